This is an optimization exercise on Yosys and OpenROAD, whose aim is a short achievable clock period and few clock cycles per item, not a production implementation.
Where RTL was checked, it was by simulation tests only, not by an equivalence proof against the original.
Order is by start time. A run may have started before the one above it ended, and the first run may already hold edits.
The series may have gaps, and a smaller design here may also do less where the tests do not look.
For runs 2 and 4, only the layout was checked, not whether the RTL still works.
Power and IR drop assume default switching activity.

<file path="flow/config.mk">
export PLATFORM = sky130hd
export DESIGN_NAME = cpu_top
export DESIGN_NICKNAME = cpu_top
export VERILOG_FILES = /design/flow/design.v
export SDC_FILE = /design/flow/constraint.sdc
export NUM_CORES = 4
export LEC_CHECK = 0
export CAP_MARGIN = 20
export CELL_PAD_IN_SITES_DETAIL_PLACEMENT = 1
export CELL_PAD_IN_SITES_GLOBAL_PLACEMENT = 2
export CORE_MARGIN = 2
export CORE_UTILIZATION = 30
export SLEW_MARGIN = 20
</file>
<file path="flow/constraint.sdc">
create_clock -name core_clock -period 9.0 [get_ports {clk}]
set_input_delay 1.8000 -clock core_clock [delete_from_list [all_inputs] [get_ports {clk}]]
set_output_delay 1.8000 -clock core_clock [all_outputs]
set_load 0.01 [all_outputs]
</file>
<file path="flow/design.v">
package cpu_pkg;
    localparam int data_w     = 32;
    localparam int reg_addr_w = 4;
    localparam int imm_w      = 10;
    localparam int opcode_w   = 7;
    localparam int num_regs   = 1 << reg_addr_w;
    localparam int flag_w     = 4;
    localparam int op_msb  = 31;
    localparam int op_lsb  = 25;
    localparam int rd_msb  = 24;
    localparam int rd_lsb  = 21;
    localparam int rn_msb  = 20;
    localparam int rn_lsb  = 17;
    localparam int rm_msb  = 16;
    localparam int rm_lsb  = 13;
    localparam int p_bit   = 12;
    localparam int u_bit   = 11;
    localparam int w_bit   = 10;
    localparam int imm_msb = 9;
    localparam int imm_lsb = 0;
    localparam int op_a_rn_bit  = 3;
    localparam int op_b_rm_bit  = 4;
    localparam int op_store_bit = 5;
    localparam int op_mem_bit   = 6;
    localparam int flag_n = 3;
    localparam int flag_z = 2;
    localparam int flag_c = 1;
    localparam int flag_v = 0;
    localparam logic [data_w-1:0] reset_pc = '0;
    localparam logic [data_w-1:0] pc_step  = 32'd4;
    typedef enum logic [opcode_w-1:0] {
        NOP   = 7'b000_0000,
        HLT   = 7'b000_0001,
        MOV_I = 7'b000_0010,
        ADD_I = 7'b000_1000,
        SUB_I = 7'b000_1001,
        ADD_R = 7'b001_1000,
        SUB_R = 7'b001_1001,
        AND_R = 7'b001_1010,
        ORR_R = 7'b001_1011,
        XOR_R = 7'b001_1100,
        CMP_R = 7'b001_1101,
        LDR_I = 7'b100_1000,
        LDR_R = 7'b101_1000,
        STR_I = 7'b110_1000,
        STR_R = 7'b111_1000
    } op_e;
    typedef enum logic [3:0] {
        reset,
        load_pc_start,
        load_pc_loop,
        fetch,
        fetch_wait,
        decode,
        execute,
        memory,
        memory_wait,
        write_back,
        halt
    } ctrl_state_e;
    typedef enum logic [2:0] {
        ADD = 3'd0,
        SUB = 3'd1,
        AND = 3'd2,
        ORR = 3'd3,
        XOR = 3'd4
    } alu_op_e;
endpackage
`timescale 1ns/10ps
import cpu_pkg::*;
module cpu_controller
(
    input  logic    clk,
    input  logic    rst_n,
    input  cpu_pkg::op_e     opcode,
    input  logic    P,
    input  logic    U,
    input  logic    W,
    input  logic    wb_ack,
    output logic    load_pc,
    output logic    sel_pc,
    output logic    load_ir,
    output logic    w_en1,
    output logic    w_en2,
    output logic    w_en3,
    output logic    en_A,
    output logic    en_B,
    output logic    sel_A,
    output logic    sel_B,
    output logic    sel_post_indexing,
    output cpu_pkg::alu_op_e alu_op,
    output logic    en_C,
    output logic    en_status,
    output logic    bus_req,
    output logic    bus_we,
    output logic    sel_addr_data,
    output logic    halted
);
    cpu_pkg::ctrl_state_e state;
    logic        is_mem;
    logic        is_store;
    logic        writes_rd;
    assign is_mem   = opcode[op_mem_bit];
    assign is_store = opcode[op_store_bit];
    assign writes_rd = !is_mem && (opcode != CMP_R) && (opcode != NOP);
    always_ff @(posedge clk or negedge rst_n) begin
        if (!rst_n) begin
            state <= reset;
        end else begin
            case (state)
                reset:         state <= load_pc_start;
                load_pc_start: state <= fetch;
                load_pc_loop:  state <= fetch;
                fetch: begin
                    if (wb_ack) begin
                        state <= fetch_wait;
                    end
                end
                fetch_wait:    state <= decode;
                decode: begin
                    if (opcode == HLT) begin
                        state <= halt;
                    end else begin
                        state <= execute;
                    end
                end
                execute:       state <= memory;
                memory: begin
                    if (!is_mem || wb_ack) begin
                        state <= memory_wait;
                    end
                end
                memory_wait:   state <= write_back;
                write_back:    state <= load_pc_loop;
                halt:          state <= halt;
                default:       state <= reset;
            endcase
        end
    end
    always_comb begin
        load_pc           = 1'b0;
        sel_pc            = 1'b0;
        load_ir           = 1'b0;
        w_en1             = 1'b0;
        w_en2             = 1'b0;
        w_en3             = 1'b0;
        en_A              = 1'b0;
        en_B              = 1'b0;
        sel_A             = 1'b0;
        sel_B             = 1'b0;
        sel_post_indexing = 1'b0;
        alu_op            = ADD;
        en_C              = 1'b0;
        en_status         = 1'b0;
        bus_req           = 1'b0;
        bus_we            = 1'b0;
        sel_addr_data     = 1'b0;
        halted            = 1'b0;
        case (state)
            load_pc_start: begin
                load_pc = 1'b1;
                sel_pc  = 1'b1;
            end
            load_pc_loop: begin
                load_pc = 1'b1;
            end
            fetch: begin
                bus_req = 1'b1;
            end
            fetch_wait: begin
                load_ir = 1'b1;
            end
            execute: begin
                en_A  = 1'b1;
                en_B  = 1'b1;
                sel_A = !opcode[op_a_rn_bit];
                sel_B = !opcode[op_b_rm_bit];
            end
            memory: begin
                en_C = 1'b1;
                if (is_mem) begin
                    alu_op            = U ? ADD : SUB;
                    sel_post_indexing = !P;
                    bus_req           = 1'b1;
                    bus_we            = is_store;
                    sel_addr_data     = 1'b1;
                    w_en2             = wb_ack && (!P || W);
                end else begin
                    case (opcode)
                        SUB_R, SUB_I, CMP_R: alu_op = SUB;
                        AND_R:               alu_op = AND;
                        ORR_R:               alu_op = ORR;
                        XOR_R:               alu_op = XOR;
                        default:             alu_op = ADD;
                    endcase
                    w_en1     = writes_rd;
                    en_status = (opcode == CMP_R);
                end
            end
            write_back: begin
                w_en3 = is_mem && !is_store;
            end
            halt: begin
                halted = 1'b1;
            end
            default: begin
            end
        endcase
    end
endmodule
`timescale 1ns/10ps
import cpu_pkg::*;
module instr_fetch
(
    input  logic                  clk,
    input  logic                  rst_n,
    input  logic                  load_pc,
    input  logic                  sel_pc,
    input  logic                  load_ir,
    input  logic [data_w-1:0]     wb_dat_i,
    input  logic                  wb_ack,
    output logic [data_w-1:0]     pc,
    output cpu_pkg::op_e                   opcode,
    output logic [reg_addr_w-1:0] rd,
    output logic [reg_addr_w-1:0] rn,
    output logic [reg_addr_w-1:0] rm,
    output logic                  P,
    output logic                  U,
    output logic                  W,
    output logic [imm_w-1:0]      imm
);
    logic [data_w-1:0] fetch_buf;
    logic [data_w-1:0] ir;
    always_ff @(posedge clk) begin
        if (wb_ack) begin
            fetch_buf <= wb_dat_i;
        end
    end
    always_ff @(posedge clk or negedge rst_n) begin
        if (!rst_n) begin
            pc <= reset_pc;
            ir <= '0;
        end else begin
            if (load_pc) begin
                pc <= sel_pc ? reset_pc : pc + pc_step;
            end
            if (load_ir) begin
                ir <= fetch_buf;
            end
        end
    end
    assign opcode = cpu_pkg::op_e'(ir[op_msb:op_lsb]);
    assign rd     = ir[rd_msb:rd_lsb];
    assign rn     = ir[rn_msb:rn_lsb];
    assign rm     = ir[rm_msb:rm_lsb];
    assign P      = ir[p_bit];
    assign U      = ir[u_bit];
    assign W      = ir[w_bit];
    assign imm    = ir[imm_msb:imm_lsb];
endmodule
`timescale 1ns/10ps
import cpu_pkg::*;
module register_file
(
    input  logic                  clk,
    input  logic                  rst_n,
    input  logic [reg_addr_w-1:0] rd,
    input  logic [reg_addr_w-1:0] rn,
    input  logic [reg_addr_w-1:0] rm,
    input  logic                  w_en1,
    input  logic                  w_en2,
    input  logic                  w_en3,
    input  logic [data_w-1:0]     alu_result,
    input  logic [data_w-1:0]     base_result,
    input  logic [data_w-1:0]     load_data,
    output logic [data_w-1:0]     rn_data,
    output logic [data_w-1:0]     rm_data,
    output logic [data_w-1:0]     rd_data
);
    logic [data_w-1:0] regs [num_regs];
    always_ff @(posedge clk or negedge rst_n) begin
        if (!rst_n) begin
            for (int i = 0; i < num_regs; i++) begin
                regs[i] <= '0;
            end
        end else begin
            if (w_en2) begin
                regs[rn] <= base_result;
            end
            if (w_en1) begin
                regs[rd] <= alu_result;
            end else if (w_en3) begin
                regs[rd] <= load_data;
            end
        end
    end
    assign rn_data = regs[rn];
    assign rm_data = regs[rm];
    assign rd_data = regs[rd];
endmodule
`timescale 1ns/10ps
import cpu_pkg::*;
module execute_datapath
(
    input  logic               clk,
    input  logic               rst_n,
    input  logic               en_A,
    input  logic               en_B,
    input  logic               sel_A,
    input  logic               sel_B,
    input  logic               sel_post_indexing,
    input  cpu_pkg::alu_op_e            alu_op,
    input  logic               en_C,
    input  logic               en_status,
    input  logic [data_w-1:0]  rn_data,
    input  logic [data_w-1:0]  rm_data,
    input  logic [data_w-1:0]  rd_data,
    input  logic [imm_w-1:0]   imm,
    input  logic [data_w-1:0]  pc,
    input  logic               sel_addr_data,
    input  logic [data_w-1:0]  wb_dat_i,
    input  logic               wb_ack,
    output logic [data_w-1:0]  alu_result,
    output logic [data_w-1:0]  base_result,
    output logic [data_w-1:0]  load_data,
    output logic [data_w-1:0]  bus_adr,
    output logic [data_w-1:0]  bus_dat,
    output logic [flag_w-1:0]  status_flags
);
    logic [data_w-1:0] a_reg;
    logic [data_w-1:0] b_reg;
    logic [data_w-1:0] c_reg;
    logic [data_w-1:0] imm_ext;
    logic [data_w-1:0] alu_out;
    logic [data_w:0]   wide;
    logic              carry;
    logic              ovf;
    logic [flag_w-1:0] flags_next;
    assign imm_ext = {{(data_w - imm_w){1'b0}}, imm};
    always_ff @(posedge clk) begin
        if (en_A) begin
            a_reg <= sel_A ? '0 : rn_data;
        end
        if (en_B) begin
            b_reg <= sel_B ? imm_ext : rm_data;
        end
        if (en_C) begin
            c_reg <= alu_out;
        end
        if (wb_ack && sel_addr_data) begin
            load_data <= wb_dat_i;
        end
    end
    always_comb begin
        wide    = '0;
        carry   = 1'b0;
        ovf     = 1'b0;
        alu_out = a_reg;
        case (alu_op)
            ADD: begin
                wide    = {1'b0, a_reg} + {1'b0, b_reg};
                alu_out = wide[data_w-1:0];
                carry   = wide[data_w];
                ovf     = (a_reg[data_w-1] == b_reg[data_w-1]) &&
                          (alu_out[data_w-1] != a_reg[data_w-1]);
            end
            SUB: begin
                wide    = {1'b0, a_reg} + {1'b0, ~b_reg} + {{data_w{1'b0}}, 1'b1};
                alu_out = wide[data_w-1:0];
                carry   = wide[data_w];
                ovf     = (a_reg[data_w-1] != b_reg[data_w-1]) &&
                          (alu_out[data_w-1] != a_reg[data_w-1]);
            end
            AND:     alu_out = a_reg & b_reg;
            ORR:     alu_out = a_reg | b_reg;
            XOR:     alu_out = a_reg ^ b_reg;
            default: alu_out = a_reg;
        endcase
    end
    always_comb begin
        flags_next         = '0;
        flags_next[flag_n] = alu_out[data_w-1];
        flags_next[flag_z] = (alu_out == '0);
        flags_next[flag_c] = carry;
        flags_next[flag_v] = ovf;
    end
    always_ff @(posedge clk or negedge rst_n) begin
        if (!rst_n) begin
            status_flags <= '0;
        end else if (en_status) begin
            status_flags <= flags_next;
        end
    end
    assign alu_result  = en_C ? alu_out : c_reg;
    assign base_result = alu_out;
    assign bus_adr = sel_addr_data ? (sel_post_indexing ? a_reg : alu_out) : pc;
    assign bus_dat = rd_data;
endmodule
`timescale 1ns/10ps
import cpu_pkg::*;
module cpu_top
(
    input  logic              clk,
    input  logic              rst_n,
    output logic              wb_cyc,
    output logic              wb_stb,
    output logic              wb_we,
    output logic [data_w-1:0] wb_adr,
    output logic [data_w-1:0] wb_dat_o,
    input  logic [data_w-1:0] wb_dat_i,
    input  logic              wb_ack,
    output logic              halted,
    output logic [flag_w-1:0] status_flags
);
    logic                  load_pc;
    logic                  sel_pc;
    logic                  load_ir;
    logic                  w_en1;
    logic                  w_en2;
    logic                  w_en3;
    logic                  en_A;
    logic                  en_B;
    logic                  sel_A;
    logic                  sel_B;
    logic                  sel_post_indexing;
    cpu_pkg::alu_op_e               alu_op;
    logic                  en_C;
    logic                  en_status;
    logic                  sel_addr_data;
    cpu_pkg::op_e                   opcode;
    logic                  P;
    logic                  U;
    logic                  W;
    logic [data_w-1:0]     pc;
    logic [reg_addr_w-1:0] rd;
    logic [reg_addr_w-1:0] rn;
    logic [reg_addr_w-1:0] rm;
    logic [imm_w-1:0]      imm;
    logic [data_w-1:0]     rn_data;
    logic [data_w-1:0]     rm_data;
    logic [data_w-1:0]     rd_data;
    logic [data_w-1:0]     alu_result;
    logic [data_w-1:0]     base_result;
    logic [data_w-1:0]     load_data;
    assign wb_stb = wb_cyc;
    cpu_controller u_ctrl (
        .clk               (clk),
        .rst_n             (rst_n),
        .opcode            (opcode),
        .P                 (P),
        .U                 (U),
        .W                 (W),
        .wb_ack            (wb_ack),
        .load_pc           (load_pc),
        .sel_pc            (sel_pc),
        .load_ir           (load_ir),
        .w_en1             (w_en1),
        .w_en2             (w_en2),
        .w_en3             (w_en3),
        .en_A              (en_A),
        .en_B              (en_B),
        .sel_A             (sel_A),
        .sel_B             (sel_B),
        .sel_post_indexing (sel_post_indexing),
        .alu_op            (alu_op),
        .en_C              (en_C),
        .en_status         (en_status),
        .bus_req           (wb_cyc),
        .bus_we            (wb_we),
        .sel_addr_data     (sel_addr_data),
        .halted            (halted)
    );
    instr_fetch u_fetch (
        .clk      (clk),
        .rst_n    (rst_n),
        .load_pc  (load_pc),
        .sel_pc   (sel_pc),
        .load_ir  (load_ir),
        .wb_dat_i (wb_dat_i),
        .wb_ack   (wb_ack),
        .pc       (pc),
        .opcode   (opcode),
        .rd       (rd),
        .rn       (rn),
        .rm       (rm),
        .P        (P),
        .U        (U),
        .W        (W),
        .imm      (imm)
    );
    register_file u_regs (
        .clk         (clk),
        .rst_n       (rst_n),
        .rd          (rd),
        .rn          (rn),
        .rm          (rm),
        .w_en1       (w_en1),
        .w_en2       (w_en2),
        .w_en3       (w_en3),
        .alu_result  (alu_result),
        .base_result (base_result),
        .load_data   (load_data),
        .rn_data     (rn_data),
        .rm_data     (rm_data),
        .rd_data     (rd_data)
    );
    execute_datapath u_exec (
        .clk               (clk),
        .rst_n             (rst_n),
        .en_A              (en_A),
        .en_B              (en_B),
        .sel_A             (sel_A),
        .sel_B             (sel_B),
        .sel_post_indexing (sel_post_indexing),
        .alu_op            (alu_op),
        .en_C              (en_C),
        .en_status         (en_status),
        .rn_data           (rn_data),
        .rm_data           (rm_data),
        .rd_data           (rd_data),
        .imm               (imm),
        .pc                (pc),
        .sel_addr_data     (sel_addr_data),
        .wb_dat_i          (wb_dat_i),
        .wb_ack            (wb_ack),
        .alu_result        (alu_result),
        .base_result       (base_result),
        .load_data         (load_data),
        .bus_adr           (wb_adr),
        .bus_dat           (wb_dat_o),
        .status_flags      (status_flags)
    );
endmodule
</file>
<file path="flow/run.sh">
#!/bin/bash
# synth_recipe.tcl (not shown) runs the flow's synth.tcl, then flattens the netlist and writes it again
# the make line also repeats each setting of config.mk as NAME=value (left out here)
make -C /OpenROAD-flow-scripts/flow DESIGN_CONFIG=/design/flow/config.mk WORK_HOME=/design/flow/orfs CLKGATE_MAP_FILE= SYNTH_SCRIPT=/design/flow/synth_recipe.tcl finish
</file>
==> results.toml, run 1 <==
[sta]
min_period_ns = 7.58
slew_violations = 0
fmax_mhz = 132
finalCritPeriodShare = 0.842
clock_skew_ns = 0.0366
relSlewSlack = 0.117
hold_viol_final = 0
worst_pin_slew_ns = 1.31
tns_ns = 0
setup_viol = 0
grt_setup_unrepaired = "no"

[drt]
wl_per_cell_um = 43.1
drtIter0Drc = 7542
drc_errors = 0
vias = 52200
detail_route.vias_per_cell = 6.97
drt_wl_total_mm = 323
drtPass1Iterations = 7
drtAntennaViolNets = 0

[pwr]
ir_drop_uv = 173
finalPower_mw = 22.0
powerDensity_nw_per_um2 = 408
power_leakage_nw = 20.1

[cts]
clk_pin_slew_ns = 0.06
cts_hold_buffers = 0
htreeDepth = 3
post_cts_buffers = 0
insertion_delay_ns = 0.73
cts_resized = 0
clk_path_buf_depth = 3
cts_sinks = 740
numCtsBuffers = 95
root_buffer = "clkbuf_16"
tritoncts = "built"

[logic_synthesis]
synth_top_area_share = 0.311
synthTopCellsByCount = "nor2_1, a21oi_1, dfrtp_1"
synthArstFlopShare = 0.786
yosys.cell_types.count = 106
synth_edf_count = 128
avgSynthCellArea_um2 = 8.49
synthesis.area_um2 = 46800
ys_ff_latch = 740
yosys-top-cells-area = "dfrtp_1, a22oi_1, edfxtp_1"
syn_nets = 5662
synth_cells = 5514
synth-main-ff-cell = "dfrtp_1"
synth.yosys.seq_area_share = 0.406
yosysMostFrequentCell = "nor2_1"
yosysTopAreaCell = "dfrtp_1"
yosysWarnings = 5

[layout]
drive_above_1_share = 0.112
regMostFlops = "u_regs.regs"
final_cells = 7496
final_nets = 5523
post-route-util = 0.348
synthToLayoutAreaGrowth_pct = 15.0
largest_reg_flops = 512
fillers = 17800

[grt]
grt_max_degree = 131
track_usage = 0.396
antenna_found_initial = 20
grt_pass1_vias = 50900
grt_pass1_wl_mm = 439
grt_overflow = 0

[hold_path]
hold_end = "u_exec.c_reg[5]$_DFF_P_"
worstHoldStart = "u_exec.c_reg[5]$_DFF_P_"
hold_path.class = "register to register"
worst_hold_path.num_cells = 2

[critical_path]
worstPathRequired_ns = 7.20
r2r-end = "u_exec.status_flags[2]$_DFFE_PN0P_"
end_kind = "output pin"
cp_max_fo = 24
cp-start-kind = "register"
ff2ff_setup_slack_ns = 3.56
rr_worst_depth = 13
reg2reg_from = "u_ctrl.state[3]$_DFFE_PN0P_"
cp-startpoint = "u_ctrl.state[2]$_DFFE_PN0P_"
critPathKind = "register to output pin"
arrival_ns = 5.78

[placement]
io_buffers = 106
place_congestion = 0.950
post-place-cells = 7318
hpwl_mm = 200

[floorplanning]
core_um2 = 155000
die_h_um = 399
die-area_um2 = 159000
placementRows = 144
die_x_um = 399
num_io_pins = 107
start_util = 0.303

[run_status]
status = "finished clean"

[flow_run]
drv_cap = 0
cell type report:
class	instances	area, um2	share of cell area
antenna	4	10.0	0.000186
multi-input combinational	4109	25900	0.480
tap	2044	2560	0.0475
sequential	740	19000	0.353
clock inverter	40	469	0.00871
timing repair buffer	323	2790	0.0517
inverter	106	399	0.00741
clock buffer	130	2750	0.0511
stage by stage:
stage | cell area (um2) | hold slack [ns] | worst slack, ns
after detailed placement | 50500 | 0.450 | 2.27
after global routing | 53900 | 0.476 | 1.22
after global placement | 50500 | 0.447 | 2.33
after CTS | 53800 | 0.465 | 1.46
final | 53900 | 0.466 | 1.42
after floorplan | 46800 | 0.426 | 3.92
per-layer routing:
layer / up-vias / GRT usage / part of all wire
li1: 20700 / - / -
met1: 26800 / 0.501 / 0.39
met2: 3538 / 0.591 / 0.43
met3: 1149 / 0.123 / 0.11
met4: 16 / 0.237 / 0.071
met5: - / 0 / 0.00036
placed cells by master, fill, tap and decap left out, drive strengths merged, types with 15 or more instances in the layout:
cell           count
nand3            113
clkbuf           130
and3              20
a211oi           156
a31oi             16
a21oi            636
nand4            142
edfxtp           128
o22a              31
o31ai             19
o211ai            30
nand2            239
clkinv            22
buf              219
a22o              77
mux2i             20
ha               111
and2              26
o32ai             90
nor2             868
o22ai            305
a221oi            79
clkdlybuf4s50    104
nor3             114
inv              110
a21o              24
o21a              26
nor4              26
o21ai            154
dfxtp             30
nor2b             15
nand2b            20
a22oi            548
dfrtp            582
mux2              32
critical path: stages, from the launching register on:
cell,delay [ns]
dfrtp_1,0.66
and4b_1,0.27
buf_4,0.32
o211ai_1,0.16
buf_4,0.29
nand2_1,0.65
nor2_1,0.13
a311o_1,0.34
o31ai_1,0.09
and3_1,0.99
nor2_1,0.19
a21oi_1,0.30
o21ai_0,0.14
clkdlybuf4s50_1,0.52
worst max path at each step:
stage	slack [ns]	end	cells past startpoint
5_1_grt	1.22	wb_adr[24]	14
3_3_place_gp	2.33	wb_adr[24]	13
6_report	1.42	wb_adr[24]	13
2_1_floorplan	3.92	wb_adr[31]	13
4_1_cts	1.46	wb_adr[22]	12
3_5_place_dp	2.27	wb_adr[24]	13
power by group:
part / internal [mW] / leakage [nW] / switching (mW) / total (mW)
Sequential: 4.54 / 7.73 / 1.44 / 5.98
Combinational: 3.47 / 10.8 / 8.44 / 11.9
Clock: 2.39 / 1.59 / 1.72 / 4.11
Total: 10.4 / 20.1 / 11.6 / 22.0
cells by family (layout without fill, tap and decap cells):
kind of cell	Yosys count	in the layout	synth area share
xor+xnor	17	17	0.00318
fa+ha+maj	113	113	0.0305
compound gates	2290	2290	0.334
flops	740	740	0.406
other cells	0	4	0
simple gates	1637	1637	0.157
mux	52	52	0.0121
buf+inv	665	599	0.0577
Testbench counts, summed over its fixed seeds: cycles 101,072, instrs 12,646.
==> run 2, diff against run 1 <==
==> flow/design.v (replaced) <==
package cpu_pkg;
    localparam int data_w     = 32;
    localparam int reg_addr_w = 4;
    localparam int imm_w      = 10;
    localparam int opcode_w   = 7;
    localparam int num_regs   = 1 << reg_addr_w;
    localparam int flag_w     = 4;
    localparam logic [opcode_w-1:0] OP_NOP   = 7'h00;
    localparam logic [opcode_w-1:0] OP_HLT   = 7'h01;
    localparam logic [opcode_w-1:0] OP_MOV_I = 7'h02;
    localparam logic [opcode_w-1:0] OP_ADD_I = 7'h08;
    localparam logic [opcode_w-1:0] OP_SUB_I = 7'h09;
    localparam logic [opcode_w-1:0] OP_ADD_R = 7'h18;
    localparam logic [opcode_w-1:0] OP_SUB_R = 7'h19;
    localparam logic [opcode_w-1:0] OP_AND_R = 7'h1a;
    localparam logic [opcode_w-1:0] OP_ORR_R = 7'h1b;
    localparam logic [opcode_w-1:0] OP_XOR_R = 7'h1c;
    localparam logic [opcode_w-1:0] OP_CMP_R = 7'h1d;
    localparam int op_a_rn_bit  = 3;
    localparam int op_b_rm_bit  = 4;
    localparam int op_store_bit = 5;
    localparam int op_mem_bit   = 6;
endpackage
`timescale 1ns/10ps
import cpu_pkg::*;
module register_file
(
    input  logic                  clk,
    input  logic                  rst_n,
    input  logic                  we_a,
    input  logic [reg_addr_w-1:0] wa_a,
    input  logic [data_w-1:0]     wd_a,
    input  logic                  we_b,
    input  logic [reg_addr_w-1:0] wa_b,
    input  logic [data_w-1:0]     wd_b,
    input  logic [reg_addr_w-1:0] ra_0,
    input  logic [reg_addr_w-1:0] ra_1,
    input  logic [reg_addr_w-1:0] ra_2,
    output logic [data_w-1:0]     rd_0,
    output logic [data_w-1:0]     rd_1,
    output logic [data_w-1:0]     rd_2
);
    logic [data_w-1:0] regs [num_regs];
    always_ff @(posedge clk or negedge rst_n) begin
        if (!rst_n) begin
            for (int i = 0; i < num_regs; i++) begin
                regs[i] <= '0;
            end
        end else begin
            for (int i = 0; i < num_regs; i++) begin
                if (we_a && wa_a == i[reg_addr_w-1:0]) begin
                    regs[i] <= wd_a;
                end else if (we_b && wa_b == i[reg_addr_w-1:0]) begin
                    regs[i] <= wd_b;
                end
            end
        end
    end
    assign rd_0 = regs[ra_0];
    assign rd_1 = regs[ra_1];
    assign rd_2 = regs[ra_2];
endmodule
`timescale 1ns/10ps
import cpu_pkg::*;
module cpu_top
(
    input  logic              clk,
    input  logic              rst_n,
    output logic              wb_cyc,
    output logic              wb_stb,
    output logic              wb_we,
    output logic [data_w-1:0] wb_adr,
    output logic [data_w-1:0] wb_dat_o,
    input  logic [data_w-1:0] wb_dat_i,
    input  logic              wb_ack,
    output logic              halted,
    output logic [flag_w-1:0] status_flags
);
    localparam int fq_n = 3;
    localparam int fq_cap = fq_n + 1;
    logic                  bus_cyc;
    logic                  bus_fetch;   
    logic                  bus_ld;      
    logic                  bus_we;
    logic [data_w-1:0]     bus_adr;
    logic [data_w-1:0]     bus_dat;
    logic [reg_addr_w-1:0] bus_rd;      
    logic [data_w-1:0]     pc_f;        
    assign wb_cyc   = bus_cyc;
    assign wb_stb   = bus_cyc;
    assign wb_we    = bus_we;
    assign wb_adr   = bus_adr;
    assign wb_dat_o = bus_dat;
    logic stall;
    logic push;
    logic ld_wr;
    assign stall = bus_cyc & ~wb_ack;
    assign push  = bus_fetch & wb_ack;
    assign ld_wr = bus_ld & wb_ack;
    logic [data_w-1:0]     fq [fq_n];
    logic [2:0]            fq_cnt;
    logic                  v_d;
    logic [data_w-1:0]     ir_d;
    logic                  stop;        
    logic [opcode_w-1:0]   d_op;
    logic [reg_addr_w-1:0] d_rd, d_rn, d_rm;
    assign d_op = ir_d[31:25];
    assign d_rd = ir_d[24:21];
    assign d_rn = ir_d[20:17];
    assign d_rm = ir_d[16:13];
    logic d_mem, d_store, d_load, d_hlt, d_cmp, d_logic, d_sub, d_wrd, d_wbase;
    logic d_use_rn, d_use_rm;
    logic [1:0] d_lop;
    always_comb begin
        d_mem    = d_op[op_mem_bit];
        d_store  = d_mem & d_op[op_store_bit];
        d_load   = d_mem & ~d_op[op_store_bit];
        d_hlt    = (d_op == OP_HLT);
        d_cmp    = (d_op == OP_CMP_R);
        d_logic  = (d_op == OP_AND_R) | (d_op == OP_ORR_R) | (d_op == OP_XOR_R);
        d_lop    = (d_op == OP_AND_R) ? 2'd0 : (d_op == OP_ORR_R) ? 2'd1 : 2'd2;
        d_sub    = d_mem ? ~ir_d[11]
                         : ((d_op == OP_SUB_I) | (d_op == OP_SUB_R) | (d_op == OP_CMP_R));
        d_wrd    = (d_op == OP_MOV_I) | (d_op == OP_ADD_I) | (d_op == OP_SUB_I) |
                   (d_op == OP_ADD_R) | (d_op == OP_SUB_R) | d_logic;
        d_wbase  = d_mem & (~ir_d[12] | ir_d[10]);
        d_use_rn = d_op[op_a_rn_bit];
        d_use_rm = d_op[op_b_rm_bit];
    end
    logic                  v_e;
    logic                  e_we;        
    logic [reg_addr_w-1:0] e_wreg;
    logic                  e_mem, e_store, e_load, e_P, e_logic, e_sub, e_cmp, e_hlt;
    logic [1:0]            e_lop;
    logic [reg_addr_w-1:0] e_rd;
    logic [data_w-1:0]     e_a, e_b, e_s;
    logic [data_w-1:0] b_eff;
    logic [data_w:0]   sum_w;
    logic [data_w-1:0] sum;
    logic [data_w-1:0] lres;
    logic [data_w-1:0] e_wval;
    logic [data_w-1:0] e_addr;
    assign b_eff  = e_b ^ {data_w{e_sub}};
    assign sum_w  = {1'b0, e_a} + {1'b0, b_eff} + {{data_w{1'b0}}, e_sub};
    assign sum    = sum_w[data_w-1:0];
    assign lres   = (e_lop == 2'd0) ? (e_a & e_b) :
                    (e_lop == 2'd1) ? (e_a | e_b) : (e_a ^ e_b);
    assign e_wval = e_logic ? lres : sum;
    assign e_addr = e_P ? sum : e_a;
    logic [data_w-1:0] rf_n, rf_m, rf_d;
    register_file u_regs (
        .clk  (clk),
        .rst_n(rst_n),
        .we_a (v_e & e_we & ~stall),
        .wa_a (e_wreg),
        .wd_a (e_wval),
        .we_b (ld_wr),
        .wa_b (bus_rd),
        .wd_b (wb_dat_i),
        .ra_0 (d_rn),
        .ra_1 (d_rm),
        .ra_2 (d_rd),
        .rd_0 (rf_n),
        .rd_1 (rf_m),
        .rd_2 (rf_d)
    );
    logic hit_e_n, hit_e_m, hit_e_d, hit_l_n, hit_l_m, hit_l_d;
    assign hit_e_n = v_e & e_we & (e_wreg == d_rn);
    assign hit_e_m = v_e & e_we & (e_wreg == d_rm);
    assign hit_e_d = v_e & e_we & (e_wreg == d_rd);
    assign hit_l_n = bus_ld & (bus_rd == d_rn);
    assign hit_l_m = bus_ld & (bus_rd == d_rm);
    assign hit_l_d = bus_ld & (bus_rd == d_rd);
    logic [data_w-1:0] val_n, val_m, val_d;
    assign val_n = hit_e_n ? e_wval : hit_l_n ? wb_dat_i : rf_n;
    assign val_m = hit_e_m ? e_wval : hit_l_m ? wb_dat_i : rf_m;
    assign val_d = hit_e_d ? e_wval : hit_l_d ? wb_dat_i : rf_d;
    logic hazard;
    assign hazard = v_e & e_load &
                    ((d_use_rn & (d_rn == e_rd)) |
                     (d_use_rm & (d_rm == e_rd)) |
                     (d_store  & (d_rd == e_rd)));
    logic d_go;
    assign d_go = v_d & ~stop & ~hazard & ~stall;
    always_ff @(posedge clk or negedge rst_n) begin
        if (!rst_n) begin
            v_e     <= 1'b0;
            e_we    <= 1'b0;
            e_mem   <= 1'b0;
            e_store <= 1'b0;
            e_load  <= 1'b0;
            e_cmp   <= 1'b0;
            e_hlt   <= 1'b0;
            stop    <= 1'b0;
        end else if (!stall) begin
            v_e     <= d_go;
            e_we    <= d_go & (d_wrd | d_wbase);
            e_mem   <= d_go & d_mem;
            e_store <= d_go & d_store;
            e_load  <= d_go & d_load;
            e_cmp   <= d_go & d_cmp;
            e_hlt   <= d_go & d_hlt;
            if (d_go & d_hlt) begin
                stop <= 1'b1;
            end
        end
    end
    always_ff @(posedge clk) begin
        if (d_go) begin
            e_wreg  <= d_mem ? d_rn : d_rd;
            e_rd    <= d_rd;
            e_P     <= ir_d[12];
            e_logic <= d_logic;
            e_lop   <= d_lop;
            e_sub   <= d_sub;
            e_a     <= d_use_rn ? val_n : '0;
            e_b     <= d_use_rm ? val_m : {{(data_w - imm_w){1'b0}}, ir_d[imm_w-1:0]};
            e_s     <= val_d;
        end
    end
    logic d_free;
    assign d_free = ~v_d | d_go;
    always_ff @(posedge clk or negedge rst_n) begin
        if (!rst_n) begin
            v_d    <= 1'b0;
            fq_cnt <= '0;
        end else if (!stall) begin
            if (d_free) begin
                if (fq_cnt != 0) begin
                    v_d    <= 1'b1;
                    fq_cnt <= fq_cnt - 3'd1 + {2'b0, push};
                end else begin
                    v_d    <= push;
                end
            end else begin
                fq_cnt <= fq_cnt + {2'b0, push};
            end
        end
    end
    always_ff @(posedge clk) begin
        if (!stall) begin
            if (d_free) begin
                if (fq_cnt != 0) begin
                    ir_d <= fq[0];
                    for (int i = 0; i < fq_n - 1; i++) begin
                        fq[i] <= fq[i + 1];
                    end
                    if (push) begin
                        fq[fq_cnt - 3'd1] <= wb_dat_i;
                    end
                end else if (push) begin
                    ir_d <= wb_dat_i;
                end
            end else if (push) begin
                fq[fq_cnt] <= wb_dat_i;
            end
        end
    end
    logic room;
    assign room = ({2'b0, v_d} + fq_cnt + {2'b0, bus_fetch}) < fq_cap[2:0];
    always_ff @(posedge clk or negedge rst_n) begin
        if (!rst_n) begin
            bus_cyc   <= 1'b0;
            bus_fetch <= 1'b0;
            bus_ld    <= 1'b0;
            bus_we    <= 1'b0;
            pc_f      <= '0;
        end else if (!stall) begin
            if (v_e & e_mem) begin
                bus_cyc   <= 1'b1;
                bus_fetch <= 1'b0;
                bus_ld    <= e_load;
                bus_we    <= e_store;
            end else if (!stop && room) begin
                bus_cyc   <= 1'b1;
                bus_fetch <= 1'b1;
                bus_ld    <= 1'b0;
                bus_we    <= 1'b0;
                pc_f      <= pc_f + 32'd4;
            end else begin
                bus_cyc   <= 1'b0;
                bus_fetch <= 1'b0;
                bus_ld    <= 1'b0;
                bus_we    <= 1'b0;
            end
        end
    end
    always_ff @(posedge clk) begin
        if (!stall) begin
            bus_adr <= (v_e & e_mem) ? e_addr : pc_f;
            bus_dat <= e_s;
            bus_rd  <= e_rd;
        end
    end
    logic [data_w-1:0] cmp_res;
    logic              cmp_c, cmp_v, cmp_new;
    always_ff @(posedge clk) begin
        if (v_e & e_cmp & ~stall) begin
            cmp_res <= sum;
            cmp_c   <= sum_w[data_w];
            cmp_v   <= (e_a[data_w-1] == b_eff[data_w-1]) & (sum[data_w-1] != e_a[data_w-1]);
        end
    end
    always_ff @(posedge clk or negedge rst_n) begin
        if (!rst_n) begin
            cmp_new      <= 1'b0;
            status_flags <= '0;
            halted       <= 1'b0;
        end else begin
            cmp_new <= v_e & e_cmp & ~stall;
            if (cmp_new) begin
                status_flags <= {cmp_res[data_w-1], (cmp_res == '0), cmp_c, cmp_v};
            end
            if (v_e & e_hlt & ~stall) begin
                halted <= 1'b1;
            end
        end
    end
endmodule
--- a/flow/config.mk
+++ b/flow/config.mk
@@ -12,2 +12,3 @@
 export CORE_UTILIZATION = 30
+export SETUP_SLACK_MARGIN = 5
 export SLEW_MARGIN = 20
==> run 2 against run 1 <==
Effect of this change:
- still clean
- global-route usage down 6.9 points
- fmax rose by 86%
- sequential share of layout area grew 2.9 points
- first-iteration DRC count is 9.5% lower
- core utilization is 0.065 points lower
- critical path depth is 5 lower
- non-clock buffer count is 41 higher
- synthesized cell count is 4.0% higher
- routed wire length down 3.0%
- critical endpoint is now u_regs.regs[5][0]$_DFFE_PN0P_
- largest cell class unchanged
- largest power group unchanged
==> results.toml, run 2 <==
[layout]
synthToLayoutAreaGrowth_pct = 15.5
final_cell_mix = "dfrtp_1, nand2_1, a22oi_1"
regMostFlops = "u_regs.regs"
final_nets = 5775
largest_reg_flops = 512
drive_above_1_share = 0.144
layout_commonest_cell = "dfrtp_1"
fillers = 20300

[cts]
clk_pin_slew_ns = 0.06
htreeDepth = 3
numCtsBuffers = 109
tritoncts = "built"
cts_sinks = 903
insertion_delay_ns = 0.78
root_buffer = "clkbuf_16"
cts_hold_buffers = 0
clk_path_buf_depth = 3

[drt]
drtAntennaViolNets = 0
drtIter0Drc = 6828
vias = 52200
drtPass1Iterations = 6
drc_errors = 0
detail_route.vias_per_cell = 6.43
drt_wl_total_mm = 314
wl_per_cell_um = 38.6

[sta]
tns_ns = 0
worst_pin_slew_ns = 1.26
slew_violations = 0
fmax_mhz = 246
setup_viol = 0
relSlewSlack = 0.154
finalCritPeriodShare = 0.452
min_period_ns = 4.07
clock_skew_ns = 0.0515
hold_viol_final = 0
setup_slack_ns = 4.93
grt_setup_unrepaired = "yes"

[logic_synthesis]
synthesis.area_um2 = 55000
yosys.cell_types.count = 103
avgSynthCellArea_um2 = 9.59
synth_top_area_share = 0.256
synth_xor_xnor_area_share = 0.0201
synthTopCellsByCount = "dfrtp_1, nand2_1, a22oi_1"
synth_comb_area_leader = "compound AO/OA/AOI/OAI gates"
syn_nets = 5873
synth_compound_area_frac = 0.231
yosys-top-cells-area = "dfrtp_1, edfxtp_1, mux2i_1"
synth_cells = 5736
ys_ff_latch = 903
synthArstFlopShare = 0.625
yosys.area_share.simple = 0.117
synth_mux_area_frac = 0.116
synth.yosys.seq_area_share = 0.441
synthAdderAreaFrac = 0.0233
synth_edf_count = 339
yosysTopAreaCell = "dfrtp_1"
yosysWarnings = 3
synth-main-ff-cell = "dfrtp_1"

[pwr]
swShare = 0.528
powerDensity_nw_per_um2 = 477
pwr-share-clk = 0.155
combinationalPowerShare = 0.569
power_leakage_nw = 24.9
power_frac_seq = 0.276
p_int_mw = 14.3
ir_drop_uv = 295
finalPower_mw = 30.3
power_switching_mw = 16.0

[floorplanning]
die_h_um = 432
start_util = 0.301
placementRows = 157
core_um2 = 183000
die-area_um2 = 187000
num_io_pins = 107
die_x_um = 432

[grt]
grt_max_degree = 164
grt_pass1_vias = 51400
grt_overflow = 0
antenna_found_initial = 30
grt_pass1_wl_mm = 430
track_usage = 0.327

[critical_path]
cp-start-kind = "input port"
arrival_ns = 4.68
slowest_stage = "nor2_1"
critPathKind = "input port to register"
end_kind = "register"
worstPathRequired_ns = 9.61
cpPeakStageDelay_ns = 0.58
rr_worst_depth = 10
crit_chain = "clkdlybuf4s15_2 > nor2b_4 > nor2_1 > nand2_1 > or2_1 > nor2_4 > buf_6 > o21ai_0"
cp_max_fo = 51

[placement]
io_buffers = 106
place_ws_ns = 3.45
hpwl_mm = 187
place_congestion = 0.893

[run_status]
status = "finished clean"

[hold_path]
worst_hold_path.num_cells = 0
hold_path.class = "register to register"

[flow_run]
drv_cap = 0
[run 2: cell types whose count changed in the layout (fill, tap and decap cells not counted), moves of 157 or more]
| cell | previous run | this run |
|---|---|---|
| o21ai_0 | 106 | 479 |
| mux2i_1 | 19 | 407 |
| mux2_2 | 32 | 189 |
| edfxtp_1 | 128 | 339 |
| nor2_1 | 819 | 241 |
| o22ai_1 | 302 | 81 |
| nand2_1 | 213 | 559 |
| a21oi_1 | 627 | 387 |
[run 2: final timing paths]
check                                    from                       endpoint  slack, ns
max in group asynchronous               rst_n  u_regs.regs[7][3]$_DFFE_PN0P_       5.78
max                                    wb_ack  u_regs.regs[5][0]$_DFFE_PN0P_       4.93
min reg2reg                 e_s[11]$_DFFE_PP_          bus_dat[11]$_DFFE_PN_       0.42
min                         e_s[11]$_DFFE_PP_          bus_dat[11]$_DFFE_PN_       0.42
max reg2reg                ir_d[13]$_DFFE_PP_          e_b[14]$_SDFFCE_PN0P_       4.93
min in group asynchronous               rst_n              e_cmp$_DFFE_PN0N_       1.01
[run 2: stage by stage]
step	hold slack, ns	util	cells	cell area (um2)
4_1_cts	0.420	0.346	8094	63200
5_1_grt	0.427	0.348	8116	63500
3_5_place_dp	0.405	0.323	7862	59000
2_1_floorplan	0.400	-	5736	55100
3_3_place_gp	0.405	0.323	7860	59000
6_report	0.418	0.348	8119	63500
[run 2: cell type report]
class	instances	area, um2	share of cell area
multi-input cells	4134	28900	0.454
inverters	126	480	0.00756
flip-flops and latches	903	24300	0.382
clock buffers	155	3200	0.0504
repair buffers	364	3190	0.0502
diodes	9	22.5	0.000354
well taps	2385	2980	0.0470
clock inverters	43	488	0.00768
[run 2: power groups by stage]
stage / clock (mW) / sequential [mW] / combinational [mW]
floorplan: 0 / 7.59 / 8.89
global placement: 0 / 8.34 / 15.7
detailed placement: 0 / 8.36 / 15.9
CTS: 4.77 / 8.28 / 16.3
global route: 4.92 / 8.51 / 18.0
finish: 4.70 / 8.36 / 17.3
[run 2: layer usage]
metal,global-route usage,part of all wire,vias up
li1,-,-,21300
met1,0.428,0.41,26900
met2,0.492,0.43,3122
met3,0.0996,0.10,866
met4,0.153,0.054,12
met5,0.00625,0.00062,-
[run 2: logic make-up (layout without fill, tap and decap cells)]
| group | count (synthesis) | in the layout |
|---|---|---|
| buffers and inverters | 704 | 688 |
| other | 0 | 9 |
| DFF | 903 | 903 |
| AOI/OAI and AO/OA | 1940 | 1940 |
| xor gates and xnor gates | 124 | 124 |
| adders and majority gates | 102 | 102 |
| and+or+nand+nor | 1353 | 1358 |
| muxes | 610 | 610 |
[run 2: critical path: cells and delay by family]
family	cells	cell delay, ns
buffers and inverters	2	0.88
and+or+nand+nor	5	1.67
AOI/OAI and AO/OA	1	0.23
[run 2: what timing repair did]
action,4_1_cts,5_1_grt
resized for setup,36,36
pin swaps,16,6
gates cloned,5,1
setup buffers,29,15
setup endpoints to repair,759,249
==> run 3, diff against run 2 <==
==> flow/design.v (replaced) <==
package cpu_pkg;
    localparam int data_w     = 32;
    localparam int reg_addr_w = 4;
    localparam int imm_w      = 10;
    localparam int opcode_w   = 7;
    localparam int num_regs   = 1 << reg_addr_w;
    localparam int flag_w     = 4;
    localparam logic [opcode_w-1:0] OP_NOP   = 7'h00;
    localparam logic [opcode_w-1:0] OP_HLT   = 7'h01;
    localparam logic [opcode_w-1:0] OP_MOV_I = 7'h02;
    localparam logic [opcode_w-1:0] OP_ADD_I = 7'h08;
    localparam logic [opcode_w-1:0] OP_SUB_I = 7'h09;
    localparam logic [opcode_w-1:0] OP_ADD_R = 7'h18;
    localparam logic [opcode_w-1:0] OP_SUB_R = 7'h19;
    localparam logic [opcode_w-1:0] OP_AND_R = 7'h1a;
    localparam logic [opcode_w-1:0] OP_ORR_R = 7'h1b;
    localparam logic [opcode_w-1:0] OP_XOR_R = 7'h1c;
    localparam logic [opcode_w-1:0] OP_CMP_R = 7'h1d;
    localparam int op_a_rn_bit  = 3;
    localparam int op_b_rm_bit  = 4;
    localparam int op_store_bit = 5;
    localparam int op_mem_bit   = 6;
endpackage
`timescale 1ns/10ps
import cpu_pkg::*;
module register_file
(
    input  logic                  clk,
    input  logic                  rst_n,
    input  logic                  we_a,
    input  logic [reg_addr_w-1:0] wa_a,
    input  logic [data_w-1:0]     wd_a,
    input  logic                  we_b,
    input  logic [reg_addr_w-1:0] wa_b,
    input  logic [data_w-1:0]     wd_b,
    input  logic [reg_addr_w-1:0] ra_0,
    input  logic [reg_addr_w-1:0] ra_1,
    input  logic [reg_addr_w-1:0] ra_2,
    output logic [data_w-1:0]     rd_0,
    output logic [data_w-1:0]     rd_1,
    output logic [data_w-1:0]     rd_2
);
    logic [data_w-1:0] regs [num_regs];
    logic [num_regs-1:0] zero;
    logic [num_regs-1:0] hit_a, hit_b;
    always_comb begin
        for (int i = 0; i < num_regs; i++) begin
            hit_a[i] = we_a && (wa_a == i[reg_addr_w-1:0]);
            hit_b[i] = we_b && (wa_b == i[reg_addr_w-1:0]);
        end
    end
    always_ff @(posedge clk or negedge rst_n) begin
        if (!rst_n) begin
            zero <= '1;
        end else begin
            zero <= zero & ~hit_a & ~hit_b;
        end
    end
    always_ff @(posedge clk) begin
        for (int i = 0; i < num_regs; i++) begin
            if (hit_a[i]) begin
                regs[i] <= wd_a;
            end else if (hit_b[i]) begin
                regs[i] <= wd_b;
            end
        end
    end
    assign rd_0 = zero[ra_0] ? '0 : regs[ra_0];
    assign rd_1 = zero[ra_1] ? '0 : regs[ra_1];
    assign rd_2 = zero[ra_2] ? '0 : regs[ra_2];
endmodule
`timescale 1ns/10ps
import cpu_pkg::*;
module cpu_top
(
    input  logic              clk,
    input  logic              rst_n,
    output logic              wb_cyc,
    output logic              wb_stb,
    output logic              wb_we,
    output logic [data_w-1:0] wb_adr,
    output logic [data_w-1:0] wb_dat_o,
    input  logic [data_w-1:0] wb_dat_i,
    input  logic              wb_ack,
    output logic              halted,
    output logic [flag_w-1:0] status_flags
);
    localparam int fq_n   = 4;
    localparam int fq_w   = 2;   
    localparam int fq_cap = fq_n + 1;
    logic                  bus_f;       
    logic                  bus_l;       
    logic                  bus_s;       
    logic                  busy;        
    logic                  cyc_o;
    logic                  we_o;
    logic [data_w-1:0]     adr_o;
    logic [data_w-1:0]     dat_o;
    logic [reg_addr_w-1:0] bus_rd;      
    logic [data_w-1:0]     pc_f;        
    assign wb_cyc   = cyc_o;
    assign wb_stb   = cyc_o;
    assign wb_we    = we_o;
    assign wb_adr   = adr_o;
    assign wb_dat_o = dat_o;
    logic free;
    assign free = ~busy | wb_ack;
    logic [data_w-1:0]     rdat;
    logic                  fwv;         
    logic                  ldv;         
    logic [reg_addr_w-1:0] ld_rd;
    always_ff @(posedge clk) begin
        rdat  <= wb_dat_i;
        ld_rd <= bus_rd;
    end
    always_ff @(posedge clk or negedge rst_n) begin
        if (!rst_n) begin
            fwv <= 1'b0;
            ldv <= 1'b0;
        end else begin
            fwv <= bus_f & wb_ack;
            ldv <= bus_l & wb_ack;
        end
    end
    logic [data_w-1:0]     fq [fq_n];
    logic [fq_w-1:0]       fq_wp, fq_rp;
    logic [fq_w:0]         fq_cnt;
    logic                  v_d;
    logic [data_w-1:0]     ir_d;
    logic                  stop;        
    logic [opcode_w-1:0]   d_op;
    logic [reg_addr_w-1:0] d_rd, d_rn, d_rm;
    assign d_op = ir_d[31:25];
    assign d_rd = ir_d[24:21];
    assign d_rn = ir_d[20:17];
    assign d_rm = ir_d[16:13];
    logic d_mem, d_store, d_load, d_hlt, d_cmp, d_logic, d_sub, d_wrd, d_wbase;
    logic d_use_rn, d_use_rm;
    logic [1:0] d_lop;
    always_comb begin
        d_mem    = d_op[op_mem_bit];
        d_store  = d_mem & d_op[op_store_bit];
        d_load   = d_mem & ~d_op[op_store_bit];
        d_hlt    = (d_op == OP_HLT);
        d_cmp    = (d_op == OP_CMP_R);
        d_logic  = (d_op == OP_AND_R) | (d_op == OP_ORR_R) | (d_op == OP_XOR_R);
        d_lop    = (d_op == OP_AND_R) ? 2'd0 : (d_op == OP_ORR_R) ? 2'd1 : 2'd2;
        d_sub    = d_mem ? ~ir_d[11]
                         : ((d_op == OP_SUB_I) | (d_op == OP_SUB_R) | (d_op == OP_CMP_R));
        d_wrd    = (d_op == OP_MOV_I) | (d_op == OP_ADD_I) | (d_op == OP_SUB_I) |
                   (d_op == OP_ADD_R) | (d_op == OP_SUB_R) | d_logic;
        d_wbase  = d_mem & (~ir_d[12] | ir_d[10]);
        d_use_rn = d_op[op_a_rn_bit];
        d_use_rm = d_op[op_b_rm_bit];
    end
    logic                  v_e;
    logic                  e_we;        
    logic                  e_mem, e_store, e_load, e_cmp, e_hlt;
    logic [reg_addr_w-1:0] e_wreg;
    logic [reg_addr_w-1:0] e_rd;
    logic                  e_P, e_logic, e_sub;
    logic [1:0]            e_lop;
    logic [data_w-1:0]     e_a, e_b, e_s;
    logic [data_w-1:0] b_eff;
    logic [data_w:0]   sum_w;
    logic [data_w-1:0] sum;
    logic [data_w-1:0] lres;
    logic [data_w-1:0] e_wval;
    logic [data_w-1:0] e_addr;
    assign b_eff  = e_b ^ {data_w{e_sub}};
    assign sum_w  = {1'b0, e_a} + {1'b0, b_eff} + {{data_w{1'b0}}, e_sub};
    assign sum    = sum_w[data_w-1:0];
    assign lres   = (e_lop == 2'd0) ? (e_a & e_b) :
                    (e_lop == 2'd1) ? (e_a | e_b) : (e_a ^ e_b);
    assign e_wval = e_logic ? lres : sum;
    assign e_addr = e_P ? sum : e_a;
    logic                  w_we;
    logic [reg_addr_w-1:0] w_reg;
    logic [data_w-1:0]     w_val;
    always_ff @(posedge clk or negedge rst_n) begin
        if (!rst_n) begin
            w_we <= 1'b0;
        end else begin
            w_we <= v_e & e_we;
        end
    end
    always_ff @(posedge clk) begin
        w_reg <= e_wreg;
        w_val <= e_wval;
    end
    logic [data_w-1:0] rf_n, rf_m, rf_d;
    register_file u_regs (
        .clk  (clk),
        .rst_n(rst_n),
        .we_a (w_we),
        .wa_a (w_reg),
        .wd_a (w_val),
        .we_b (ldv),
        .wa_b (ld_rd),
        .wd_b (rdat),
        .ra_0 (d_rn),
        .ra_1 (d_rm),
        .ra_2 (d_rd),
        .rd_0 (rf_n),
        .rd_1 (rf_m),
        .rd_2 (rf_d)
    );
    logic [num_regs-1:0] pend;
    logic [num_regs-1:0] pend_now;
    always_comb begin
        for (int i = 0; i < num_regs; i++) begin
            pend_now[i] = pend[i] & ~(ldv && ld_rd == i[reg_addr_w-1:0]);
        end
    end
    logic hazard;
    assign hazard = (pend_now[d_rn] & (d_use_rn | d_wbase)) |
                    (pend_now[d_rm] & d_use_rm) |
                    (pend_now[d_rd] & (d_store | d_load | d_wrd));
    logic [1:0] mq_cnt;
    logic       mem_block;
    assign mem_block = d_mem & (({1'b0, mq_cnt} + {2'b0, v_e & e_mem}) >= 3'd2);
    logic d_go;
    assign d_go = v_d & ~stop & ~hazard & ~mem_block;
    always_ff @(posedge clk or negedge rst_n) begin
        if (!rst_n) begin
            pend <= '0;
        end else begin
            for (int i = 0; i < num_regs; i++) begin
                if (d_go && d_load && d_rd == i[reg_addr_w-1:0]) begin
                    pend[i] <= 1'b1;
                end else if (ldv && ld_rd == i[reg_addr_w-1:0]) begin
                    pend[i] <= 1'b0;
                end
            end
        end
    end
    logic hit_e_n, hit_e_m, hit_e_d;
    logic hit_w_n, hit_w_m, hit_w_d;
    logic hit_l_n, hit_l_m, hit_l_d;
    assign hit_e_n = v_e & e_we & (e_wreg == d_rn);
    assign hit_e_m = v_e & e_we & (e_wreg == d_rm);
    assign hit_e_d = v_e & e_we & (e_wreg == d_rd);
    assign hit_w_n = w_we & (w_reg == d_rn);
    assign hit_w_m = w_we & (w_reg == d_rm);
    assign hit_w_d = w_we & (w_reg == d_rd);
    assign hit_l_n = ldv & (ld_rd == d_rn);
    assign hit_l_m = ldv & (ld_rd == d_rm);
    assign hit_l_d = ldv & (ld_rd == d_rd);
    logic [data_w-1:0] old_n, old_m, old_d;
    assign old_n = hit_w_n ? w_val : hit_l_n ? rdat : rf_n;
    assign old_m = hit_w_m ? w_val : hit_l_m ? rdat : rf_m;
    assign old_d = hit_w_d ? w_val : hit_l_d ? rdat : rf_d;
    logic [data_w-1:0] a_rest, b_rest;
    logic              a_fwd, b_fwd;
    assign a_fwd  = d_use_rn & hit_e_n;
    assign b_fwd  = d_use_rm & hit_e_m;
    assign a_rest = d_use_rn ? old_n : '0;
    assign b_rest = d_use_rm ? old_m : {{(data_w - imm_w){1'b0}}, ir_d[imm_w-1:0]};
    always_ff @(posedge clk or negedge rst_n) begin
        if (!rst_n) begin
            v_e     <= 1'b0;
            e_we    <= 1'b0;
            e_mem   <= 1'b0;
            e_store <= 1'b0;
            e_load  <= 1'b0;
            e_cmp   <= 1'b0;
            e_hlt   <= 1'b0;
            stop    <= 1'b0;
        end else begin
            v_e     <= d_go;
            e_we    <= d_wrd | d_wbase;
            e_mem   <= d_mem;
            e_store <= d_store;
            e_load  <= d_load;
            e_cmp   <= d_cmp;
            e_hlt   <= d_hlt;
            if (d_go & d_hlt) begin
                stop <= 1'b1;
            end
        end
    end
    always_ff @(posedge clk) begin
        e_wreg  <= d_mem ? d_rn : d_rd;
        e_rd    <= d_rd;
        e_P     <= ir_d[12];
        e_logic <= d_logic;
        e_lop   <= d_lop;
        e_sub   <= d_sub;
        e_a     <= a_fwd ? e_wval : a_rest;
        e_b     <= b_fwd ? e_wval : b_rest;
        e_s     <= hit_e_d ? e_wval : old_d;
    end
    logic d_take;
    assign d_take = ~v_d | d_go;
    always_ff @(posedge clk) begin
        if (fwv) begin
            fq[fq_wp] <= rdat;
        end
        if (d_take) begin
            ir_d <= (fq_cnt != 0) ? fq[fq_rp] : rdat;
        end
    end
    logic take_one;
    assign take_one = d_take & ((fq_cnt != 0) | fwv);
    always_ff @(posedge clk or negedge rst_n) begin
        if (!rst_n) begin
            v_d    <= 1'b0;
            fq_wp  <= '0;
            fq_rp  <= '0;
            fq_cnt <= '0;
        end else begin
            if (d_take) begin
                v_d <= (fq_cnt != 0) | fwv;
            end
            if (fwv) begin
                fq_wp <= fq_wp + 1'b1;
            end
            if (take_one) begin
                fq_rp <= fq_rp + 1'b1;
            end
            fq_cnt <= fq_cnt + {{fq_w{1'b0}}, fwv} - {{fq_w{1'b0}}, take_one};
        end
    end
    logic                  ex_req;
    assign ex_req = v_e & e_mem;
    logic [data_w-1:0]     mq_adr [2];
    logic [data_w-1:0]     mq_dat [2];
    logic                  mq_st  [2];
    logic [reg_addr_w-1:0] mq_rd  [2];
    logic mq_pop, mq_push;
    assign mq_pop  = free & (mq_cnt != 0);
    assign mq_push = ex_req & ~(free & (mq_cnt == 0));
    always_ff @(posedge clk) begin
        if (mq_pop) begin
            mq_adr[0] <= mq_adr[1];
            mq_dat[0] <= mq_dat[1];
            mq_st[0]  <= mq_st[1];
            mq_rd[0]  <= mq_rd[1];
        end
        if (mq_push) begin
            if ((mq_cnt == 2'd0) || (mq_cnt == 2'd1 && mq_pop)) begin
                mq_adr[0] <= e_addr;
                mq_dat[0] <= e_s;
                mq_st[0]  <= e_store;
                mq_rd[0]  <= e_rd;
            end else begin
                mq_adr[1] <= e_addr;
                mq_dat[1] <= e_s;
                mq_st[1]  <= e_store;
                mq_rd[1]  <= e_rd;
            end
        end
    end
    logic hlt_pend;
    logic fetch_ok;
    assign fetch_ok = ~stop &
                      (({2'b0, v_d} + {1'b0, fq_cnt} + {2'b0, fwv} + {2'b0, bus_f}) < fq_cap[fq_w+1:0]);
    logic halt_now;
    assign halt_now = (hlt_pend | (v_e & e_hlt)) & (mq_cnt == 0) & free;
    always_ff @(posedge clk or negedge rst_n) begin
        if (!rst_n) begin
            mq_cnt   <= '0;
            bus_f    <= 1'b0;
            bus_l    <= 1'b0;
            bus_s    <= 1'b0;
            busy     <= 1'b0;
            cyc_o    <= 1'b0;
            we_o     <= 1'b0;
            pc_f     <= '0;
            hlt_pend <= 1'b0;
            halted   <= 1'b0;
        end else begin
            mq_cnt <= mq_cnt + {1'b0, mq_push} - {1'b0, mq_pop};
            if (v_e & e_hlt) begin
                hlt_pend <= 1'b1;
            end
            if (halt_now) begin
                halted <= 1'b1;
            end
            if (free) begin
                if (mq_cnt != 0) begin
                    bus_f <= 1'b0;
                    bus_l <= ~mq_st[0];
                    bus_s <= mq_st[0];
                    busy  <= 1'b1;
                    cyc_o <= 1'b1;
                    we_o  <= mq_st[0];
                end else if (ex_req) begin
                    bus_f <= 1'b0;
                    bus_l <= e_load;
                    bus_s <= e_store;
                    busy  <= 1'b1;
                    cyc_o <= 1'b1;
                    we_o  <= e_store;
                end else if (fetch_ok) begin
                    bus_f <= 1'b1;
                    bus_l <= 1'b0;
                    bus_s <= 1'b0;
                    busy  <= 1'b1;
                    cyc_o <= 1'b1;
                    we_o  <= 1'b0;
                    pc_f  <= pc_f + 32'd4;
                end else begin
                    bus_f <= 1'b0;
                    bus_l <= 1'b0;
                    bus_s <= 1'b0;
                    busy  <= 1'b0;
                    cyc_o <= 1'b0;
                    we_o  <= 1'b0;
                end
            end
        end
    end
    always_ff @(posedge clk) begin
        if (free) begin
            if (mq_cnt != 0) begin
                adr_o  <= mq_adr[0];
                dat_o  <= mq_dat[0];
                bus_rd <= mq_rd[0];
            end else if (ex_req) begin
                adr_o  <= e_addr;
                dat_o  <= e_s;
                bus_rd <= e_rd;
            end else begin
                adr_o  <= pc_f;
            end
        end
    end
    logic [data_w-1:0] cmp_res;
    logic              cmp_c, cmp_v, cmp_new;
    always_ff @(posedge clk) begin
        if (v_e & e_cmp) begin
            cmp_res <= sum;
            cmp_c   <= sum_w[data_w];
            cmp_v   <= (e_a[data_w-1] == b_eff[data_w-1]) & (sum[data_w-1] != e_a[data_w-1]);
        end
    end
    always_ff @(posedge clk or negedge rst_n) begin
        if (!rst_n) begin
            cmp_new      <= 1'b0;
            status_flags <= '0;
        end else begin
            cmp_new <= v_e & e_cmp;
            if (cmp_new) begin
                status_flags <= {cmp_res[data_w-1], (cmp_res == '0), cmp_c, cmp_v};
            end
        end
    end
endmodule
==> run 3 against run 2 <==
Effect of this change:
- still clean
- combinational power shrank 3%
- critical path depth grew 2
- power grew 6.6%
- clock power grew 32%
- worst hold slack lost 0.083 ns
- synthesized cell count shrank 1.1%
- register-to-register slack lost 0.08 ns
- synthesized area grew 17%
- non-clock buffer count shrank 17
- fmax shrank 1.9%
- clock-buffer cell count grew 33
==> results.toml, run 3 <==
[critical_path]
slowest_stage = "nor4b_4"
r2r-end = "e_a[3]$_DFF_P_"
rr_worst_depth = 10
end_kind = "register"
crit_chain = "buf_12 > nor4b_4 > buf_4 > a22oi_1 > nand4_1 > a21oi_1 > a41o_1 > o211ai_1 > o21ai_0 > o22ai_1"
critPathKind = "register to register"
worstPathRequired_ns = 9.75
reg2reg_from = "ir_d[17]$_DFFE_PP_"
cp-start-kind = "register"
critPathBufInv = 2
arrival_ns = 4.90
cp_max_fo = 32
cpPeakStageDelay_ns = 0.76
ff2ff_setup_slack_ns = 4.85
path_delay_family = "compound AO/OA/AOI/OAI gates"

[layout]
layout_commonest_cell = "edfxtp_1"
final_cell_mix = "edfxtp_1, mux2_2, nand2_1"
final_cells = 8552
design_area_um2 = 74500
final_nets = 5746
synthToLayoutAreaGrowth_pct = 16.1
drive_above_1_share = 0.229
largest_reg_flops = 512
regMostFlops = "u_regs.regs"

[drt]
drtPass1Iterations = 10
drt_wl_total_mm = 359
drtAntennaViolNets = 0
wl_per_cell_um = 41.9
drtIter0Drc = 8749
drc_errors = 0
vias = 55600
detail_route.vias_per_cell = 6.50

[cts]
tritoncts = "built"
numCtsBuffers = 148
clk_path_buf_depth = 3
clk_pin_slew_ns = 0.06
htreeDepth = 4
root_buffer = "clkbuf_16"
cts_sinks = 1187
cts_hold_buffers = 0
insertion_delay_ns = 0.85

[pwr]
swShare = 0.499
pwr-share-clk = 0.193
powerDensity_nw_per_um2 = 434
power_frac_seq = 0.288
power_leakage_nw = 26.1
ir_drop_uv = 294
p_int_mw = 16.2
combinationalPowerShare = 0.520
power_switching_mw = 16.1

[sta]
setup_viol = 0
grt_setup_unrepaired = "no"
fmax_mhz = 241
relSlewSlack = 0.0893
min_period_ns = 4.15
clock_skew_ns = 0.0489
tns_ns = 0
finalCritPeriodShare = 0.461
hold_viol_final = 0
fin_hold_ws_ns = 0.334
worst_pin_slew_ns = 1.36
setup_slack_ns = 4.85
slew_violations = 0

[logic_synthesis]
synthArstFlopShare = 0.0792
synth.yosys.seq_area_share = 0.509
syn_nets = 5819
yosysWarnings = 7
synth_cells = 5674
synth_edf_count = 843
synthTopCellsByCount = "edfxtp_1, mux2_2, nand2_1"
ys_ff_latch = 1187
synth-main-ff-cell = "edfxtp_1"
yosysTopAreaCell = "edfxtp_1"
yosys.cell_types.count = 101
yosys-top-cells-area = "edfxtp_1, mux2_2, dfxtp_1"
synth_top_area_share = 0.394
yosysMostFrequentCell = "edfxtp_1"
synthesis.area_um2 = 64200
avgSynthCellArea_um2 = 11.3

[placement]
hpwl_mm = 220
place_congestion = 0.974
place_ws_ns = 4.14
post-place-cells = 8252
place_area_um2 = 68900
io_buffers = 106

[floorplanning]
start_util = 0.302
die_x_um = 467
placementRows = 169
die_h_um = 467
num_io_pins = 107
core_um2 = 213000
die-area_um2 = 218000

[hold_path]
hold_end = "ld_rd[0]$_DFF_P_"
hold_path.class = "register to register"
worst_hold_path.num_cells = 0
worstHoldStart = "bus_rd[0]$_DFFE_PP_"

[run_status]
status = "finished clean"

[grt]
grt_max_degree = 70
grt_overflow = 0
grt_pass1_vias = 54100
antenna_found_initial = 27
track_usage = 0.320
grt_pass1_wl_mm = 479

[flow_run]
drv_cap = 0
[run 3: cell count changes after synthesis, sizes merged, moves of 227 or more]
| cell | change |
|---|---|
| edfxtp | +504 |
| dfrtp | -486 |
| mux2 | +400 |
| mux2i | -297 |
| dfxtp | +250 |
| a21oi | -227 |
[run 3: area by class of cell]
| class | instances | area [um2] |
|---|---|---|
| Tap cell | 2821 | 3530 |
| Fill cell | 22900 | 138000 |
| Antenna cell | 9 | 22.5 |
| Clock buffer | 188 | 3960 |
| Clock inverter | 83 | 1050 |
| Timing Repair Buffer | 347 | 3070 |
| Sequential cell | 1187 | 32700 |
| Multi-Input combinational cell | 3742 | 29500 |
| Inverter | 175 | 669 |
[run 3: how the worst max path moves through the flow]
stage / to / slack, ns / start / cells after the start
2_1_floorplan: mq_adr[1][0]$_DFFE_PP_ / 5.18 / wb_ack / 4
3_3_place_gp: e_b[4]$_DFF_P_ / 3.22 / ir_d[16]$_DFFE_PP_ / 11
3_5_place_dp: mq_adr[0][31]$_DFF_P_ / 4.14 / wb_ack / 9
4_1_cts: e_s[28]$_DFF_P_ / 5.01 / e_b[0]$_DFF_P_ / 12
5_1_grt: pc_f[26]$_DFFE_PN0P_ / 5.00 / fwv$_DFF_PN0_ / 12
6_report: e_a[3]$_DFF_P_ / 4.85 / ir_d[17]$_DFFE_PP_ / 10
[run 3: cell families (layout without fill, tap and decap cells)]
group	after synthesis	in the layout	share of synthesized area
and+or+nand+nor	1158	1159	0.0890
buffers and inverters	746	793	0.0467
adders and majority gates	110	110	0.0219
muxes	764	764	0.141
AOI/OAI and AO/OA	1576	1576	0.174
DFF	1187	1187	0.509
other	0	9	0
xor gates and xnor gates	133	133	0.0181
[run 3: power by group through the flow]
stage | clock network, mW | registers (mW) | logic [mW]
floorplan | 0 | 8.29 | 8.39
global placement | 0 | 9.32 | 15.5
detailed placement | 0 | 9.34 | 15.6
CTS | 6.31 | 9.22 | 15.9
global route | 6.51 | 9.37 | 17.2
finish | 6.22 | 9.30 | 16.8
[run 3: through the flow]
stage,power [mW],utilization
3_3_place_gp,24.8,0.324
2_1_floorplan,16.7,-
6_report,32.3,0.351
5_1_grt,33.1,0.351
4_1_cts,31.5,0.349
3_5_place_dp,25.0,0.324
[run 3: timing repair]
item	in CTS	in global routing
resized for setup	51	49
setup buffers	11	7
endpoints found under the hold margin	0	0
pin swaps	10	8
gates cloned	2	0
endpoints found under the setup margin	159	105
[run 3: worst reg2reg max path, stage by stage (launching register included)]
cell	delay, ns
edfxtp_1	0.45
buf_12	0.36
nor4b_4	0.81
buf_4	0.58
a22oi_1	0.15
nand4_1	0.19
a21oi_1	0.07
a41o_1	0.22
o211ai_1	0.69
o21ai_0	0.32
o22ai_1	0.23
[run 3: per-layer routing]
| metal | up-vias | track usage | routed length [um] |
|---|---|---|---|
| met5 | - | 0 | 125 |
| met4 | 18 | 0.189 | 26200 |
| met3 | 1303 | 0.115 | 42400 |
| met2 | 4023 | 0.472 | 151000 |
| met1 | 28500 | 0.401 | 139000 |
| li1 | 21800 | - | - |
Testbench counts for the RTL of run 3, summed over its fixed seeds: cycles 15,241, instrs 12,646.
==> run 4, diff against run 3 <==
--- a/flow/design.v
+++ b/flow/design.v
@@ -160,18 +160,20 @@
     logic [reg_addr_w-1:0] e_rd;
-    logic                  e_P, e_logic, e_sub;
+    logic                  e_P, e_sub;
     logic [1:0]            e_lop;
     logic [data_w-1:0]     e_a, e_b, e_s;
-    logic [data_w-1:0] b_eff;
-    logic [data_w:0]   sum_w;
-    logic [data_w-1:0] sum;
+    logic                  e_sel_add, e_sel_sub, e_sel_log;
+    logic [data_w:0]   add_w, sub_w;
     logic [data_w-1:0] lres;
     logic [data_w-1:0] e_wval;
+    logic [data_w-1:0] e_off;
     logic [data_w-1:0] e_addr;
-    assign b_eff  = e_b ^ {data_w{e_sub}};
-    assign sum_w  = {1'b0, e_a} + {1'b0, b_eff} + {{data_w{1'b0}}, e_sub};
-    assign sum    = sum_w[data_w-1:0];
+    assign add_w  = {1'b0, e_a} + {1'b0, e_b};
+    assign sub_w  = {1'b0, e_a} + {1'b0, ~e_b} + {{data_w{1'b0}}, 1'b1};
     assign lres   = (e_lop == 2'd0) ? (e_a & e_b) :
                     (e_lop == 2'd1) ? (e_a | e_b) : (e_a ^ e_b);
-    assign e_wval = e_logic ? lres : sum;
-    assign e_addr = e_P ? sum : e_a;
+    assign e_wval = ({data_w{e_sel_add}} & add_w[data_w-1:0]) |
+                    ({data_w{e_sel_sub}} & sub_w[data_w-1:0]) |
+                    ({data_w{e_sel_log}} & lres);
+    assign e_off  = e_sub ? sub_w[data_w-1:0] : add_w[data_w-1:0];
+    assign e_addr = e_P ? e_off : e_a;
     logic                  w_we;
@@ -285,3 +287,5 @@
         e_P     <= ir_d[12];
-        e_logic <= d_logic;
+        e_sel_log <= d_logic;
+        e_sel_add <= ~d_logic & ~d_sub;
+        e_sel_sub <= ~d_logic & d_sub;
         e_lop   <= d_lop;
@@ -354,5 +358,13 @@
     logic hlt_pend;
-    logic fetch_ok;
-    assign fetch_ok = ~stop &
-                      (({2'b0, v_d} + {1'b0, fq_cnt} + {2'b0, fwv} + {2'b0, bus_f}) < fq_cap[fq_w+1:0]);
+    logic [2:0] occ;
+    logic       fetch_ok, fetch_go;
+    assign fetch_ok = ~stop & (occ < 3'(fq_cap));
+    assign fetch_go = free & (mq_cnt == 0) & ~ex_req & fetch_ok;
+    always_ff @(posedge clk or negedge rst_n) begin
+        if (!rst_n) begin
+            occ <= '0;
+        end else begin
+            occ <= occ + {2'b0, fetch_go} - {2'b0, d_go};
+        end
+    end
     logic halt_now;
@@ -428,20 +440,8 @@
     end
-    logic [data_w-1:0] cmp_res;
-    logic              cmp_c, cmp_v, cmp_new;
-    always_ff @(posedge clk) begin
-        if (v_e & e_cmp) begin
-            cmp_res <= sum;
-            cmp_c   <= sum_w[data_w];
-            cmp_v   <= (e_a[data_w-1] == b_eff[data_w-1]) & (sum[data_w-1] != e_a[data_w-1]);
-        end
-    end
     always_ff @(posedge clk or negedge rst_n) begin
         if (!rst_n) begin
-            cmp_new      <= 1'b0;
             status_flags <= '0;
-        end else begin
-            cmp_new <= v_e & e_cmp;
-            if (cmp_new) begin
-                status_flags <= {cmp_res[data_w-1], (cmp_res == '0), cmp_c, cmp_v};
-            end
+        end else if (v_e & e_cmp) begin
+            status_flags <= {sub_w[data_w-1], (e_a == e_b), sub_w[data_w],
+                             (e_a[data_w-1] != e_b[data_w-1]) & (sub_w[data_w-1] != e_a[data_w-1])};
         end
==> flow/flow/run.sh (new file) <==
#!/bin/bash
set -euo pipefail
bash standard.sh SETUP_SLACK_MARGIN=6.5 finish > standard_flow.log 2>&1
==> flow/standard.sh (new file) <==
#!/bin/bash
# synth_recipe.tcl (not shown) runs the flow's synth.tcl, then flattens the netlist and writes it again
# the make line also repeats each setting of config.mk as NAME=value (left out here)
make -C /OpenROAD-flow-scripts/flow DESIGN_CONFIG=/design/flow/config.mk WORK_HOME=/design/flow/orfs CLKGATE_MAP_FILE= SYNTH_SCRIPT=/design/flow/synth_recipe.tcl "${@:-finish}"
--- a/flow/config.mk
+++ b/flow/config.mk
@@ -12,3 +12,2 @@
 export CORE_UTILIZATION = 30
-export SETUP_SLACK_MARGIN = 5
 export SLEW_MARGIN = 20
removed: flow/run.sh
==> run 4 against run 3 <==
Effect of this change:
- synthesized cell count rose by 1.3%
- first-iteration DRC count is 5.0% lower
- worst hold slack improved by 0.026 ns
- critical path type unchanged
- highest routed layer unchanged
==> results.toml, run 4 <==
[layout]
regMostFlops = "u_regs.regs"
final_cell_mix = "edfxtp_1, mux2_2, a22oi_1"
layout_commonest_cell = "edfxtp_1"
post-route-util = 0.401
largest_reg_flops = 512
drive_above_1_share = 0.387
final_nets = 6287
fillers = 22000
synthToLayoutAreaGrowth_pct = 32.9
final_cells = 9083
design_area_um2 = 84100

[sta]
slew_violations = 0
grt_setup_unrepaired = "yes"
tns_ns = 0
fin_hold_ws_ns = 0.360
fmax_mhz = 279
clock_skew_ns = 0.0526
hold_viol_final = 0
setup_viol = 0
relSlewSlack = 0.247
min_period_ns = 3.58
setup_slack_ns = 5.42
worst_pin_slew_ns = 1.13
finalCritPeriodShare = 0.398

[cts]
htreeDepth = 4
insertion_delay_ns = 0.86
root_buffer = "clkbuf_16"
clk_path_buf_depth = 3
clk_pin_slew_ns = 0.05
numCtsBuffers = 144
cts_hold_buffers = 0
tritoncts = "built"
cts_sinks = 1157

[grt]
grt_pass1_vias = 57000
antenna_found_initial = 27
track_usage = 0.326
grt_max_degree = 59
grt_overflow = 0
grt_pass1_wl_mm = 489

[drt]
drtPass1Iterations = 7
detail_route.vias_per_cell = 6.44
drc_errors = 0
wl_per_cell_um = 40.2
drtIter0Drc = 8314
drtAntennaViolNets = 0
drt_wl_total_mm = 365
vias = 58500

[logic_synthesis]
synthesis.area_um2 = 63300
synthArstFlopShare = 0.0830
yosysTopAreaCell = "edfxtp_1"
yosys.cell_types.count = 90
synth_edf_count = 809
yosys-top-cells-area = "edfxtp_1, mux2_2, dfxtp_1"
ys_ff_latch = 1157
synth.yosys.seq_area_share = 0.502
synth_cells = 5749
synth_top_area_share = 0.384
synth-main-ff-cell = "edfxtp_1"
synthTopCellsByCount = "edfxtp_1, mux2_2, a22oi_1"
syn_nets = 5897
avgSynthCellArea_um2 = 11.0
yosysWarnings = 7
yosysMostFrequentCell = "edfxtp_1"

[critical_path]
end_kind = "register"
cp-startpoint = "e_a[0]$_DFF_P_"
arrival_ns = 4.19
rr_worst_depth = 14
cp-start-kind = "register"
ff2ff_setup_slack_ns = 5.42
path_delay_family = "compound AO/OA/AOI/OAI gates"
slowest_stage = "a211o_2"
cpPeakStageDelay_ns = 0.43
crit_chain = "inv_4 > ha_4 > fa_2 > o21ba_4 > nor4_4 > buf_4 > o31ai_4 > a211o_4 > a211oi_4 > buf_6 > o41ai_4 > mux2i_1 > a211o_2 > a21o_1"
crit_cells = 14
critPathBufInv = 3
critPathKind = "register to register"
worstPathRequired_ns = 9.60
cp_max_fo = 3
reg2reg_from = "e_a[0]$_DFF_P_"

[flow_run]
drv_cap = 0

[pwr]
power_leakage_nw = 29.7
ir_drop_uv = 241
finalPower_mw = 36.5
powerDensity_nw_per_um2 = 434

[placement]
place_ws_ns = 4.20
place_area_um2 = 68500
place_congestion = 0.881
io_buffers = 106
hpwl_mm = 196
post-place-cells = 8253

[floorplanning]
num_io_pins = 107
die_h_um = 463
start_util = 0.302
placementRows = 168
die-area_um2 = 215000
core_um2 = 210000
die_x_um = 463

[run_status]
status = "finished clean"

[hold_path]
worstHoldStart = "bus_rd[0]$_DFFE_PP_"
worst_hold_path.num_cells = 0
hold_path.class = "register to register"
## run 4: changes by cell type after synthesis, sizes merged, moves of 35 or more
cell | previous run | this run
a21oi | 176 | 228
o221ai | 58 | 94
mux2 | 596 | 553
nand4 | 61 | 122
a222oi | 43 | 2
nand3 | 160 | 203
clkbuf | 394 | 502
o21ai | 323 | 288
a22oi | 358 | 520
buf | 177 | 94
## run 4: final cells by class
class                           instances  area (um2)  share of cell area
Antenna cell                           22        55.1            0.000655
Tap cell                             2805        3510              0.0417
Clock inverter                         76         885              0.0105
Timing Repair Buffer                  829        9350               0.111
Inverter                              180         709             0.00844
Sequential cell                      1157       31900               0.379
Clock buffer                          187        3840              0.0456
Multi-Input combinational cell       3827       33900               0.403
## run 4: cell families (layout without fill, tap and decap cells)
group                      after synthesis  in the layout  share of synthesized area
and+or+nand+nor                       1233           1244                     0.0937
xor gates and xnor gates               102            102                     0.0141
AOI/OAI and AO/OA                     1665           1665                      0.186
DFF                                   1157           1157                      0.502
other                                    0             22                          0
adders and majority gates              113            113                     0.0228
muxes                                  703            703                      0.134
buffers and inverters                  776           1272                     0.0471
## run 4: per-layer routing
layer / vias up / global-route usage / wire, um
li1: 23100 / - / -
met1: 29800 / 0.398 / 137000
met2: 4165 / 0.489 / 157000
met3: 1456 / 0.105 / 39500
met4: 12 / 0.218 / 31300
met5: - / 0.000891 / 168
## run 4: where the power goes
part           total [mW]  switching [mW]  internal [mW]  leakage [nW]
registers            9.08            1.60           7.49          10.7
clock network        5.90            2.58           3.32          2.27
logic                21.5            13.1           8.47          16.7
total                36.5            17.2           19.3          29.7
## run 4: path summary, 6_finish.rpt
kind / end
worst min register to register: ld_rd[0]$_DFF_P_
min in group asynchronous: occ[1]$_DFF_PN0_
worst max-delay path: adr_o[26]$_DFFE_PN_
worst min-delay path: ld_rd[0]$_DFF_P_
worst max register to register: adr_o[26]$_DFFE_PN_
max in group asynchronous: w_we$_DFF_PN0_
## run 4: timing repair
item / 4_1_cts / 5_1_grt
setup endpoints to repair: 1334 / 955
pin swaps: 254 / 213
gates resized for setup: 1187 / 381
setup buffers: 357 / 143
cloned: 38 / 7
endpoints found under the hold margin: 0 / 0
==> run 5, diff against run 4 <==
==> flow/design.v (replaced) <==
package cpu_pkg;
    localparam int data_w     = 32;
    localparam int reg_addr_w = 4;
    localparam int imm_w      = 10;
    localparam int opcode_w   = 7;
    localparam int num_regs   = 1 << reg_addr_w;
    localparam int flag_w     = 4;
    localparam logic [opcode_w-1:0] OP_NOP   = 7'h00;
    localparam logic [opcode_w-1:0] OP_HLT   = 7'h01;
    localparam logic [opcode_w-1:0] OP_MOV_I = 7'h02;
    localparam logic [opcode_w-1:0] OP_ADD_I = 7'h08;
    localparam logic [opcode_w-1:0] OP_SUB_I = 7'h09;
    localparam logic [opcode_w-1:0] OP_ADD_R = 7'h18;
    localparam logic [opcode_w-1:0] OP_SUB_R = 7'h19;
    localparam logic [opcode_w-1:0] OP_AND_R = 7'h1a;
    localparam logic [opcode_w-1:0] OP_ORR_R = 7'h1b;
    localparam logic [opcode_w-1:0] OP_XOR_R = 7'h1c;
    localparam logic [opcode_w-1:0] OP_CMP_R = 7'h1d;
    localparam int op_a_rn_bit  = 3;
    localparam int op_b_rm_bit  = 4;
    localparam int op_store_bit = 5;
    localparam int op_mem_bit   = 6;
endpackage
`timescale 1ns/10ps
import cpu_pkg::*;
module register_file
(
    input  logic                  clk,
    input  logic                  rst_n,
    input  logic                  we_a,
    input  logic [reg_addr_w-1:0] wa_a,
    input  logic [data_w-1:0]     wd_a,
    input  logic                  we_b,
    input  logic [reg_addr_w-1:0] wa_b,
    input  logic [data_w-1:0]     wd_b,
    input  logic [num_regs-1:0]   rs_0,
    input  logic [num_regs-1:0]   rs_1,
    input  logic [num_regs-1:0]   rs_2,
    output logic [data_w-1:0]     rd_0,
    output logic [data_w-1:0]     rd_1,
    output logic [data_w-1:0]     rd_2
);
    logic [data_w-1:0] regs [num_regs];
    logic [num_regs-1:0] zero;
    logic [num_regs-1:0] hit_a, hit_b;
    always_comb begin
        for (int i = 0; i < num_regs; i++) begin
            hit_a[i] = we_a && (wa_a == i[reg_addr_w-1:0]);
            hit_b[i] = we_b && (wa_b == i[reg_addr_w-1:0]);
        end
    end
    always_ff @(posedge clk or negedge rst_n) begin
        if (!rst_n) begin
            zero <= '1;
        end else begin
            zero <= zero & ~hit_a & ~hit_b;
        end
    end
    always_ff @(posedge clk) begin
        for (int i = 0; i < num_regs; i++) begin
            if (hit_a[i]) begin
                regs[i] <= wd_a;
            end else if (hit_b[i]) begin
                regs[i] <= wd_b;
            end
        end
    end
    always_comb begin
        rd_0 = '0;
        rd_1 = '0;
        rd_2 = '0;
        for (int i = 0; i < num_regs; i++) begin
            rd_0 = rd_0 | ({data_w{rs_0[i] & ~zero[i]}} & regs[i]);
            rd_1 = rd_1 | ({data_w{rs_1[i] & ~zero[i]}} & regs[i]);
            rd_2 = rd_2 | ({data_w{rs_2[i] & ~zero[i]}} & regs[i]);
        end
    end
endmodule
`timescale 1ns/10ps
import cpu_pkg::*;
module cpu_top
(
    input  logic              clk,
    input  logic              rst_n,
    output logic              wb_cyc,
    output logic              wb_stb,
    output logic              wb_we,
    output logic [data_w-1:0] wb_adr,
    output logic [data_w-1:0] wb_dat_o,
    input  logic [data_w-1:0] wb_dat_i,
    input  logic              wb_ack,
    output logic              halted,
    output logic [flag_w-1:0] status_flags
);
    localparam int fq_n   = 8;
    localparam int fq_w   = 3;   
    localparam int fq_cap = fq_n + 1;
    localparam int mq_n   = 4;
    localparam int mq_w   = 2;   
    logic                  bus_f;       
    logic                  bus_d;       
    logic                  cyc_o;
    logic                  we_o;
    logic [data_w-1:0]     adr_o;
    logic [data_w-1:0]     dat_o;
    logic [data_w-1:0]     pc_f;        
    assign wb_cyc   = cyc_o;
    assign wb_stb   = cyc_o;
    assign wb_we    = we_o;
    assign wb_adr   = adr_o;
    assign wb_dat_o = dat_o;
    logic hold;                         
    logic ack_f, ack_d;
    assign hold  = (bus_f | bus_d) & ~wb_ack;
    assign ack_f = bus_f & wb_ack;
    assign ack_d = bus_d & wb_ack;
    logic [data_w-1:0]     rdat;
    logic                  fwv;         
    logic                  ldv;         
    logic [reg_addr_w-1:0] ld_rd;
    logic                  bus_l;       
    logic [reg_addr_w-1:0] bus_rd;      
    always_ff @(posedge clk) begin
        rdat  <= wb_dat_i;
        ld_rd <= bus_rd;
    end
    always_ff @(posedge clk or negedge rst_n) begin
        if (!rst_n) begin
            fwv <= 1'b0;
            ldv <= 1'b0;
        end else begin
            fwv <= ack_f;
            ldv <= bus_l & wb_ack;
        end
    end
    logic [data_w-1:0]     fq [fq_n];
    logic [fq_w:0]         fq_wp, fq_rp;
    logic                  fq_empty;
    logic                  fq_ne;       
    logic [fq_w:0]         fq_cnt;
    logic [data_w-1:0]     nx;
    logic                  nx_v;
    assign fq_empty = ~fq_ne;
    assign nx       = fq_empty ? rdat : fq[fq_rp[fq_w-1:0]];
    assign nx_v     = ~fq_empty | fwv;
    logic [opcode_w-1:0]   n_op;
    logic [reg_addr_w-1:0] n_rd, n_rn, n_rm;
    logic n_mem, n_store, n_load, n_hlt, n_cmp, n_logic, n_sub, n_wrd, n_wbase;
    logic n_use_rn, n_use_rm;
    logic [1:0] n_lop;
    logic [num_regs-1:0] n_rn_oh, n_rm_oh, n_rd_oh, n_touch;
    always_comb begin
        n_op     = nx[31:25];
        n_rd     = nx[24:21];
        n_rn     = nx[20:17];
        n_rm     = nx[16:13];
        n_mem    = n_op[op_mem_bit];
        n_store  = n_mem & n_op[op_store_bit];
        n_load   = n_mem & ~n_op[op_store_bit];
        n_hlt    = (n_op == OP_HLT);
        n_cmp    = (n_op == OP_CMP_R);
        n_logic  = (n_op == OP_AND_R) | (n_op == OP_ORR_R) | (n_op == OP_XOR_R);
        n_lop    = (n_op == OP_AND_R) ? 2'd0 : (n_op == OP_ORR_R) ? 2'd1 : 2'd2;
        n_sub    = n_mem ? ~nx[11]
                         : ((n_op == OP_SUB_I) | (n_op == OP_SUB_R) | (n_op == OP_CMP_R));
        n_wrd    = (n_op == OP_MOV_I) | (n_op == OP_ADD_I) | (n_op == OP_SUB_I) |
                   (n_op == OP_ADD_R) | (n_op == OP_SUB_R) | n_logic;
        n_wbase  = n_mem & (~nx[12] | nx[10]);
        n_use_rn = n_op[op_a_rn_bit];
        n_use_rm = n_op[op_b_rm_bit];
        for (int i = 0; i < num_regs; i++) begin
            n_rn_oh[i] = (n_rn == i[reg_addr_w-1:0]);
            n_rm_oh[i] = (n_rm == i[reg_addr_w-1:0]);
            n_rd_oh[i] = (n_rd == i[reg_addr_w-1:0]);
        end
        n_touch  = (n_rn_oh & {num_regs{n_use_rn | n_wbase}}) |
                   (n_rm_oh & {num_regs{n_use_rm}}) |
                   (n_rd_oh & {num_regs{n_store | n_load | n_wrd}});
    end
    logic                  v_d;
    logic                  stop;        
    logic [reg_addr_w-1:0] d_rd, d_rn, d_rm, d_wreg;
    logic [num_regs-1:0]   d_rn_oh, d_rm_oh, d_rd_oh, d_touch;
    logic [imm_w-1:0]      d_imm;
    logic d_mem, d_store, d_load, d_hlt, d_cmp, d_logic, d_sub, d_we, d_P;
    logic d_use_rn, d_use_rm;
    logic [1:0] d_lop;
    localparam int hw = data_w / 2;
    logic                  v_1;
    logic                  x1_we, x1_mem, x1_store, x1_load, x1_cmp, x1_hlt;
    logic [reg_addr_w-1:0] x1_wreg, x1_rd;
    logic                  x1_P, x1_sub, x1_sel_add, x1_sel_sub, x1_sel_log;
    logic [1:0]            x1_lop;
    logic [hw-1:0]         a1l, b1l, s1l;       
    logic [hw-1:0]         a1h, b1h, s1h;       
    logic                  fa1, fb1, fs1;       
    logic                  wa1, wb1, ws1;       
    logic [hw:0]   addl, subl;
    logic [hw-1:0] logl, resl, offl;
    logic [hw:0]   subl_w;
    assign addl   = {1'b0, a1l} + {1'b0, b1l};
    assign subl_w = {1'b0, a1l} - {1'b0, b1l};
    assign subl   = {~subl_w[hw], subl_w[hw-1:0]};
    assign logl = (x1_lop == 2'd0) ? (a1l & b1l) :
                  (x1_lop == 2'd1) ? (a1l | b1l) : (a1l ^ b1l);
    assign resl = ({hw{x1_sel_add}} & addl[hw-1:0]) |
                  ({hw{x1_sel_sub}} & subl[hw-1:0]) |
                  ({hw{x1_sel_log}} & logl);
    assign offl = x1_sub ? subl[hw-1:0] : addl[hw-1:0];
    logic                  v_2;
    logic                  x2_we, x2_mem, x2_store, x2_load, x2_cmp, x2_hlt;
    logic [reg_addr_w-1:0] x2_wreg, x2_rd;
    logic                  x2_P, x2_sub, x2_sel_add, x2_sel_sub, x2_sel_log;
    logic [1:0]            x2_lop;
    logic [hw-1:0]         a2h, b2h, s2h;
    logic [hw-1:0]         a2l, s2l, r2l, off2l;
    logic                  c2_add, c2_sub, z2l;
    logic [hw:0]   addh, subh;
    logic [hw-1:0] logh, resh, offh;
    logic [data_w-1:0] e_wval, e_addr, e_s;
    logic [hw+1:0] addh_w, subh_w;
    assign addh_w = {1'b0, a2h, 1'b1} + {1'b0, b2h, c2_add};
    assign subh_w = {1'b0, a2h, 1'b1} + {1'b0, ~b2h, c2_sub};
    assign addh   = addh_w[hw+1:1];
    assign subh   = subh_w[hw+1:1];
    assign logh   = (x2_lop == 2'd0) ? (a2h & b2h) :
                    (x2_lop == 2'd1) ? (a2h | b2h) : (a2h ^ b2h);
    assign resh   = ({hw{x2_sel_add}} & addh[hw-1:0]) |
                    ({hw{x2_sel_sub}} & subh[hw-1:0]) |
                    ({hw{x2_sel_log}} & logh);
    assign offh   = x2_sub ? subh[hw-1:0] : addh[hw-1:0];
    assign e_wval = {resh, r2l};
    assign e_addr = x2_P ? {offh, off2l} : {a2h, a2l};
    assign e_s    = {s2h, s2l};
    logic                  w_we;
    logic [reg_addr_w-1:0] w_reg;
    logic [data_w-1:0]     w_val;
    always_ff @(posedge clk or negedge rst_n) begin
        if (!rst_n) begin
            w_we <= 1'b0;
        end else begin
            w_we <= v_2 & x2_we;
        end
    end
    always_ff @(posedge clk) begin
        w_reg <= x2_wreg;
        w_val <= e_wval;
    end
    logic [data_w-1:0] rf_n, rf_m, rf_d;
    register_file u_regs (
        .clk  (clk),
        .rst_n(rst_n),
        .we_a (w_we),
        .wa_a (w_reg),
        .wd_a (w_val),
        .we_b (ldv),
        .wa_b (ld_rd),
        .wd_b (rdat),
        .rs_0 (d_rn_oh),
        .rs_1 (d_rm_oh),
        .rs_2 (d_rd_oh),
        .rd_0 (rf_n),
        .rd_1 (rf_m),
        .rd_2 (rf_d)
    );
    logic [num_regs-1:0] pend;
    logic hazard;
    assign hazard = |(pend & d_touch);
    logic [data_w-1:0]     mq_adr [mq_n];
    logic [data_w-1:0]     mq_dat [mq_n];
    logic                  mq_st  [mq_n];
    logic [reg_addr_w-1:0] mq_rd  [mq_n];
    logic [mq_w:0]         mq_wp, mq_rp;
    logic [mq_w:0]         mq_cnt;      
    localparam logic [mq_w:0] mq_lim = mq_n;
    logic ex_req;
    logic mem_block;
    assign ex_req    = v_2 & x2_mem;
    assign mem_block = d_mem & ((mq_cnt + {{mq_w{1'b0}}, ex_req} + {{mq_w{1'b0}}, v_1 & x1_mem})
                                >= mq_lim);
    logic d_go;
    logic d_take;
    assign d_go   = v_d & ~stop & ~hazard & ~mem_block;
    assign d_take = ~v_d | d_go;
    always_ff @(posedge clk or negedge rst_n) begin
        if (!rst_n) begin
            pend <= '0;
        end else begin
            for (int i = 0; i < num_regs; i++) begin
                if (d_go && d_load && d_rd_oh[i]) begin
                    pend[i] <= 1'b1;
                end else if (bus_l && wb_ack && bus_rd == i[reg_addr_w-1:0]) begin
                    pend[i] <= 1'b0;
                end
            end
        end
    end
    logic hit_1_n, hit_1_m, hit_1_d;
    logic hit_2_n, hit_2_m, hit_2_d;
    logic hit_w_n, hit_w_m, hit_w_d;
    logic hit_l_n, hit_l_m, hit_l_d;
    assign hit_1_n = v_1 & x1_we & (x1_wreg == d_rn);
    assign hit_1_m = v_1 & x1_we & (x1_wreg == d_rm);
    assign hit_1_d = v_1 & x1_we & (x1_wreg == d_rd);
    assign hit_2_n = v_2 & x2_we & (x2_wreg == d_rn);
    assign hit_2_m = v_2 & x2_we & (x2_wreg == d_rm);
    assign hit_2_d = v_2 & x2_we & (x2_wreg == d_rd);
    assign hit_w_n = w_we & (w_reg == d_rn);
    assign hit_w_m = w_we & (w_reg == d_rm);
    assign hit_w_d = w_we & (w_reg == d_rd);
    assign hit_l_n = ldv & (ld_rd == d_rn);
    assign hit_l_m = ldv & (ld_rd == d_rm);
    assign hit_l_d = ldv & (ld_rd == d_rd);
    logic [data_w-1:0] old_n, old_m, old_d;
    assign old_n = hit_w_n ? w_val : hit_l_n ? rdat : rf_n;
    assign old_m = hit_w_m ? w_val : hit_l_m ? rdat : rf_m;
    assign old_d = hit_w_d ? w_val : hit_l_d ? rdat : rf_d;
    logic [hw-1:0] al_rest, bl_rest, sl_rest;
    logic          al_fwd, bl_fwd;
    assign al_fwd  = d_use_rn & hit_1_n;
    assign bl_fwd  = d_use_rm & hit_1_m;
    assign al_rest = ~d_use_rn ? '0 : hit_2_n ? r2l : old_n[hw-1:0];
    assign bl_rest = ~d_use_rm ? {{(hw - imm_w){1'b0}}, d_imm} :
                     hit_2_m ? r2l : old_m[hw-1:0];
    assign sl_rest = hit_2_d ? r2l : old_d[hw-1:0];
    logic [hw-1:0] ah_d, bh_d, sh_d;
    assign ah_d = d_use_rn ? old_n[data_w-1:hw] : '0;
    assign bh_d = d_use_rm ? old_m[data_w-1:hw] : '0;
    assign sh_d = old_d[data_w-1:hw];
    always_ff @(posedge clk or negedge rst_n) begin
        if (!rst_n) begin
            v_d  <= 1'b0;
            stop <= 1'b0;
            v_1  <= 1'b0;
            v_2  <= 1'b0;
        end else begin
            if (d_take) begin
                v_d <= nx_v;
            end
            if (d_go & d_hlt) begin
                stop <= 1'b1;
            end
            v_1 <= d_go;
            v_2 <= v_1;
        end
    end
    always_ff @(posedge clk) begin
        if (d_take) begin
            d_rd     <= n_rd;
            d_rn     <= n_rn;
            d_rm     <= n_rm;
            d_wreg   <= n_mem ? n_rn : n_rd;
            d_rn_oh  <= n_rn_oh;
            d_rm_oh  <= n_rm_oh;
            d_rd_oh  <= n_rd_oh;
            d_touch  <= n_touch;
            d_imm    <= nx[imm_w-1:0];
            d_mem    <= n_mem;
            d_store  <= n_store;
            d_load   <= n_load;
            d_hlt    <= n_hlt;
            d_cmp    <= n_cmp;
            d_logic  <= n_logic;
            d_sub    <= n_sub;
            d_we     <= n_wrd | n_wbase;
            d_P      <= nx[12];
            d_use_rn <= n_use_rn;
            d_use_rm <= n_use_rm;
            d_lop    <= n_lop;
        end
    end
    always_ff @(posedge clk) begin
        x1_we      <= d_we;
        x1_mem     <= d_mem;
        x1_store   <= d_store;
        x1_load    <= d_load;
        x1_cmp     <= d_cmp;
        x1_hlt     <= d_hlt;
        x1_wreg    <= d_wreg;
        x1_rd      <= d_rd;
        x1_P       <= d_P;
        x1_sub     <= d_sub;
        x1_sel_log <= d_logic;
        x1_sel_add <= ~d_logic & ~d_sub;
        x1_sel_sub <= ~d_logic & d_sub;
        x1_lop     <= d_lop;
        a1l        <= al_fwd ? resl : al_rest;
        b1l        <= bl_fwd ? resl : bl_rest;
        s1l        <= hit_1_d ? resl : sl_rest;
        a1h        <= ah_d;
        b1h        <= bh_d;
        s1h        <= sh_d;
        fa1        <= d_use_rn & hit_1_n;
        fb1        <= d_use_rm & hit_1_m;
        fs1        <= hit_1_d;
        wa1        <= d_use_rn & hit_2_n;
        wb1        <= d_use_rm & hit_2_m;
        ws1        <= hit_2_d;
        x2_we      <= x1_we;
        x2_mem     <= x1_mem;
        x2_store   <= x1_store;
        x2_load    <= x1_load;
        x2_cmp     <= x1_cmp;
        x2_hlt     <= x1_hlt;
        x2_wreg    <= x1_wreg;
        x2_rd      <= x1_rd;
        x2_P       <= x1_P;
        x2_sub     <= x1_sub;
        x2_sel_log <= x1_sel_log;
        x2_sel_add <= x1_sel_add;
        x2_sel_sub <= x1_sel_sub;
        x2_lop     <= x1_lop;
        a2l        <= a1l;
        s2l        <= s1l;
        r2l        <= resl;
        off2l      <= offl;
        c2_add     <= addl[hw];
        c2_sub     <= subl[hw];
        z2l        <= (a1l == b1l);
        a2h        <= fa1 ? resh : wa1 ? w_val[data_w-1:hw] : a1h;
        b2h        <= fb1 ? resh : wb1 ? w_val[data_w-1:hw] : b1h;
        s2h        <= fs1 ? resh : ws1 ? w_val[data_w-1:hw] : s1h;
    end
    logic          fq_take;
    logic [fq_w:0] fq_cnt_up, fq_cnt_dn, fq_cnt_nx;
    logic          fq_ne_up, fq_ne_dn, fq_ne_nx;
    assign fq_take   = d_take & nx_v;
    assign fq_cnt_up = fq_cnt + {{fq_w{1'b0}}, fwv};
    assign fq_cnt_dn = fq_cnt + {{fq_w{1'b0}}, fwv} - 1'b1;
    assign fq_ne_up  = fq_ne | fwv;
    assign fq_ne_dn  = (fq_cnt > 1) | ((fq_cnt == 1) & fwv);
    assign fq_cnt_nx = fq_take ? fq_cnt_dn : fq_cnt_up;
    assign fq_ne_nx  = fq_take ? fq_ne_dn : fq_ne_up;
    always_ff @(posedge clk) begin
        if (fwv) begin
            fq[fq_wp[fq_w-1:0]] <= rdat;
        end
    end
    always_ff @(posedge clk or negedge rst_n) begin
        if (!rst_n) begin
            fq_wp  <= '0;
            fq_rp  <= '0;
            fq_cnt <= '0;
            fq_ne  <= 1'b0;
        end else begin
            if (fwv) begin
                fq_wp <= fq_wp + 1'b1;
            end
            if (d_take & nx_v) begin
                fq_rp <= fq_rp + 1'b1;
            end
            fq_cnt <= fq_cnt_nx;
            fq_ne  <= fq_ne_nx;
        end
    end
    always_ff @(posedge clk) begin
        if (ex_req) begin
            mq_adr[mq_wp[mq_w-1:0]] <= e_addr;
            mq_dat[mq_wp[mq_w-1:0]] <= e_s;
            mq_st[mq_wp[mq_w-1:0]]  <= x2_store;
            mq_rd[mq_wp[mq_w-1:0]]  <= x2_rd;
        end
    end
    logic [3:0] f_cnt, i_cnt;
    logic       fetch_ok;
    assign fetch_ok = ~stop & ((f_cnt - i_cnt) < 4'(fq_cap));
    logic [mq_w-1:0]   rp, rp1;
    logic              has0, has1;      
    logic              d_nx, f_nx;      
    logic [data_w-1:0] pc_p4;
    assign rp    = mq_rp[mq_w-1:0];
    assign rp1   = rp + 1'b1;
    assign has0  = (mq_cnt != 0);
    assign has1  = (mq_cnt > 1);
    assign pc_p4 = pc_f + 32'd4;
    assign bus_l  = bus_d & ~mq_st[rp];
    assign bus_rd = mq_rd[rp];
    always_comb begin
        if (hold) begin
            d_nx = bus_d;
            f_nx = bus_f;
        end else begin
            d_nx = ack_d ? has1 : has0;
            f_nx = ~d_nx & fetch_ok;
        end
    end
    logic hlt_pend;
    logic hlt_done;
    logic halt_now;
    assign halt_now = hlt_pend & ~hold & ~(ack_d ? has1 : has0);
    always_ff @(posedge clk or negedge rst_n) begin
        if (!rst_n) begin
            mq_wp    <= '0;
            mq_rp    <= '0;
            mq_cnt   <= '0;
            f_cnt    <= '0;
            i_cnt    <= '0;
            bus_f    <= 1'b0;
            bus_d    <= 1'b0;
            cyc_o    <= 1'b0;
            pc_f     <= '0;
            hlt_pend <= 1'b0;
            hlt_done <= 1'b0;
            halted   <= 1'b0;
        end else begin
            if (ex_req) begin
                mq_wp <= mq_wp + 1'b1;
            end
            if (ack_d) begin
                mq_rp <= mq_rp + 1'b1;
            end
            mq_cnt <= mq_cnt + {{mq_w{1'b0}}, ex_req} - {{mq_w{1'b0}}, ack_d};
            if (ack_f) begin
                pc_f <= pc_p4;
            end
            if (d_go) begin
                i_cnt <= i_cnt + 4'd1;
            end
            if (~hold & f_nx) begin
                f_cnt <= f_cnt + 4'd1;
            end
            if (v_2 & x2_hlt) begin
                hlt_pend <= 1'b1;
            end
            if (halt_now) begin
                hlt_done <= 1'b1;
            end
            halted <= hlt_done;
            bus_f <= f_nx;
            bus_d <= d_nx;
            cyc_o <= f_nx | d_nx;
        end
    end
    always_ff @(posedge clk) begin
        if (d_nx) begin
            adr_o <= ack_d ? mq_adr[rp1] : mq_adr[rp];
        end else begin
            adr_o <= ack_f ? pc_p4 : pc_f;
        end
        dat_o <= ack_d ? mq_dat[rp1] : mq_dat[rp];
        we_o  <= d_nx & (ack_d ? mq_st[rp1] : mq_st[rp]);
    end
    logic [flag_w-1:0] flags_q;
    always_ff @(posedge clk or negedge rst_n) begin
        if (!rst_n) begin
            flags_q      <= '0;
            status_flags <= '0;
        end else begin
            if (v_2 & x2_cmp) begin
                flags_q <= {subh[hw-1], z2l & (a2h == b2h), subh[hw],
                            (a2h[hw-1] != b2h[hw-1]) & (subh[hw-1] != a2h[hw-1])};
            end
            status_flags <= flags_q;
        end
    end
endmodule
--- a/flow/config.mk
+++ b/flow/config.mk
@@ -11,3 +11,5 @@
 export CORE_MARGIN = 2
-export CORE_UTILIZATION = 30
+export CORE_UTILIZATION = 50
+export CTS_CLUSTER_DIAMETER = 80
+export CTS_CLUSTER_SIZE = 20
 export SLEW_MARGIN = 20
==> run 5 against run 4 <==
Effect of this change:
- global-route usage up 8.8 points
- worst hold slack worse by 0.035 ns
- largest power group is now sequential cells
- design area up 16%
- first-iteration DRC count up 35%
- clock power down about 10%
- critical path type is now register to output pin
- register-to-register slack better by 0.51 ns
==> results.toml, run 5 <==
[run_status]
status = "finished clean"

[grt]
grt_pass1_wl_mm = 481
antenna_found_initial = 19
grt_overflow = 0
grt_pass1_vias = 64500
track_usage = 0.413
grt_max_degree = 87

[critical_path]
worstPathRequired_ns = 7.20
critPathBufInv = 1
path_delay_family = "flip-flops"
cp_max_fo = 1
cpPeakStageDelay_ns = 0.41
slowest_stage = "dfrtp_1"
cp-start-kind = "register"
critPathKind = "register to output pin"
end_kind = "output pin"
crit_chain = "buf_2"
arrival_ns = 1.35
ff2ff_setup_slack_ns = 5.93

[layout]
final_cell_mix = "edfxtp_1, mux2_2, a22oi_1"
layout_commonest_cell = "edfxtp_1"
drive_above_1_share = 0.359
regMostFlops = "u_regs.regs"
largest_reg_flops = 512
synthToLayoutAreaGrowth_pct = 22.8
final_nets = 6943

[floorplanning]
die-area_um2 = 162000
placementRows = 146
core_um2 = 158000
num_io_pins = 107
start_util = 0.502
die_x_um = 402
die_h_um = 402

[drt]
detail_route.vias_per_cell = 7.44
drtAntennaViolNets = 0
vias = 66700
drtIter0Drc = 11200
drc_errors = 0
drtPass1Iterations = 13
wl_per_cell_um = 40.6
drt_wl_total_mm = 364

[sta]
hold_viol_final = 0
finalCritPeriodShare = 0.350
setup_viol = 0
slew_violations = 0
fmax_mhz = 318
relSlewSlack = 0.218
min_period_ns = 3.15
tns_ns = 0
clock_skew_ns = 0.0637
grt_setup_unrepaired = "yes"
worst_pin_slew_ns = 1.17

[placement]
hpwl_mm = 187
io_buffers = 106
place_congestion = 0.907

[logic_synthesis]
synthArstFlopShare = 0.0661
synth_top_area_share = 0.435
ys_ff_latch = 1650
yosysWarnings = 3
synthesis.area_um2 = 79300
yosys-top-cells-area = "edfxtp_1, dfxtp_1, mux2_2"
yosys.cell_types.count = 94
synth-main-ff-cell = "edfxtp_1"
syn_nets = 6712
avgSynthCellArea_um2 = 12.1
synth_cells = 6557
synth.yosys.seq_area_share = 0.569
synth_edf_count = 1147
synthTopCellsByCount = "edfxtp_1, mux2_2, a22oi_1"
yosysTopAreaCell = "edfxtp_1"
yosysMostFrequentCell = "edfxtp_1"

[cts]
root_buffer = "clkbuf_16"
insertion_delay_ns = 0.84
clk_path_buf_depth = 3
tritoncts = "built"
cts_sinks = 1650
numCtsBuffers = 106
clk_pin_slew_ns = 0.09
cts_hold_buffers = 0
htreeDepth = 3

[flow_run]
drv_cap = 0

[pwr]
power_leakage_nw = 33.6
finalPower_mw = 22.0
powerDensity_nw_per_um2 = 226
ir_drop_uv = 234

[hold_path]
hold_path.class = "register to register"
run 5: cell count changes after synthesis, sizes merged, moves of 65 or more:
cell and change:
a21oi -65, o22ai +127, nand3 -108, nand2 -98, edfxtp +338, dfxtp +142
nor2 +97
run 5: cell type report:
class,count,area (um2)
Antenna cell,20,50.0
Fill cell,14900,60500
Clock inverter,44,604
Clock buffer,149,2870
Timing Repair inverter,3,40.0
Inverter,184,786
Tap cell,2072,2590
Multi-Input combinational cell,4126,37200
Timing Repair Buffer,717,7930
Sequential cell,1650,45300
run 5: what timing repair did:
action,CTS,global route
setup buffers,251,163
setup endpoints to repair,1752,823
resized for setup,1256,512
cloned,32,15
pin swaps,167,236
run 5: cell families after synthesis:
logic type      after synthesis  share of synthesized area
compound gates             1895                      0.172
xor+xnor                    139                     0.0154
fa+ha+maj                   120                     0.0194
buf+inv                     798                     0.0388
flops                      1650                      0.569
mux                         708                      0.109
simple gates               1247                     0.0763
run 5: path summary, 6_finish.rpt:
kind,start,to,cells after the start
worst max-delay path,status_flags[2]$_DFF_PN0_,status_flags[2],1
worst min-delay path,s1l[0]$_DFF_P_,s2l[0]$_DFF_P_,0
worst max register to register,fq_rp[0]$_DFFE_PN0P_,d_touch[7]$_DFFE_PP_,11
worst min register to register,s1l[0]$_DFF_P_,s2l[0]$_DFF_P_,0
max in group asynchronous,rst_n,v_2$_DFF_PN0_,2
min in group asynchronous,rst_n,pc_f[10]$_DFF_PN0_,1
run 5: power breakdown:
part           switching, mW  leakage [nW]  internal [mW]  total (mW)
Combinational           4.28          17.0           2.98        7.26
Clock                   2.90          1.67           2.41        5.31
Sequential             0.635          15.0           8.79        9.42
Total                   7.81          33.6           14.2        22.0
run 5: stage by stage:
stage | cells | util | hold WS (ns) | setup WS, ns | area [um2]
final | 8965 | 0.617 | 0.325 | 5.85 | 97400
after global routing | 8947 | 0.617 | 0.339 | 5.81 | 97300
after CTS | 8767 | 0.591 | 0.332 | 5.82 | 93300
after detailed placement | 8291 | 0.529 | 0.313 | 3.66 | 83500
after global placement | 8290 | 0.529 | 0.311 | 3.76 | 83500
after floorplan | 6557 | - | 0.310 | 5.67 | 80700
run 5: layer usage:
metal / vias up / global-route usage / wire length [um]
li1: 26000 / - / -
met1: 33600 / 0.518 / 131000
met2: 5297 / 0.625 / 157000
met3: 1753 / 0.149 / 47600
met4: 34 / 0.220 / 27900
met5: - / 0.00178 / 819
Testbench counts for the RTL of run 5, summed over its fixed seeds: cycles 15,331, instrs 12,646.
==> run 6, diff against run 5 <==
--- a/flow/config.mk
+++ b/flow/config.mk
@@ -11,3 +11,3 @@
 export CORE_MARGIN = 2
-export CORE_UTILIZATION = 50
+export CORE_UTILIZATION = 40
 export CTS_CLUSTER_DIAMETER = 80
==> run 6 against run 5 <==
Effect of this change:
- fmax rose by 0.21%
- critical path depth did not move
- still clean on timing, DRC and antenna
- design area rose by 2.3%
- worst hold slack improved by 0.0077 ns
- cell count rose by 7.3%
- sequential share of layout area fell by 1.1 points
- clock skew rose by 0.0064 ns
- worst setup slack improved by 0.0066 ns
- synthesized area did not move
- synthesized cell count did not move
- critical endpoint is now wb_cyc
==> results.toml, run 6 <==
[floorplanning]
num_io_pins = 107
die_x_um = 449
core_um2 = 197000
placementRows = 163
start_util = 0.402
die_h_um = 449
die-area_um2 = 202000

[sta]
slew_violations = 0
hold_viol_final = 0
relSlewSlack = 0.206
fmax_mhz = 318
tns_ns = 0
finalCritPeriodShare = 0.349
setup_viol = 0
worst_pin_slew_ns = 1.19
clock_skew_ns = 0.0701
grt_setup_unrepaired = "yes"
min_period_ns = 3.14

[hold_path]
hold_path.class = "register to register"

[pwr]
powerDensity_nw_per_um2 = 222
ir_drop_uv = 164
power_leakage_nw = 34.5
finalPower_mw = 22.1

[flow_run]
drv_cap = 0

[critical_path]
crit_chain = "buf_2"
arrival_ns = 1.34
slowest_stage = "dfrtp_1"
worstPathRequired_ns = 7.20
end_kind = "output pin"
path_delay_family = "flip-flops"
critPathBufInv = 1
cpPeakStageDelay_ns = 0.38
cp_max_fo = 2
critPathKind = "register to output pin"
cp-start-kind = "register"

[logic_synthesis]
yosysTopAreaCell = "edfxtp_1"
yosysMostFrequentCell = "edfxtp_1"
synth_edf_count = 1147
avgSynthCellArea_um2 = 12.1
synth_xor_xnor_area_share = 0.0154
synthTopCellsByCount = "edfxtp_1, mux2_2, a22oi_1"
synth_comb_area_leader = "compound AO/OA/AOI/OAI gates"
yosys-top-cells-area = "edfxtp_1, dfxtp_1, mux2_2"
synthAdderAreaFrac = 0.0194
synth_mux_area_frac = 0.109
yosysWarnings = 3
synth-main-ff-cell = "edfxtp_1"
synth_cells = 6557
synth_top_area_share = 0.435
ys_ff_latch = 1650
synthArstFlopShare = 0.0661
yosys.area_share.simple = 0.0763
synth.yosys.seq_area_share = 0.569
syn_nets = 6712
yosys.cell_types.count = 94
synthesis.area_um2 = 79300
synth_compound_area_frac = 0.172

[placement]
post-place-cells = 8873
place_area_um2 = 84300
place_congestion = 0.880
io_buffers = 106
hpwl_mm = 204

[layout]
design_area_um2 = 99600
final_cells = 9622
fillers = 19600
final_nets = 7021
drive_above_1_share = 0.367
synthToLayoutAreaGrowth_pct = 25.7
layout_commonest_cell = "edfxtp_1"
final_cell_mix = "edfxtp_1, mux2_2, a22oi_1"
regMostFlops = "u_regs.regs"
largest_reg_flops = 512

[run_status]
status = "finished clean"

[drt]
drtAntennaViolNets = 0
drtPass1Iterations = 8
drc_errors = 0
drt_wl_total_mm = 377
detail_route.vias_per_cell = 6.70
wl_per_cell_um = 39.1
vias = 64500
drtIter0Drc = 8843

[cts]
cts_sinks = 1650
root_buffer = "clkbuf_16"
htreeDepth = 3
insertion_delay_ns = 0.86
tritoncts = "built"
clk_pin_slew_ns = 0.09
clk_path_buf_depth = 3
numCtsBuffers = 114

[grt]
antenna_found_initial = 21
grt_pass1_vias = 63200
grt_pass1_wl_mm = 510
grt_overflow = 0
grt_max_degree = 82
track_usage = 0.355
[run 6: area by class of cell]
cell class | count | area, um2 | area share
clock inverters | 61 | 768 | 0.00771
clock buffers | 157 | 3190 | 0.0320
flip-flops and latches | 1650 | 45300 | 0.455
diodes | 14 | 35.0 | 0.000352
inverters | 184 | 791 | 0.00794
well taps | 2640 | 3300 | 0.0332
repair buffers | 798 | 9310 | 0.0934
repair inverters | 2 | 17.5 | 0.000176
multi-input cells | 4116 | 36900 | 0.371
[run 6: metrics by stage]
stage                     worst slack [ns]  hold slack (ns)   util
after CTS                             5.81            0.336  0.486
after global routing                  5.82            0.337  0.505
final                                 5.86            0.333  0.505
after global placement                3.77            0.311  0.427
after floorplan                       5.67            0.310      -
after detailed placement              3.76            0.315  0.428
[run 6: per-layer routing]
| layer | track usage | share of wire | vias up |
|---|---|---|---|
| li1 | - | - | 26200 |
| met1 | 0.473 | 0.40 | 33100 |
| met2 | 0.542 | 0.44 | 4028 |
| met3 | 0.0935 | 0.10 | 1134 |
| met4 | 0.155 | 0.058 | 14 |
| met5 | 0.00450 | 0.00095 | - |
[run 6: where the power goes]
part | leakage (nW) | total [mW] | internal [mW] | switching, mW
Clock | 1.91 | 5.76 | 2.74 | 3.02
Combinational | 17.6 | 6.98 | 2.92 | 4.05
Sequential | 14.9 | 9.37 | 8.78 | 0.583
Total | 34.5 | 22.1 | 14.4 | 7.66
[run 6: final timing paths]
kind                                      start                    end  slack [ns]  cells after the start
max                             cyc_o$_DFF_PN0_                 wb_cyc        5.86                      1
min                              x1_hlt$_DFF_P_         x2_hlt$_DFF_P_        0.33                      0
max reg2reg                fq_rp[0]$_DFFE_PN0P_  d_touch[14]$_DFFE_PP_        6.02                     13
min reg2reg                      x1_hlt$_DFF_P_         x2_hlt$_DFF_P_        0.33                      0
max in group asynchronous                 rst_n          v_2$_DFF_PN0_        6.69                      2
min in group asynchronous                 rst_n   mq_rp[0]$_DFFE_PN0P_        1.01                      1
[run 6: cell families (layout without fill, tap and decap cells)]
kind of cell | count (synthesis) | count (layout)
AO/OA/AOI/OAI | 1895 | 1895
flip-flops | 1650 | 1650
AND/OR/NAND/NOR | 1247 | 1254
buffers and inverters | 798 | 1202
multiplexers | 708 | 708
XOR/XNOR | 139 | 139
adder cells (fa/ha/maj) | 120 | 120
other | 0 | 14
[run 6: timing repair]
item,in CTS,in global routing
hold buffers,0,0
endpoints found under the setup margin,1816,862
pin swaps,209,211
setup buffers,299,165
gates resized for setup,1318,465
cloned,40,13
hold endpoints to repair,0,0
==> run 7, diff against run 6 <==
--- a/flow/design.v
+++ b/flow/design.v
@@ -97,4 +97,4 @@
     localparam int fq_cap = fq_n + 1;
-    localparam int mq_n   = 4;
-    localparam int mq_w   = 2;   
+    localparam int mq_n   = 2;
+    localparam int mq_w   = 1;   
     logic                  bus_f;       
==> run 7 against run 6 <==
Effect of this change:
- sequential cell count down 141
- synthesized area down 9.5%
- cell count down 9.3%
- clock-buffer cell count down 9
- critical endpoint is now wb_adr[31]
==> results.toml, run 7 <==
[grt]
antenna_found_initial = 12
grt_overflow = 0
grt_max_degree = 66
grt_pass1_vias = 56200
track_usage = 0.357
grt_pass1_wl_mm = 458

[placement]
place_congestion = 0.909
place_ws_ns = 4.42
hpwl_mm = 193
io_buffers = 106
place_area_um2 = 76200

[layout]
largest_reg_flops = 512
final_cell_mix = "edfxtp_1, mux2_2, a22oi_1"
design_area_um2 = 89400
layout_commonest_cell = "edfxtp_1"
final_nets = 6421
synthToLayoutAreaGrowth_pct = 24.7
drive_above_1_share = 0.355
regMostFlops = "u_regs.regs"

[cts]
cts_hold_buffers = 0
clk_pin_slew_ns = 0.08
htreeDepth = 3
root_buffer = "clkbuf_16"
tritoncts = "built"
cts_sinks = 1509
insertion_delay_ns = 0.83
clk_path_buf_depth = 3
numCtsBuffers = 112

[logic_synthesis]
yosys.cell_types.count = 86
synth.yosys.seq_area_share = 0.570
synthesis.area_um2 = 71700
yosysTopAreaCell = "edfxtp_1"
ys_ff_latch = 1509
synthArstFlopShare = 0.0702
synth-main-ff-cell = "edfxtp_1"
yosysMostFrequentCell = "edfxtp_1"
yosys-top-cells-area = "edfxtp_1, dfxtp_1, mux2_2"
syn_nets = 6133
yosysWarnings = 3
synth_cells = 5984
synth_top_area_share = 0.422
avgSynthCellArea_um2 = 12.0
synth_edf_count = 1009
synthTopCellsByCount = "edfxtp_1, mux2_2, nand2_1"

[sta]
tns_ns = 0
fmax_mhz = 319
slew_violations = 0
clock_skew_ns = 0.0555
grt_setup_unrepaired = "yes"
finalCritPeriodShare = 0.348
hold_viol_final = 0
worst_pin_slew_ns = 1.17
setup_viol = 0
fin_hold_ws_ns = 0.333
setup_slack_ns = 5.87
relSlewSlack = 0.218
min_period_ns = 3.13

[hold_path]
hold_path.class = "register to register"
worstHoldStart = "s1l[13]$_DFF_P_"

[floorplanning]
die_x_um = 427
die_h_um = 427
start_util = 0.402
die-area_um2 = 183000
placementRows = 155
core_um2 = 178000
num_io_pins = 107

[pwr]
p_int_mw = 12.7
swShare = 0.328
finalPower_mw = 18.9
ir_drop_uv = 188
pwr-share-clk = 0.290
powerDensity_nw_per_um2 = 211
combinationalPowerShare = 0.262
power_switching_mw = 6.21
power_leakage_nw = 31.5
power_frac_seq = 0.449

[drt]
wl_per_cell_um = 38.8
drtIter0Drc = 8746
drt_wl_total_mm = 339
drtPass1Iterations = 9
drc_errors = 0
vias = 58400
drtAntennaViolNets = 0
detail_route.vias_per_cell = 6.69

[critical_path]
reg2reg_from = "fq_rp[0]$_DFFE_PN0P_"
cp-startpoint = "adr_o[31]$_DFF_P_"
crit_chain = "buf_6"
cp_max_fo = 1
worstPathRequired_ns = 7.20
arrival_ns = 1.33
critPathKind = "register to output pin"
slowest_stage = "dfxtp_4"
end_kind = "output pin"
cpPeakStageDelay_ns = 0.42
cp-start-kind = "register"
path_delay_family = "flip-flops"
critPathBufInv = 1

[flow_run]
drv_cap = 0

[run_status]
status = "finished clean"
## run 7: cell count changes after synthesis, sizes merged, moves of 38 or more
cell / before / now
a22oi: 537 / 461
clkbuf: 537 / 459
edfxtp: 1147 / 1009
mux2: 582 / 512
nand2: 382 / 463
nor3: 92 / 35
o21ai: 293 / 206
o221ai: 122 / 30
o22ai: 161 / 123
## run 7: cells by family (layout without fill, tap and decap cells)
family                     count (synthesis)  count (layout)  synth area share
xor gates and xnor gates                 151             151            0.0184
other                                      0               6                 0
and+or+nand+nor                         1231            1237            0.0802
adders and majority gates                114             114            0.0204
DFF                                     1509            1509             0.570
muxes                                    649             649             0.111
AOI/OAI and AO/OA                       1611            1611             0.162
buffers and inverters                    719            1098            0.0382
## run 7: stage by stage
| stage | std cells | util |
|---|---|---|
| 6_report | 8730 | 0.502 |
| 4_1_cts | 8569 | 0.482 |
| 5_1_grt | 8724 | 0.502 |
| 3_5_place_dp | 8086 | 0.427 |
| 3_3_place_gp | 8086 | 0.427 |
| 2_1_floorplan | 5984 | - |
## run 7: layer usage
metal  vias to the layer above  routed length (um)  part of all wire  global-route usage
li1                      23600                   -                 -                   -
met1                     29700              136000              0.40               0.486
met2                      3959              145000              0.43               0.525
met3                      1109               39400              0.12               0.108
met4                        14               17900             0.053               0.155
met5                         -                 217           0.00064             0.00159
## run 7: worst paths after layout
path / slack [ns] / endpoint / cells after the start
worst min-delay path: 0.33 / s2l[13]$_DFF_P_ / 0
worst min register to register: 0.33 / s2l[13]$_DFF_P_ / 0
max in group asynchronous: 6.79 / fq_ne$_DFF_PN0_ / 2
worst max-delay path: 5.87 / wb_adr[31] / 1
worst max register to register: 5.95 / d_touch[4]$_DFFE_PP_ / 9
min in group asynchronous: 1.01 / i_cnt[2]$_DFFE_PN0P_ / 1
## run 7: layout make-up
cell class | count | area (um2)
clock inverter | 63 | 803
clock buffer | 148 | 3010
timing repair buffer | 699 | 7720
antenna | 6 | 15.0
fill | 17700 | 88800
sequential | 1509 | 41100
multi-input combinational | 3762 | 33100
tap | 2355 | 2950
inverter | 188 | 781
## run 7: repair_timing
action / 4_1_cts / 5_1_grt
setup endpoints to repair: 1580 / 537
cloned: 14 / 10
setup buffers: 258 / 145
gates resized for setup: 1168 / 448
hold endpoints to repair: 0 / 0
pin swaps: 189 / 226
## run 7: power by group through the flow
| stage | sequential [mW] | combinational (mW) | clock, mW |
|---|---|---|---|
| final | 8.48 | 4.94 | 5.47 |
| after global placement | 8.61 | 3.53 | 0 |
| after global routing | 8.53 | 5.25 | 5.79 |
| after detailed placement | 8.62 | 3.58 | 0 |
| after CTS | 8.46 | 4.34 | 5.55 |
| after floorplan | 8.40 | 2.29 | 0 |
Testbench counts for the RTL of run 7, summed over its fixed seeds: cycles 15,354, instrs 12,646.

==> static timing again, ports no longer ideal <==
In the flow no input, the clock included, has a driving cell. The finished layouts below were timed again as built, in two steps. Step 1: set_driving_cell puts a clkbuf_16 on clk and a buf_2 on each other input, an assumption about the parent block. Step 2 moves the port delays by t, midway between the first and last clock arrival at a register: inputs arrive t later, outputs are due t later. That takes back most of the time a late clock gives input paths. Slacks: ideal ports / drivers / drivers and shift; pairs: ideal ports / drivers.
run | t, ns | setup slack, ns | clock arrival spread, ns | slew at the worst register clock pin (ns) | worst data-port slew with drivers (ns)
run 1 | 0.798 | 1.424 / 1.340 / 2.139 | 0.038 / 0.037 | 0.07 / 0.07 | 0.08
run 2 | 0.847 | 4.929 / 4.929 / 4.126 | 0.053 / 0.053 | 0.07 / 0.07 | 0.18
run 3 | 0.924 | 4.848 / 4.848 / 4.393 | 0.055 / 0.055 | 0.07 / 0.07 | 0.03
run 4 | 0.926 | 5.419 / 5.419 / 5.318 | 0.058 / 0.058 | 0.07 / 0.07 | 0.05
run 5 | 0.894 | 5.854 / 5.765 / 5.411 | 0.068 / 0.068 | 0.11 / 0.11 | 0.08
run 6 | 0.909 | 5.860 / 5.777 / 5.575 | 0.085 / 0.085 | 0.09 / 0.09 | 0.08
run 7 | 0.891 | 5.870 / 5.780 / 5.636 | 0.063 / 0.063 | 0.10 / 0.10 | 0.07
After both steps every run listed still meets setup and hold. The setup slack of run 2, which loses most, moves by 0.000 ns with the drivers and by -0.803 ns with both steps.
